Source: an optimization exercise on an open RTL-to-GDS flow (aim: small area and a short achievable clock period). Production flows keep margins and buffers that such runs may drop.
RTL that was checked went through simulation tests only; none was proved equivalent to the original.
The runs stand in the order in which they began. Some may have run side by side, so a run need not build on the results above it, and the first need not be the original design.
Some runs may be left out. An edit can pass the tests and still lose a function that they never use.
No functional check of the RTL was part of runs 4 to 7.
No activity file was given, so power comes from the tool's default toggle rates.

--- design/flow/design.v ---
package usb_eps_pkg;
    localparam int unsigned EPS_AW = 8;
    localparam int unsigned EPS_DW = 16;
    typedef enum logic [1:0] {
        H_IDLE = 2'b00,
        H_WAIT = 2'b01,
        H_DONE = 2'b10
    } host_st_e;
    typedef enum logic [1:0] {
        TAG_NONE = 2'b00,
        TAG_ENG  = 2'b01,
        TAG_HOST = 2'b10
    } tag_e;
endpackage
module usb_eps_ram #(
    parameter int unsigned AW = 8,
    parameter int unsigned DW = 16
) (
    input  logic          clk_i,
    input  logic          we_i,
    input  logic          re_i,
    input  logic [AW-1:0] addr_i,
    input  logic [DW-1:0] wdata_i,
    output logic [DW-1:0] rdata_o
);
    logic [DW-1:0] mem [2**AW];
    logic [DW-1:0] rdata_q;
    always_ff @(posedge clk_i) begin
        if (we_i) begin
            mem[addr_i] <= wdata_i;
        end
        if (re_i) begin
            rdata_q <= we_i ? wdata_i : mem[addr_i];
        end
    end
    assign rdata_o = rdata_q;
endmodule
import usb_eps_pkg::*;
module usb_eps_arb #(
    parameter int unsigned AW = usb_eps_pkg::EPS_AW,
    parameter int unsigned DW = usb_eps_pkg::EPS_DW
) (
    input  logic          clk,
    input  logic          rst,
    input  logic          eps_read_0,
    input  logic          eps_write_0,
    input  logic          eps_zero_0,
    input  logic [AW-1:0] eps_addr_0,
    input  logic [DW-1:0] eps_wrdata_0,
    output logic [DW-1:0] eps_rddata_3,
    input  logic          host_req,
    input  logic          host_we,
    input  logic [AW-1:0] host_addr,
    input  logic [DW-1:0] host_wdata,
    output logic [DW-1:0] host_rdata,
    output logic          host_ack,
    output logic          host_busy
);
    logic [1:0]    st_q, st_d;
    logic [1:0]    tag1_q, tag1_d, tag2_q;
    logic          we_q, we_d, re_q, re_d, rd2_q;
    logic [AW-1:0] addr_q, addr_d;
    logic [DW-1:0] wdata_q, wdata_d;
    logic [DW-1:0] ram_rdata;
    logic [DW-1:0] eps_rddata_q, host_rdata_q;
    logic          host_ack_q;
    logic          eng_cmd, grant, init_busy;
    logic [AW-1:0] init_addr;
    logic          init_q;
    logic [AW-1:0] init_cnt_q;
    always_ff @(posedge clk) begin
        if (rst) begin
            init_q     <= 1'b1;
            init_cnt_q <= '0;
        end else if (init_q) begin
            init_cnt_q <= init_cnt_q + 1'b1;
            if (&init_cnt_q) begin
                init_q <= 1'b0;
            end
        end
    end
    assign init_busy = init_q;
    assign init_addr = init_cnt_q;
    assign eng_cmd = eps_read_0 | eps_write_0;
    assign grant   = (st_q == H_IDLE) & host_req & ~eng_cmd & ~init_busy;
    always_comb begin
        addr_d  = eps_addr_0;
        wdata_d = eps_zero_0 ? '0 : eps_wrdata_0;
        we_d    = eps_write_0;
        re_d    = eps_read_0 & ~eps_write_0;
        tag1_d  = eng_cmd ? TAG_ENG : TAG_NONE;
        if (init_busy) begin
            addr_d  = init_addr;
            wdata_d = '0;
            we_d    = 1'b1;
            re_d    = 1'b0;
            tag1_d  = TAG_NONE;
        end else if (grant) begin
            addr_d  = host_addr;
            wdata_d = host_wdata;
            we_d    = host_we;
            re_d    = ~host_we;
            tag1_d  = TAG_HOST;
        end
    end
    always_comb begin
        st_d = st_q;
        unique case (st_q)
            H_IDLE:  if (grant) st_d = H_WAIT;
            H_WAIT:  if (host_ack_q) st_d = H_DONE;
            H_DONE:  st_d = H_IDLE;
            default: st_d = H_IDLE;
        endcase
    end
    always_ff @(posedge clk) begin
        if (rst) begin
            st_q         <= H_IDLE;
            tag1_q       <= TAG_NONE;
            tag2_q       <= TAG_NONE;
            we_q         <= 1'b0;
            re_q         <= 1'b0;
            rd2_q        <= 1'b0;
            host_ack_q   <= 1'b0;
            eps_rddata_q <= '0;
            host_rdata_q <= '0;
        end else begin
            st_q       <= st_d;
            tag1_q     <= tag1_d;
            tag2_q     <= tag1_q;
            we_q       <= we_d;
            re_q       <= re_d;
            rd2_q      <= re_q;
            host_ack_q <= (tag2_q == TAG_HOST);
            if (tag2_q == TAG_ENG && rd2_q) begin
                eps_rddata_q <= ram_rdata;
            end
            if (tag2_q == TAG_HOST && rd2_q) begin
                host_rdata_q <= ram_rdata;
            end
        end
    end
    always_ff @(posedge clk) begin
        addr_q  <= addr_d;
        wdata_q <= wdata_d;
    end
    usb_eps_ram #(
        .AW (AW),
        .DW (DW)
    ) u_ram (
        .clk_i   (clk),
        .we_i    (we_q),
        .re_i    (re_q),
        .addr_i  (addr_q),
        .wdata_i (wdata_q),
        .rdata_o (ram_rdata)
    );
    assign eps_rddata_3 = eps_rddata_q;
    assign host_rdata   = host_rdata_q;
    assign host_ack     = host_ack_q;
    assign host_busy    = (st_q != H_IDLE) | init_busy;
endmodule
--- design/flow/run.sh ---
#!/bin/bash
# synth_recipe.tcl (not shown) runs the flow's synth.tcl, then flattens the netlist and writes it again
# the make line also repeats each setting of config.mk as NAME=value (left out here)
make -C /OpenROAD-flow-scripts/flow DESIGN_CONFIG=/design/flow/config.mk WORK_HOME=/design/flow/orfs CLKGATE_MAP_FILE= SYNTH_SCRIPT=/design/flow/synth_recipe.tcl finish
--- design/flow/config.mk ---
export PLATFORM = sky130hd
export DESIGN_NAME = usb_eps_arb
export DESIGN_NICKNAME = usb_eps_arb
export VERILOG_FILES = /design/flow/design.v
export SDC_FILE = /design/flow/constraint.sdc
export NUM_CORES = 4
export LEC_CHECK = 0
export CAP_MARGIN = 20
export CORE_MARGIN = 2
export CORE_UTILIZATION = 45
export SLEW_MARGIN = 20
--- design/flow/constraint.sdc ---
create_clock -name core_clock -period 4.5 [get_ports {clk}]
set_input_delay 0.9000 -clock core_clock [delete_from_list [all_inputs] [get_ports {clk}]]
set_output_delay 0.9000 -clock core_clock [all_outputs]
set_load 0.01 [all_outputs]
==> impl_metrics.yaml, run 1 <==
final_layout:
  fillers: 27500
  nNetsFinal: 8140
  drive_above_1_share_pct: 29.5
  fin_util_pct: 52.1
  syn2layout_area_growth_pct: 15.1
  layout.cells.most_common_list: "edfxtp_1, mux4_2, buf_4"
  mostFrequentLayoutCell: "edfxtp_1"
worst_setup_path:
  crit_start: "addr_q[2]$_DFF_P_"
  startpoint_type: "flip-flop"
  cp.arrival_ns: 5.15
  r2r-start: "addr_q[2]$_DFF_P_"
  reg2reg_slack_ns: 0.05
  path_max_fanout: 22
  reg2reg_to: "u_ram.rdata_q[12]$_DFFE_PP_"
  cpMaxStageDelayCell: "nor2_4"
  worstPathCellList: "inv_2 -> nor2_4 -> a32oi_1 -> a31oi_1 -> buf_4 -> nand4_1 -> o32a_1"
  crit_type: "reg -> reg"
  max_stage_delay_ns: 0.86
  cp-end-kind: "flip-flop"
  ff2ff_path_depth: 7
  cp.required_ns: 5.21
  crit_end: "u_ram.rdata_q[12]$_DFFE_PP_"
synthesis:
  synthTopCellsByArea: "edfxtp_1, mux4_2, mux2i_1"
  syn-num-nets: 7432
  ys_seq_area_share_pct: 77.4
  yosysTopAreaCell: "edfxtp_1"
  synth-main-ff-cell: "edfxtp_1"
  ys_seq_elements: 4187
  syn_area_um2: 161000
  yosysTopAreaCellShare_pct: 76.5
  synth_edf_count: 4112
  synth_cell_types: 81
  syn_inst: 7376
  yosysWarningCount: 2
  avgSynthCellArea_um2: 21.9
  ys_async_sr_fraction_pct: 0
placed_design:
  dp_slack_ns: 0.0553
  place.gp.congestion: 0.888
  dp.final_hpwl_um: 288000
  numPortBuffers: 88
floorplanning:
  fp-row-count: 219
  core_um2: 356000
  die_area_um2: 364000
  boundaryPins: 89
  dieHeight_um: 603
  chipWidth_um: 603
  initial_core_util_pct: 45.3
cts:
  path_clk_slew_ns: 0.06
  root_buffer: "clkbuf_16"
  cts_buffers: 422
  htreeDepth: 5
  clockBufferDepth: 4
  clkLatencyLatePin_ns: 0.99
  clock-sinks: 4187
  cts_tree: "built"
sta:
  relSlewSlack_pct: 14.3
  fmax_ghz: 0.225
  setup_violations: 0
  slew_violations: 0
  worst_pin_slew_ns: 1.28
  period_needed_ns: 4.45
  clock-skew-final_ns: 0.0586
  hold_slack_ns: 0.457
  fin_crit_sh_pct: 98.8
  fin_ws_ns: 0.0525
  timing_hold_violations_final: 0
  rsz0062_at_grt: "false"
  setup_tns_ns: 0
worst_hold_path:
  worstHoldPathType: "reg -> reg"
routing:
  postRouteWirelength_um: 465000
  num_vias: 82400
  drc: 0
  wl_per_cell_um: 35.3
  first_pass_iters: 6
  first_iter_violations: 12500
  vias_per_cell: 6.25
  ant_nets: 0
power_and_ir_drop:
  p_per_area_nw_per_um2: 437
  power.switching_mw: 16.9
  power_frac_clock_pct: 43.6
  switching_share_pct: 20.9
  internal_power_mw: 64.3
  irDropWorstVdd_mv: 0.352
  p_leak_nw: 54.3
  power.total_mw: 81.2
  seqPwrFrac_pct: 52.0
  power_frac_comb_pct: 4.4
outcome:
  outcome: "timing/DRC/antenna clean"
global_routing:
  antenna_found_initial: 12
  top_usage_layer: "met2"
  grt_usage_pct: 25.3
  grt_start_max_net_pins: 141
  grt_pass1_vias: 80600
  grt_overflow: 0
  use_met1_pct: 36.7
  met2_usage_pct: 39.4
  grt_util_met3_pct: 4.34
  grt_pass1_wl_um: 646000
run:
  drv_cap: 0
==> cells in the mapped netlist (all sizes together), types with 11 or more instances <==
library cell  count
a211oi           23
a21oi           144
a221oi           11
a22oi           134
a31oi            16
a32oi            21
and3             12
buf             302
clkbuf          133
dfxtp            75
edfxtp         4112
inv              11
mux2             32
mux2i           333
mux4            986
nand2           245
nand3            62
nand3b           21
nor2            313
nor2b            19
nor3             45
nor4             22
o211ai           13
o21ai            46
o221ai           22
o22a             13
o22ai            84
==> logic make-up after synthesis <==
| group | share of synthesized area (%) |
|---|---|
| flip-flops | 77.4 |
| AND/OR/NAND/NOR | 2.18 |
| multiplexers | 16.1 |
| adder cells (fa/ha/maj) | 0.00775 |
| XOR/XNOR | 0.0271 |
| buffers and inverters | 1.80 |
| AO/OA/AOI/OAI | 2.51 |
==> state kept, by name (all words and copies together) (netlist names) <==
name           cells
addr_q             8
eps_rddata_q      16
host_ack_q         1
host_rdata_q      16
init_cnt_q         8
init_q             1
rd2_q              1
re_q               1
st_q               2
tag1_q             2
tag2_q             2
u_ram.mem       4096
u_ram.rdata_q     16
wdata_q           16
we_q               1
==> repair_timing <==
| item | 4_1_cts | 5_1_grt |
|---|---|---|
| gates resized for setup | 0 | 1 |
| hold buffers | 0 | 0 |
| setup endpoints to repair | 0 | 2 |
| setup buffers | 0 | 2 |
==> power groups by stage <==
stage          combinational, mW  clock, mW  sequential, mW
2_1_floorplan               2.32          0            43.0
6_report                    3.55       35.4            42.2
4_1_cts                     3.54       35.9            42.2
3_3_place_gp                3.53          0            43.1
3_5_place_dp                3.53          0            43.1
5_1_grt                     3.68       37.3            42.2
==> cell type report <==
| type | count | area (um^2) | area share (%) |
|---|---|---|---|
| flip-flops and latches | 4187 | 125000 | 67.3 |
| multi-input cells | 2740 | 34100 | 18.4 |
| clock buffers | 523 | 11300 | 6.08 |
| repair buffers | 719 | 6640 | 3.58 |
| well taps | 4751 | 5940 | 3.20 |
| clock inverters | 259 | 2640 | 1.42 |
| inverters | 14 | 65.1 | 0.0350 |
| diodes | 5 | 12.5 | 0.00673 |
==> through the flow <==
stage | cell area, um^2 | instances
2_1_floorplan | 161000 | 7376
3_3_place_gp | 172000 | 12400
3_5_place_dp | 172000 | 12400
4_1_cts | 186000 | 13200
5_1_grt | 186000 | 13200
6_report | 186000 | 13200
==> per-layer routing <==
metal	wire [um]	part of all wire (%)	vias up
li1	-	-	32500
met1	186000	40	44600
met2	218000	47	4587
met3	44900	9.7	701
met4	16400	3.5	0
met5	0	0	-
==> worst max-delay path: cells and delay by family (launching register included) <==
family / cells / cell delay, ns
DFF: 1 / 0.79
buffers and inverters: 2 / 0.44
AOI/OAI and AO/OA: 3 / 1.57
and+or+nand+nor: 2 / 1.28
==> how the worst min path moves through the flow <==
stage,startpoint,to,depth (start not counted),slack [ns]
floorplan,tag1_q[0]$_SDFF_PP0_,tag2_q[0]$_SDFF_PP0_,1,0.41
global placement,tag1_q[1]$_SDFF_PP0_,tag2_q[1]$_SDFF_PP0_,1,0.42
detailed placement,tag1_q[0]$_SDFF_PP0_,tag2_q[0]$_SDFF_PP0_,1,0.43
CTS,host_wdata[7],wdata_q[7]$_SDFF_PP0_,3,0.40
global route,host_wdata[7],wdata_q[7]$_SDFF_PP0_,3,0.44
finish,tag1_q[0]$_SDFF_PP0_,tag2_q[0]$_SDFF_PP0_,1,0.46
==> inputs of run 2 (changes only) <==
==> design/flow/design.v (replaced) <==
package usb_eps_pkg;
    localparam int unsigned EPS_AW = 8;
    localparam int unsigned EPS_DW = 16;
    typedef enum logic [1:0] {
        H_IDLE = 2'b00,
        H_WAIT = 2'b01,
        H_DONE = 2'b10
    } host_st_e;
    typedef enum logic [1:0] {
        TAG_NONE = 2'b00,
        TAG_ENG  = 2'b01,
        TAG_HOST = 2'b10
    } tag_e;
endpackage
module usb_eps_ram #(
    parameter int unsigned AW = 8,
    parameter int unsigned DW = 16,
    parameter int unsigned NP = 8             
) (
    input  logic                 clk_i,
    input  logic [2**(AW/2)-1:0] whi_i,       
    input  logic [2**(AW/2)-1:0] rhi_i,       
    input  logic [2**(AW/2)-1:0] lo_i,        
    input  logic [DW-1:0]        wdata_i,
    output logic [DW-1:0]        rdata_o      
);
    localparam int unsigned NW = 2**AW;
    localparam int unsigned NH = 2**(AW/2);
    localparam int unsigned GW = NW / NP;     
    logic [DW-1:0] mem [NW];
    logic [NW-1:0] rsel;
    logic [NP-1:0][DW-1:0] part_d;
    logic [NP-1:0][DW-1:0] part_q;
    for (genvar w = 0; w < NW; w++) begin : g_word
        assign rsel[w] = rhi_i[w / NH] & lo_i[w % NH];
        always_ff @(posedge clk_i) begin
            if (whi_i[w / NH] & lo_i[w % NH]) begin
                mem[w] <= wdata_i;
            end
        end
    end
    always_comb begin
        for (int p = 0; p < NP; p++) begin
            part_d[p] = '0;
            for (int k = 0; k < GW; k++) begin
                part_d[p] = part_d[p] | (mem[p*GW+k] & {DW{rsel[p*GW+k]}});
            end
        end
    end
    always_ff @(posedge clk_i) begin
        part_q <= part_d;
    end
    always_comb begin
        rdata_o = '0;
        for (int p = 0; p < NP; p++) begin
            rdata_o = rdata_o | part_q[p];
        end
    end
endmodule
import usb_eps_pkg::*;
module usb_eps_arb #(
    parameter int unsigned AW = usb_eps_pkg::EPS_AW,
    parameter int unsigned DW = usb_eps_pkg::EPS_DW
) (
    input  logic          clk,
    input  logic          rst,
    input  logic          eps_read_0,
    input  logic          eps_write_0,
    input  logic          eps_zero_0,
    input  logic [AW-1:0] eps_addr_0,
    input  logic [DW-1:0] eps_wrdata_0,
    output logic [DW-1:0] eps_rddata_3,
    input  logic          host_req,
    input  logic          host_we,
    input  logic [AW-1:0] host_addr,
    input  logic [DW-1:0] host_wdata,
    output logic [DW-1:0] host_rdata,
    output logic          host_ack,
    output logic          host_busy
);
    localparam int unsigned HW = AW / 2;
    localparam int unsigned NH = 2**HW;
    logic          eng_cmd, grant, init_busy, init_next;
    logic          busy_q;
    logic          init_q;
    logic [AW-1:0] init_cnt_q;
    always_ff @(posedge clk) begin
        if (rst) begin
            init_q     <= 1'b1;
            init_cnt_q <= '0;
        end else if (init_q) begin
            init_cnt_q <= init_cnt_q + 1'b1;
            if (&init_cnt_q) begin
                init_q <= 1'b0;
            end
        end
    end
    assign init_busy = init_q;
    assign init_next = rst | (init_q & ~&init_cnt_q);
    assign eng_cmd = eps_read_0 | eps_write_0;
    assign grant   = ~busy_q & host_req & ~eng_cmd;
    function automatic logic [NH-1:0] dec(input logic [HW-1:0] a);
        dec = '0;
        dec[a] = 1'b1;
    endfunction
    logic [NH-1:0] eh_q, el_q, hh_q, hl_q;
    logic [DW-1:0] ed_q, hd_q;
    logic          e_sel_q, e_we_q, h_we_q, clr_q;
    logic          e_rd_q, h_rd_q, h1_q;
    always_ff @(posedge clk) begin
        eh_q    <= dec(eps_addr_0[AW-1:HW]);
        el_q    <= dec(eps_addr_0[HW-1:0]);
        hh_q    <= dec(host_addr[AW-1:HW]);
        hl_q    <= dec(host_addr[HW-1:0]);
        ed_q    <= eps_zero_0 ? '0 : eps_wrdata_0;
        hd_q    <= host_wdata;
        e_sel_q <= eng_cmd;
        e_we_q  <= eps_write_0;
        h_we_q  <= grant & host_we;
        clr_q   <= init_busy;
    end
    always_ff @(posedge clk) begin
        if (rst) begin
            e_rd_q <= 1'b0;
            h_rd_q <= 1'b0;
            h1_q   <= 1'b0;
        end else begin
            e_rd_q <= eps_read_0 & ~eps_write_0 & ~init_busy;
            h_rd_q <= grant & ~host_we;
            h1_q   <= grant;
        end
    end
    logic [NH-1:0] whi, rhi, lo;
    logic [DW-1:0] wdata, ram_rdata;
    assign whi   = (e_we_q ? eh_q : '0) | (h_we_q ? hh_q : '0) | {NH{clr_q}};
    assign rhi   = e_sel_q ? eh_q : hh_q;
    assign lo    = (e_sel_q ? el_q : hl_q) | {NH{clr_q}};
    assign wdata = clr_q ? '0 : (e_sel_q ? ed_q : hd_q);
    usb_eps_ram #(
        .AW (AW),
        .DW (DW)
    ) u_ram (
        .clk_i   (clk),
        .whi_i   (whi),
        .rhi_i   (rhi),
        .lo_i    (lo),
        .wdata_i (wdata),
        .rdata_o (ram_rdata)
    );
    logic e_rd2_q, h_rd2_q, h2_q;
    always_ff @(posedge clk) begin
        if (rst) begin
            e_rd2_q <= 1'b0;
            h_rd2_q <= 1'b0;
            h2_q    <= 1'b0;
        end else begin
            e_rd2_q <= e_rd_q;
            h_rd2_q <= h_rd_q;
            h2_q    <= h1_q;
        end
    end
    logic [DW-1:0] eps_rddata_q, host_rdata_q;
    logic          host_ack_q;
    always_ff @(posedge clk) begin
        if (rst) begin
            host_ack_q   <= 1'b0;
            eps_rddata_q <= '0;
            host_rdata_q <= '0;
        end else begin
            host_ack_q <= h2_q;
            if (e_rd2_q) begin
                eps_rddata_q <= ram_rdata;
            end
            if (h_rd2_q) begin
                host_rdata_q <= ram_rdata;
            end
        end
    end
    always_ff @(posedge clk) begin
        busy_q <= init_next | grant | h1_q | h2_q | host_ack_q;
    end
    assign eps_rddata_3 = eps_rddata_q;
    assign host_rdata   = host_rdata_q;
    assign host_ack     = host_ack_q;
    assign host_busy    = busy_q;
endmodule
==> impl_metrics.yaml, run 2 <==
sta:
  hold_slack_ns: 0.348
  fin_crit_sh_pct: 88.3
  fin_ws_ns: 0.526
  rsz0062_at_grt: "false"
  setup_violations: 0
  slew_violations: 0
  setup_tns_ns: 0
  relSlewSlack_pct: 16.4
  fmax_ghz: 0.252
  period_needed_ns: 3.97
  timing_hold_violations_final: 0
  clock-skew-final_ns: 0.121
  worst_pin_slew_ns: 1.25
routing:
  ant_nets: 0
  num_vias: 90700
  vias_per_cell: 6.39
  wl_per_cell_um: 34.2
  first_pass_iters: 8
  first_iter_violations: 13500
  drc: 0
  postRouteWirelength_um: 486000
synthesis:
  synth-main-ff-cell: "edfxtp_1"
  avgSynthCellArea_um2: 18.5
  ys_async_sr_fraction_pct: 0
  syn_area_um2: 156000
  synth_edf_count: 4096
  syn-num-nets: 8522
  yosysTopAreaCellShare_pct: 78.7
  yosysMostFrequentCell: "edfxtp_1"
  synthTopCellsByArea: "edfxtp_1, a22oi_1, dfxtp_1"
  synth_commonest_cells: "edfxtp_1, a22oi_1, nand4_1"
  ys_seq_area_share_pct: 82.3
  yosysWarningCount: 3
  syn_inst: 8450
  ys_seq_elements: 4373
  yosysTopAreaCell: "edfxtp_1"
  synth_cell_types: 51
worst_setup_path:
  critPathMostFrequentCell: "buf_4"
  cpMaxStageDelayCell: "dfxtp_4"
  cp.arrival_ns: 4.75
  reg2reg_to: "u_ram.part_q[28]$_DFF_P_"
  r2r-start: "e_sel_q$_DFF_P_"
  reg2reg_slack_ns: 0.53
  max_stage_delay_ns: 0.75
  path_max_fanout: 35
  worstPathCellList: "buf_4 -> nand2b_1 -> o22ai_1 -> buf_4 -> a22oi_1 -> nand4_1 -> or4_1"
  cp.required_ns: 5.28
  ff2ff_path_depth: 7
  cp-end-kind: "flip-flop"
  startpoint_type: "flip-flop"
  crit_type: "reg -> reg"
cts:
  root_buffer: "clkbuf_16"
  clockBufferDepth: 4
  cts_tree: "built"
  post-cts-setup-buffer-count: 0
  cts_resized: 0
  cts_hold_buf: 0
  htreeDepth: 5
  clkLatencyLatePin_ns: 1.02
  path_clk_slew_ns: 0.06
  cts_buffers: 429
  clock-sinks: 4373
final_layout:
  largest_registers: "u_ram.mem: 4096 flops, u_ram.part_q: 128 flops"
  drive_above_1_share_pct: 15.5
  largest_reg_flops: 4096
  regMostFlops: "u_ram.mem"
  mostFrequentLayoutCell: "edfxtp_1"
  syn2layout_area_growth_pct: 16.2
  layout.cells.most_common_list: "edfxtp_1, a22oi_1, buf_4"
  nNetsFinal: 9273
floorplanning:
  core_um2: 346000
  chipWidth_um: 593
  boundaryPins: 89
  dieHeight_um: 593
  die_area_um2: 352000
  initial_core_util_pct: 45.2
  fp-row-count: 216
power_and_ir_drop:
  p_per_area_nw_per_um2: 449
  p_leak_nw: 70.3
  irDropWorstVdd_mv: 0.415
global_routing:
  grt_usage_pct: 27.1
  grt_start_max_net_pins: 179
  grt_pass1_vias: 86200
  antenna_found_initial: 55
  grt_pass1_wl_um: 672000
  grt_overflow: 0
run:
  drv_cap: 0
placed_design:
  numPortBuffers: 88
  place.gp.congestion: 0.950
  dp_slack_ns: 0.768
  dp.final_hpwl_um: 302000
worst_hold_path:
  worstHoldPathType: "in -> reg"
  hold_depth: 1
  hold_end: "hd_q[14]$_DFF_P_"
  hold_start: "host_wdata[14]"
outcome:
  outcome: "timing/DRC/antenna clean"
-- run 2: cell count changes after synthesis, sizes merged, moves of 137 or more --
cell	change
a22oi	+1914
clkbuf	+161
a21oi	-137
mux4	-986
or4	+155
o22ai	+175
nand2	-217
dfxtp	+202
buf	-191
nand4	+505
mux2i	-314
-- run 2: area by class of cell --
cell class                      count  area [um^2]
Fill cell                       27100       164000
Timing Repair Buffer              725         6230
Multi-Input combinational cell   3659        26300
Sequential cell                  4373       129000
Antenna cell                       42          105
Clock buffer                      593        11900
Clock inverter                    218         2540
Inverter                           13         48.8
Tap cell                         4578         5730
-- run 2: how the worst max path moves through the flow --
stage	from	to	slack (ns)	cells after the start
4_1_cts	e_sel_q$_DFF_P_	u_ram.part_q[28]$_DFF_P_	0.67	7
6_report	e_sel_q$_DFF_P_	u_ram.part_q[28]$_DFF_P_	0.53	7
3_3_place_gp	e_sel_q$_DFF_P_	u_ram.part_q[28]$_DFF_P_	0.80	7
3_5_place_dp	e_sel_q$_DFF_P_	u_ram.part_q[21]$_DFF_P_	0.77	7
5_1_grt	e_sel_q$_DFF_P_	u_ram.part_q[28]$_DFF_P_	0.51	7
2_1_floorplan	e_sel_q$_DFF_P_	u_ram.mem[0][10]$_DFFE_PP_	-1.73	8
-- run 2: metal layers --
layer / track usage [%] / wire length (um)
met4: 11.6 / 21800
met1: 37.0 / 186000
met5: 0 / 137
met2: 41.8 / 223000
met3: 6.28 / 55000
-- run 2: power by group --
group          switching [mW]  total [mW]  internal [mW]
sequential             0.0419        43.8           43.8
clock                    15.4        36.6           21.2
combinational           0.821        1.06          0.234
total                    16.2        81.5           65.3
-- run 2: kinds of logic after synthesis --
group | after synthesis | share of synthesized area (%)
AOI/OAI and AO/OA | 2394 | 11.6
xor gates and xnor gates | 7 | 0.0392
adders and majority gates | 17 | 0.136
buffers and inverters | 418 | 1.25
DFF | 4373 | 82.3
muxes | 19 | 0.122
and+or+nand+nor | 1222 | 4.60
-- run 2: worst max-delay path, delay by kind of cell (launching register included) --
family / cells / cell delay, ns
buffers and inverters: 2 / 0.61
flip-flops: 1 / 0.75
AO/OA/AOI/OAI: 2 / 0.68
AND/OR/NAND/NOR: 3 / 1.66
-- run 2: through the flow --
| stage | utilization, % | instances | total power, mW | instance area [um^2] |
|---|---|---|---|---|
| after global routing | 52.4 | 14200 | 83.5 | 181000 |
| after floorplan | - | 8450 | 45.2 | 156000 |
| after CTS | 52.4 | 14200 | 81.8 | 181000 |
| after global placement | 48.2 | 13300 | 45.7 | 167000 |
| final | 52.5 | 14200 | 81.5 | 181000 |
| after detailed placement | 48.2 | 13300 | 45.7 | 167000 |
==> inputs of run 3 (changes only) <==
--- a/design/flow/config.mk
+++ b/design/flow/config.mk
@@ -10,2 +10,3 @@
 export CORE_UTILIZATION = 45
+export SETUP_SLACK_MARGIN = 2.0
 export SLEW_MARGIN = 20
==> impl_metrics.yaml, run 3 <==
cts:
  path_clk_slew_ns: 0.07
  cts_hold_buf: 0
  clock-sinks: 4373
  clkLatencyLatePin_ns: 1.01
  cts_buffers: 424
  clockBufferDepth: 4
  htreeDepth: 5
  root_buffer: "clkbuf_16"
  cts_tree: "built"
floorplanning:
  fp-row-count: 216
  dieHeight_um: 593
  boundaryPins: 89
  initial_core_util_pct: 45.2
  die_area_um2: 352000
  chipWidth_um: 593
  core_um2: 346000
power_and_ir_drop:
  power_frac_comb_pct: 1.9
  power_frac_clock_pct: 44.2
  internal_power_mw: 64.9
  power.switching_mw: 16.4
  irDropWorstVdd_mv: 0.357
  switching_share_pct: 20.2
  p_per_area_nw_per_um2: 418
  power.total_mw: 81.3
  p_leak_nw: 74.8
  seqPwrFrac_pct: 53.9
sta:
  clock-skew-final_ns: 0.0921
  period_needed_ns: 2.92
  rsz0062_at_grt: "true"
  fin_ws_ns: 1.58
  setup_tns_ns: 0
  setup_violations: 0
  worst_pin_slew_ns: 1.14
  fin_crit_sh_pct: 64.9
  relSlewSlack_pct: 23.8
  slew_violations: 0
  fmax_ghz: 0.342
  timing_hold_violations_final: 0
worst_setup_path:
  cp.arrival_ns: 3.76
  crit_type: "reg -> reg"
  reg2reg_slack_ns: 1.58
  path_max_fanout: 7
  cp-end-kind: "flip-flop"
  startpoint_type: "flip-flop"
  cp.required_ns: 5.34
synthesis:
  ys_async_sr_fraction_pct: 0
  synth_edf_count: 4096
  synthTopCellsByArea: "edfxtp_1, a22oi_1, dfxtp_1"
  avgSynthCellArea_um2: 18.5
  syn-num-nets: 8522
  synth.area.mux_share_pct: 0.122
  yosysTopAreaCell: "edfxtp_1"
  synth_compound_gate_area_share_pct: 11.6
  synth_simple_gate_area_share_pct: 4.60
  syn_area_um2: 156000
  synth_comb_area_leader: "compound AO/OA/AOI/OAI gates"
  synth-main-ff-cell: "edfxtp_1"
  ys_seq_area_share_pct: 82.3
  syn_inst: 8450
  synthAdderAreaFrac_pct: 0.136
  synth_commonest_cells: "edfxtp_1, a22oi_1, nand4_1"
  yosysWarningCount: 3
  ys_seq_elements: 4373
  yosysTopAreaCellShare_pct: 78.7
  synth_cell_types: 51
  yosysMostFrequentCell: "edfxtp_1"
  synthXorXnorAreaFrac_pct: 0.0392
final_layout:
  mostFrequentLayoutCell: "edfxtp_1"
  regMostFlops: "u_ram.mem"
  layout.cells.most_common_list: "edfxtp_1, a22oi_1, buf_4"
  drive_above_1_share_pct: 26.8
  largest_registers: "u_ram.mem: 4096 flops, u_ram.part_q: 128 flops"
  nNetsFinal: 9915
  syn2layout_area_growth_pct: 24.5
  largest_reg_flops: 4096
global_routing:
  antenna_found_initial: 74
  grt_usage_pct: 28.6
  grt_overflow: 0
  grt_start_max_net_pins: 129
  grt_pass1_vias: 89700
  grt_pass1_wl_um: 706000
worst_hold_path:
  worstHoldPathType: "in -> reg"
routing:
  ant_nets: 0
  vias_per_cell: 6.48
  postRouteWirelength_um: 520000
  first_pass_iters: 6
  num_vias: 96300
  wl_per_cell_um: 35.0
  first_iter_violations: 15600
  drc: 0
placed_design:
  dp_slack_ns: 0.769
  place.gp.congestion: 0.932
  dp.final_hpwl_um: 301000
  numPortBuffers: 88
outcome:
  outcome: "timing/DRC/antenna clean"
run:
  drv_cap: 0
-- run 3: final timing paths --
check | start | end | cells after the start
worst min-delay path | host_wdata[5] | hd_q[5]$_DFF_P_ | 1
worst min register to register | h_rd_q$_SDFF_PP0_ | h_rd2_q$_SDFF_PP0_ | 1
worst max register to register | clr_q$_DFF_P_ | u_ram.part_q[99]$_DFF_P_ | 14
worst max-delay path | clr_q$_DFF_P_ | u_ram.part_q[99]$_DFF_P_ | 14
-- run 3: area by class of cell --
class	instances	area, um^2
Fill cell	25800	151000
Timing Repair Buffer	1349	14800
Clock buffer	586	11800
Tap cell	4578	5730
Multi-Input combinational cell	3682	31200
Antenna cell	63	158
Inverter	13	48.8
Sequential cell	4373	129000
Clock inverter	208	2300
-- run 3: kinds of logic (layout without fill, tap and decap cells) --
logic type,count (synthesis),in the layout
DFF,4373,4373
AOI/OAI and AO/OA,2394,2412
and+or+nand+nor,1222,1227
buffers and inverters,418,2156
muxes,19,19
adders and majority gates,17,17
xor gates and xnor gates,7,7
other,0,63
-- run 3: stage by stage --
step	cell area, um^2	instances	utilization, %	hold WS, ns
5_1_grt	194000	14800	56.2	0.334
3_5_place_dp	167000	13300	48.2	0.442
3_3_place_gp	167000	13300	48.2	0.434
6_report	195000	14900	56.2	0.340
2_1_floorplan	156000	8450	-	0.329
4_1_cts	192000	14700	55.4	0.289
-- run 3: power groups by stage --
stage / clock, mW / sequential (mW) / combinational (mW)
floorplan: 0 / 44.7 / 0.519
CTS: 36.1 / 43.8 / 1.36
global placement: 0 / 44.7 / 0.968
detailed placement: 0 / 44.7 / 0.981
finish: 35.9 / 43.8 / 1.52
global route: 37.6 / 43.8 / 1.55
-- run 3: metal layers --
metal / vias to the layer above / track usage [%] / share of wire (%)
met3: 1179 / 7.30 / 12
met2: 6600 / 42.3 / 44
met5: - / 0 / 0.045
li1: 38800 / - / -
met1: 49600 / 39.6 / 38
met4: 36 / 13.7 / 5.4
-- run 3: worst max-delay path: stages, from the launching register on --
cell     delay, ns
dfxtp_4       0.40
buf_4         0.16
buf_12        0.14
nor2_4        0.14
buf_6         0.13
buf_4         0.11
buf_12        0.11
buf_6         0.11
o22ai_1       0.11
buf_6         0.17
buf_2         0.18
buf_4         0.17
a22oi_1       0.13
nand4_1       0.22
or4_1         0.46
-- run 3: what timing repair did --
item                                    in CTS  in global routing
pin swaps                                  483                305
cloned                                      79                 17
endpoints found under the setup margin    7065               1413
resized for setup                         1148                347
setup buffers                              461                121
==> inputs of run 4 (changes only) <==
--- a/design/flow/design.v
+++ b/design/flow/design.v
@@ -20,5 +20,5 @@
     input  logic                 clk_i,
-    input  logic [2**(AW/2)-1:0] whi_i,       
-    input  logic [2**(AW/2)-1:0] rhi_i,       
-    input  logic [2**(AW/2)-1:0] lo_i,        
+    input  logic [2**(AW/2)-1:0] whi_ni,      
+    input  logic [2**(AW/2)-1:0] rhi_ni,      
+    input  logic [2**(AW/2)-1:0] lo_ni,       
     input  logic [DW-1:0]        wdata_i,
@@ -29,20 +29,31 @@
     localparam int unsigned GW = NW / NP;     
-    logic [DW-1:0] mem [NW];
-    logic [NW-1:0] rsel;
-    logic [NP-1:0][DW-1:0] part_d;
-    logic [NP-1:0][DW-1:0] part_q;
+    localparam int unsigned LK = 3;           
+    localparam int unsigned NL = (GW + LK - 1) / LK;
+    logic [NW-1:0]         mem [DW];          
+    logic [NW-1:0]         rsel, wsel;
+    logic [NP-1:0][DW-1:0] part_d, part_q;
     for (genvar w = 0; w < NW; w++) begin : g_word
-        assign rsel[w] = rhi_i[w / NH] & lo_i[w % NH];
-        always_ff @(posedge clk_i) begin
-            if (whi_i[w / NH] & lo_i[w % NH]) begin
-                mem[w] <= wdata_i;
-            end
-        end
-    end
-    always_comb begin
-        for (int p = 0; p < NP; p++) begin
-            part_d[p] = '0;
-            for (int k = 0; k < GW; k++) begin
-                part_d[p] = part_d[p] | (mem[p*GW+k] & {DW{rsel[p*GW+k]}});
-            end
+        usb_eps_wl u_rsel (.a_ni(rhi_ni[w / NH]), .b_ni(lo_ni[w % NH]), .y_o(rsel[w]));
+        usb_eps_wl u_wsel (.a_ni(whi_ni[w / NH]), .b_ni(lo_ni[w % NH]), .y_o(wsel[w]));
+        for (genvar b = 0; b < DW; b++) begin : g_bit
+            always_ff @(posedge clk_i) begin
+                if (wsel[w]) begin
+                    mem[b][w] <= wdata_i[b];
+                end
+            end
+        end
+    end
+    for (genvar p = 0; p < NP; p++) begin : g_part
+        for (genvar b = 0; b < DW; b++) begin : g_bit
+            logic [NL-1:0] leaf_n;
+            for (genvar l = 0; l < NL; l++) begin : g_leaf
+                localparam int unsigned W0 = p*GW + l*LK;
+                localparam int unsigned K  = (GW - l*LK < LK) ? GW - l*LK : LK;
+                usb_eps_rdleaf #(.K(K)) u_leaf (
+                    .sel_i (rsel[W0 +: K]),
+                    .d_i   (mem[b][W0 +: K]),
+                    .y_no  (leaf_n[l])
+                );
+            end
+            assign part_d[p][b] = ~&leaf_n;
         end
@@ -58,2 +69,18 @@
     end
+endmodule
+module usb_eps_rdleaf #(
+    parameter int unsigned K = 12
+) (
+    input  logic [K-1:0] sel_i,
+    input  logic [K-1:0] d_i,
+    output logic         y_no
+);
+    assign y_no = ~|(sel_i & d_i);
+endmodule
+module usb_eps_wl (
+    input  logic a_ni,
+    input  logic b_ni,
+    output logic y_o
+);
+    assign y_o = ~(a_ni | b_ni);
 endmodule
@@ -105,17 +132,16 @@
     endfunction
-    logic [NH-1:0] eh_q, el_q, hh_q, hl_q;
-    logic [DW-1:0] ed_q, hd_q;
-    logic          e_sel_q, e_we_q, h_we_q, clr_q;
+    logic [AW-1:0] addr_m;
+    logic [DW-1:0] wdata_m;
+    logic          we_m;
+    assign addr_m  = eng_cmd ? eps_addr_0 : host_addr;
+    assign wdata_m = eng_cmd ? (eps_zero_0 ? '0 : eps_wrdata_0) : host_wdata;
+    assign we_m    = eps_write_0 | (grant & host_we);
+    logic [NH-1:0] whi_nq, rhi_nq, lo_nq;
+    logic [DW-1:0] wdata_q;
     logic          e_rd_q, h_rd_q, h1_q;
     always_ff @(posedge clk) begin
-        eh_q    <= dec(eps_addr_0[AW-1:HW]);
-        el_q    <= dec(eps_addr_0[HW-1:0]);
-        hh_q    <= dec(host_addr[AW-1:HW]);
-        hl_q    <= dec(host_addr[HW-1:0]);
-        ed_q    <= eps_zero_0 ? '0 : eps_wrdata_0;
-        hd_q    <= host_wdata;
-        e_sel_q <= eng_cmd;
-        e_we_q  <= eps_write_0;
-        h_we_q  <= grant & host_we;
-        clr_q   <= init_busy;
+        whi_nq  <= ~((we_m ? dec(addr_m[AW-1:HW]) : '0) | {NH{init_busy}});
+        rhi_nq  <= ~dec(addr_m[AW-1:HW]);
+        lo_nq   <= ~(dec(addr_m[HW-1:0]) | {NH{init_busy}});
+        wdata_q <= init_busy ? '0 : wdata_m;
     end
@@ -132,8 +158,3 @@
     end
-    logic [NH-1:0] whi, rhi, lo;
-    logic [DW-1:0] wdata, ram_rdata;
-    assign whi   = (e_we_q ? eh_q : '0) | (h_we_q ? hh_q : '0) | {NH{clr_q}};
-    assign rhi   = e_sel_q ? eh_q : hh_q;
-    assign lo    = (e_sel_q ? el_q : hl_q) | {NH{clr_q}};
-    assign wdata = clr_q ? '0 : (e_sel_q ? ed_q : hd_q);
+    logic [DW-1:0] ram_rdata;
     usb_eps_ram #(
@@ -143,6 +164,6 @@
         .clk_i   (clk),
-        .whi_i   (whi),
-        .rhi_i   (rhi),
-        .lo_i    (lo),
-        .wdata_i (wdata),
+        .whi_ni  (whi_nq),
+        .rhi_ni  (rhi_nq),
+        .lo_ni   (lo_nq),
+        .wdata_i (wdata_q),
         .rdata_o (ram_rdata)
--- a/design/flow/config.mk
+++ b/design/flow/config.mk
@@ -9,4 +9,5 @@
 export CORE_MARGIN = 2
-export CORE_UTILIZATION = 45
+export CORE_UTILIZATION = 60
 export SETUP_SLACK_MARGIN = 2.0
 export SLEW_MARGIN = 20
+export SYNTH_HIERARCHICAL = 1
==> impl_metrics.yaml, run 4 <==
outcome:
  outcome: "timing/DRC/antenna clean"
sta:
  slew_violations: 0
  worst_pin_slew_ns: 1.24
  setup_violations: 0
  rsz0062_at_grt: "true"
  timing_hold_violations_final: 0
  fin_crit_sh_pct: 58.5
  hold_slack_ns: 0.456
  relSlewSlack_pct: 17.3
  setup_tns_ns: 0
  clock-skew-final_ns: 0.0813
  period_needed_ns: 2.63
  fmax_ghz: 0.380
synthesis:
  ys_seq_area_share_pct: 85.6
  yosysMostFrequentCell: "edfxtp_1"
  synthTopCellsByArea: "edfxtp_1, a222oi_1, dfxtp_1"
  syn_area_um2: 149000
  yosysWarningCount: 10
  avgSynthCellArea_um2: 21.0
  ys_seq_elements: 4337
  syn_inst: 7109
  synth-main-ff-cell: "edfxtp_1"
  synth_cell_types: 51
  yosysTopAreaCell: "edfxtp_1"
  syn-num-nets: 7167
  yosysTopAreaCellShare_pct: 82.4
  ys_async_sr_fraction_pct: 0
  synth_edf_count: 4096
  synth_commonest_cells: "edfxtp_1, a222oi_1, nor2_1"
power_and_ir_drop:
  irDropWorstVdd_mv: 0.414
  power.total_mw: 80.1
  p_leak_nw: 68.9
  p_per_area_nw_per_um2: 459
worst_setup_path:
  crit_type: "reg -> reg"
  cp.required_ns: 5.39
  cp.arrival_ns: 3.53
  cp-end-kind: "flip-flop"
  startpoint_type: "flip-flop"
  path_max_fanout: 16
cts:
  cts_hold_buf: 0
  clockBufferDepth: 4
  root_buffer: "clkbuf_16"
  cts_tree: "built"
  clkLatencyLatePin_ns: 1.02
  path_clk_slew_ns: 0.06
  htreeDepth: 5
  clock-sinks: 4337
  cts_buffers: 432
global_routing:
  grt_pass1_wl_um: 586000
  antenna_found_initial: 30
  grt_start_max_net_pins: 179
  grt_overflow: 0
  grt_usage_pct: 32.9
  grt_pass1_vias: 79600
floorplanning:
  boundaryPins: 89
  dieHeight_um: 503
  chipWidth_um: 503
  die_area_um2: 253000
  fp-row-count: 183
  initial_core_util_pct: 60.2
  core_um2: 248000
placed_design:
  dp.final_hpwl_um: 251000
  placed_area_um2: 159000
  numPortBuffers: 88
  place.gp.congestion: 0.866
final_layout:
  layout.cells.most_common_list: "edfxtp_1, a222oi_1, buf_4"
  final_area_um2: 175000
  mostFrequentLayoutCell: "edfxtp_1"
  register_area_um2: 128000
  nNetsFinal: 8305
  syn2layout_area_growth_pct: 17.0
  largest_reg_flops: 4096
  drive_above_1_share_pct: 18.8
  multi_input_area_um2: 21800
  regMostFlops: "u_ram.mem"
  largest_registers: "u_ram.mem: 4096 flops, u_ram.part_q: 128 flops"
  fin_util_pct: 70.5
  fillers: 15500
run:
  drv_cap: 0
routing:
  num_vias: 83700
  postRouteWirelength_um: 423000
  wl_per_cell_um: 35.4
  ant_nets: 0
  drc: 0
  first_pass_iters: 10
  first_iter_violations: 16900
  vias_per_cell: 7.01
worst_hold_path:
  worstHoldPathType: "reg -> reg"
-- run 4: timing repair --
item	in CTS	in global routing
pin swaps	60	60
setup endpoints to repair	184	76
setup buffers	68	46
cloned	0	1
hold endpoints to repair	0	0
gates resized for setup	149	29
-- run 4: worst paths after layout --
kind	startpoint	slack (ns)	cells after the start	endpoint
setup reg to reg	lo_nq[9]$_DFF_P_	1.87	6	u_ram.part_q[104]$_DFF_P_
setup / recovery	lo_nq[9]$_DFF_P_	1.87	6	u_ram.part_q[104]$_DFF_P_
hold reg to reg	e_rd_q$_SDFF_PP0_	0.46	1	e_rd2_q$_SDFF_PP0_
hold / removal	e_rd_q$_SDFF_PP0_	0.46	1	e_rd2_q$_SDFF_PP0_
-- run 4: cells by family after synthesis --
group                    share of synthesized area, %
flip-flops                                       85.6
XOR/XNOR                                       0.0687
adder cells (fa/ha/maj)                        0.0251
buffers and inverters                          0.0771
AND/OR/NAND/NOR                                  3.99
AO/OA/AOI/OAI                                    9.93
multiplexers                                    0.309
-- run 4: critical path, stage by stage, from the launching register on --
cell and delay, ns:
dfxtp_4 0.44, buf_12 0.15, buf_4 0.14, nor2_1 0.25, a222oi_1 0.82, nand4_1 0.30
or3_1 0.44
-- run 4: layer usage --
metal / routed length [um] / vias to the layer above / track usage, %
met5: 127 / - / 0
met4: 18600 / 18 / 13.8
met3: 42200 / 642 / 5.76
li1: - / 34700 / -
met2: 203000 / 4903 / 51.4
met1: 159000 / 43500 / 46.3
-- run 4: Yosys stat by module, one instance, submodules excluded, a selection --
module | flops+latches | area, um^2 | cells inside
usb_eps_arb | 113 | 4130 | 405
usb_eps_wl | 0 | 3.75 | 1
-- run 4: metrics by stage --
step | setup WS (ns) | std cells
after floorplan | 1.88 | 7109
after detailed placement | 0.947 | 11000
after CTS | 1.93 | 11900
after global placement | 0.971 | 11000
final | 1.87 | 12000
after global routing | 1.96 | 11900
-- run 4: area by class of cell --
class                   count  share of cell area, %
multi-input cells        2746                   12.5
well taps                3330                   2.38
inverters                   2                0.00430
flip-flops and latches   4337                   73.3
repair buffers            728                   3.80
clock inverters           193                   1.18
diodes                     23                 0.0329
clock buffers             592                   6.85
-- run 4: report_power, final --
| group | leakage (nW) | total, mW | internal [mW] | switching, mW |
|---|---|---|---|---|
| logic | 9.53 | 1.16 | 0.250 | 0.914 |
| clock network | 6.89 | 35.5 | 20.9 | 14.6 |
| registers | 52.5 | 43.5 | 43.4 | 0.0415 |
| total | 68.9 | 80.1 | 64.6 | 15.5 |
==> inputs of run 5 (changes only) <==
--- a/design/flow/config.mk
+++ b/design/flow/config.mk
@@ -10,3 +10,5 @@
 export CORE_UTILIZATION = 60
-export SETUP_SLACK_MARGIN = 2.0
+export CTS_CLUSTER_DIAMETER = 100
+export CTS_CLUSTER_SIZE = 30
+export SETUP_SLACK_MARGIN = 2.3
 export SLEW_MARGIN = 20
==> impl_metrics.yaml, run 5 <==
outcome:
  outcome: "timing/DRC/antenna clean"
routing:
  postRouteWirelength_um: 428000
  first_iter_violations: 17600
  wl_per_cell_um: 36.3
  vias_per_cell: 7.13
  num_vias: 84100
  ant_nets: 0
  drc: 0
  first_pass_iters: 10
global_routing:
  grt_pass1_vias: 78200
  antenna_found_initial: 17
  grt_util_met3_pct: 5.03
  grt_start_max_net_pins: 148
  top_usage_layer: "met2"
  met2_usage_pct: 52.0
  grt_overflow: 0
  use_met1_pct: 47.9
  grt_usage_pct: 33.2
  grt_pass1_wl_um: 589000
worst_hold_path:
  hold_start: "e_rd_q$_SDFF_PP0_"
  worstHoldPathType: "reg -> reg"
run:
  drv_cap: 0
power_and_ir_drop:
  p_leak_nw: 66.6
  seqPwrFrac_pct: 68.2
  power_frac_clock_pct: 29.4
  power.total_mw: 63.6
  switching_share_pct: 19.6
  power.switching_mw: 12.5
  p_per_area_nw_per_um2: 374
  power_frac_comb_pct: 2.4
  irDropWorstVdd_mv: 0.444
  internal_power_mw: 51.2
synthesis:
  synth_commonest_cells: "edfxtp_1, a222oi_1, nor2_1"
  yosysTopAreaCellShare_pct: 82.4
  syn-num-nets: 7167
  yosysMostFrequentCell: "edfxtp_1"
  synth_cell_types: 51
  yosysWarningCount: 10
  syn_area_um2: 149000
  ys_seq_area_share_pct: 85.6
  synthTopCellsByArea: "edfxtp_1, a222oi_1, dfxtp_1"
  synth_edf_count: 4096
  syn_inst: 7109
  synth-main-ff-cell: "edfxtp_1"
  ys_async_sr_fraction_pct: 0
  ys_seq_elements: 4337
  yosysTopAreaCell: "edfxtp_1"
  avgSynthCellArea_um2: 21.0
worst_setup_path:
  cp-end-kind: "flip-flop"
  crit_type: "reg -> reg"
  path_max_fanout: 8
  cp.required_ns: 5.23
  startpoint_type: "flip-flop"
  cp.arrival_ns: 3.28
  r2r-start: "rhi_nq[4]$_DFF_P_"
  crit_start: "rhi_nq[4]$_DFF_P_"
cts:
  root_buffer: "clkbuf_16"
  clock-sinks: 4337
  path_clk_slew_ns: 0.12
  cts_buffers: 162
  clockBufferDepth: 3
  htreeDepth: 4
  clkLatencyLatePin_ns: 0.87
  cts_tree: "built"
sta:
  fmax_ghz: 0.392
  rsz0062_at_grt: "true"
  fin_crit_sh_pct: 56.7
  setup_tns_ns: 0
  slew_violations: 0
  worst_pin_slew_ns: 1.28
  timing_hold_violations_final: 0
  setup_violations: 0
  period_needed_ns: 2.55
  relSlewSlack_pct: 14.5
  clock-skew-final_ns: 0.0332
final_layout:
  regMostFlops: "u_ram.mem"
  largest_registers: "u_ram.mem: 4096 flops, u_ram.part_q: 128 flops"
  nNetsFinal: 8366
  layout.cells.most_common_list: "edfxtp_1, a222oi_1, buf_4"
  mostFrequentLayoutCell: "edfxtp_1"
  fin_util_pct: 68.7
  syn2layout_area_growth_pct: 14.0
  largest_reg_flops: 4096
  fin_cells: 11800
  drive_above_1_share_pct: 19.5
floorplanning:
  dieHeight_um: 503
  chipWidth_um: 503
  core_um2: 248000
  fp-row-count: 183
  boundaryPins: 89
  die_area_um2: 253000
  initial_core_util_pct: 60.2
placed_design:
  dp.final_hpwl_um: 253000
  place.gp.congestion: 0.885
  numPortBuffers: 88
  place_inst: 11000
run 5: per-module statistics from Yosys, one instance, submodules excluded, a selection:
module,area (um^2),times used,cells inside
usb_eps_wl,3.75,512,1
usb_eps_arb,4130,1,405
run 5: final timing paths:
kind,slack (ns),cells past startpoint,to
min reg2reg,0.47,1,e_rd2_q$_SDFF_PP0_
min,0.47,1,e_rd2_q$_SDFF_PP0_
max reg2reg,1.95,6,u_ram.part_q[33]$_DFF_P_
max,1.95,6,u_ram.part_q[33]$_DFF_P_
run 5: final cells by class:
type	instances	area (um^2)
Sequential cell	4337	128000
Fill cell	16000	77700
Multi-Input combinational cell	2752	22600
Timing Repair Buffer	1053	10700
Clock buffer	291	4710
Tap cell	3330	4170
Clock inverter	6	70.1
Antenna cell	15	37.5
Inverter	2	7.51
run 5: per-stage QoR:
step	hold WS (ns)	area, um^2	worst slack, ns
5_1_grt	0.472	170000	1.99
3_5_place_dp	0.436	159000	0.992
6_report	0.466	170000	1.95
3_3_place_gp	0.431	159000	1.07
2_1_floorplan	0.414	149000	1.88
4_1_cts	0.465	169000	2.05
run 5: kinds of logic (layout without fill, tap and decap cells):
family,after synthesis,in the layout,share of synthesized area [%]
AND/OR/NAND/NOR,1217,1223,3.99
flip-flops,4337,4337,85.6
buffers and inverters,26,1352,0.0771
multiplexers,43,43,0.309
adder cells (fa/ha/maj),3,3,0.0251
AO/OA/AOI/OAI,1473,1473,9.93
XOR/XNOR,10,10,0.0687
other,0,15,0
run 5: critical path: stages (launching register included):
cell	delay, ns
dfxtp_4	0.52
buf_12	0.18
nor2_4	0.05
buf_6	0.14
a222oi_1	0.80
nand4_1	0.29
or3_1	0.41
run 5: metal layers:
| layer | share of wire, % | wire length [um] |
|---|---|---|
| met4 | 4.4 | 18800 |
| met3 | 10 | 42700 |
| met1 | 38 | 163000 |
| met5 | 0.016 | 67 |
| met2 | 47 | 203000 |
run 5: what timing repair did:
item | in CTS | in global routing
endpoints found under the hold margin | 0 | 0
setup endpoints to repair | 394 | 284
hold buffers | 0 | 0
gates resized for setup | 650 | 131
setup buffers | 301 | 100
cloned | 40 | 9
pin swaps | 604 | 372
run 5: power groups by stage:
stage | logic [mW] | clock network [mW] | registers [mW]
floorplan | 0.531 | 0 | 44.3
global placement | 1.11 | 0 | 44.4
detailed placement | 1.13 | 0 | 44.4
CTS | 1.43 | 18.9 | 43.4
global route | 1.61 | 20.2 | 43.4
finish | 1.55 | 18.7 | 43.4
==> inputs of run 6 (changes only) <==
--- a/design/flow/design.v
+++ b/design/flow/design.v
@@ -28,8 +28,9 @@
     localparam int unsigned NH = 2**(AW/2);
-    localparam int unsigned GW = NW / NP;     
-    localparam int unsigned LK = 3;           
-    localparam int unsigned NL = (GW + LK - 1) / LK;
+    localparam int unsigned LK = 3;                   
+    localparam int unsigned NL = (NW + LK - 1) / LK;  
+    localparam int unsigned GL = (NL + NP - 1) / NP;  
+    localparam int unsigned NQ = (GL + 3) / 4;        
     logic [NW-1:0]         mem [DW];          
     logic [NW-1:0]         rsel, wsel;
-    logic [NP-1:0][DW-1:0] part_d, part_q;
+    logic [NP-1:0][DW-1:0] part_nd, part_nq;
     for (genvar w = 0; w < NW; w++) begin : g_word
@@ -45,15 +46,22 @@
     end
-    for (genvar p = 0; p < NP; p++) begin : g_part
-        for (genvar b = 0; b < DW; b++) begin : g_bit
-            logic [NL-1:0] leaf_n;
-            for (genvar l = 0; l < NL; l++) begin : g_leaf
-                localparam int unsigned W0 = p*GW + l*LK;
-                localparam int unsigned K  = (GW - l*LK < LK) ? GW - l*LK : LK;
-                usb_eps_rdleaf #(.K(K)) u_leaf (
-                    .sel_i (rsel[W0 +: K]),
-                    .d_i   (mem[b][W0 +: K]),
-                    .y_no  (leaf_n[l])
-                );
-            end
-            assign part_d[p][b] = ~&leaf_n;
+    for (genvar b = 0; b < DW; b++) begin : g_bit
+        logic [NL-1:0] leaf_n;
+        for (genvar l = 0; l < NL; l++) begin : g_leaf
+            localparam int unsigned K = (NW - l*LK < LK) ? NW - l*LK : LK;
+            usb_eps_rdleaf #(.K(K)) u_leaf (
+                .sel_i (rsel[l*LK +: K]),
+                .d_i   (mem[b][l*LK +: K]),
+                .y_no  (leaf_n[l])
+            );
+        end
+        for (genvar p = 0; p < NP; p++) begin : g_part
+            localparam int unsigned L0 = p*GL;
+            localparam int unsigned PL = (NL - L0 < GL) ? NL - L0 : GL;
+            localparam int unsigned PQ = (PL + 3) / 4;
+            logic [PQ-1:0] quad;
+            for (genvar q = 0; q < PQ; q++) begin : g_quad
+                localparam int unsigned K = (PL - q*4 < 4) ? PL - q*4 : 4;
+                usb_eps_nand #(.K(K)) u_nand (.a_i(leaf_n[L0 + q*4 +: K]), .y_o(quad[q]));
+            end
+            usb_eps_nor #(.K(PQ)) u_nor (.a_i(quad), .y_o(part_nd[p][b]));
         end
@@ -61,3 +69,3 @@
     always_ff @(posedge clk_i) begin
-        part_q <= part_d;
+        part_nq <= part_nd;
     end
@@ -66,3 +74,3 @@
         for (int p = 0; p < NP; p++) begin
-            rdata_o = rdata_o | part_q[p];
+            rdata_o = rdata_o | ~part_nq[p];
         end
@@ -85,2 +93,18 @@
     assign y_o = ~(a_ni | b_ni);
+endmodule
+module usb_eps_nand #(
+    parameter int unsigned K = 4
+) (
+    input  logic [K-1:0] a_i,
+    output logic         y_o
+);
+    assign y_o = ~&a_i;
+endmodule
+module usb_eps_nor #(
+    parameter int unsigned K = 3
+) (
+    input  logic [K-1:0] a_i,
+    output logic         y_o
+);
+    assign y_o = ~|a_i;
 endmodule
==> impl_metrics.yaml, run 6 <==
cts:
  clkLatencyLatePin_ns: 0.88
  root_buffer: "clkbuf_16"
  cts_tree: "built"
  cts_buffers: 162
  clock-sinks: 4337
  htreeDepth: 4
  path_clk_slew_ns: 0.11
  clockBufferDepth: 3
global_routing:
  grt_usage_pct: 33.2
  grt_pass1_wl_um: 588000
  antenna_found_initial: 14
  grt_start_max_net_pins: 185
  grt_overflow: 0
  grt_pass1_vias: 76900
sta:
  setup_tns_ns: 0
  timing_hold_violations_final: 0
  relSlewSlack_pct: 21.4
  period_needed_ns: 2.43
  clock-skew-final_ns: 0.0370
  worst_pin_slew_ns: 1.18
  setup_violations: 0
  slew_violations: 0
  hold_slack_ns: 0.404
  fin_crit_sh_pct: 54.0
  fmax_ghz: 0.411
  rsz0062_at_grt: "true"
routing:
  first_iter_violations: 19300
  drc: 0
  num_vias: 84100
  wl_per_cell_um: 36.8
  vias_per_cell: 7.19
  ant_nets: 0
  postRouteWirelength_um: 430000
  first_pass_iters: 12
power_and_ir_drop:
  internal_power_mw: 50.8
  power.total_mw: 63.3
  irDropWorstVdd_mv: 0.442
  p_per_area_nw_per_um2: 374
  power_frac_comb_pct: 2.1
  power.switching_mw: 12.5
  seqPwrFrac_pct: 68.6
  power_frac_clock_pct: 29.3
  p_leak_nw: 65.7
  switching_share_pct: 19.7
worst_setup_path:
  cpMaxStageDelayCell: "a222oi_1"
  max_stage_delay_ns: 0.62
  path_max_fanout: 8
  crit_type: "reg -> reg"
  crit_family: "simple AND/OR/NAND/NOR gates"
  startpoint_type: "flip-flop"
  cp.arrival_ns: 3.20
  cp-end-kind: "flip-flop"
  worstPathCellList: "buf_12 -> buf_12 -> nor2_4 -> buf_6 -> buf_6 -> a222oi_1 -> nand4_1 -> nor3_2"
  cp.buffers_inverters: 4
  cp.required_ns: 5.27
placed_design:
  dp.final_hpwl_um: 251000
  numPortBuffers: 88
  place.gp.congestion: 0.864
  placed_area_um2: 159000
synthesis:
  ys_async_sr_fraction_pct: 0
  yosysTopAreaCell: "edfxtp_1"
  syn_area_um2: 149000
  yosysWarningCount: 10
  yosysTopAreaCellShare_pct: 82.5
  avgSynthCellArea_um2: 21.1
  synth-main-ff-cell: "edfxtp_1"
  ys_seq_area_share_pct: 85.7
  yosysMostFrequentCell: "edfxtp_1"
  syn_inst: 7077
  synth_cell_types: 52
  ys_seq_elements: 4337
  synth_commonest_cells: "edfxtp_1, a222oi_1, nor2_1"
  synth_edf_count: 4096
  synthTopCellsByArea: "edfxtp_1, a222oi_1, dfxtp_1"
  syn-num-nets: 7135
outcome:
  outcome: "timing/DRC/antenna clean"
floorplanning:
  core_um2: 246000
  fp-row-count: 182
  die_area_um2: 252000
  initial_core_util_pct: 60.5
  boundaryPins: 89
  dieHeight_um: 502
  chipWidth_um: 502
run:
  drv_cap: 0
final_layout:
  mostFrequentLayoutCell: "edfxtp_1"
  nNetsFinal: 8284
  largest_reg_flops: 4096
  largest_registers: "u_ram.mem: 4096 flops, u_ram.part_nq: 128 flops"
  layout.cells.most_common_list: "edfxtp_1, a222oi_1, buf_4"
  final_area_um2: 169000
  drive_above_1_share_pct: 18.6
  syn2layout_area_growth_pct: 13.5
  regMostFlops: "u_ram.mem"
worst_hold_path:
  worstHoldPathType: "in -> reg"
==> run 6: changes by cell type in the layout (fill, tap and decap cells not counted), sizes merged, moves of 3 or more <==
cell	delta
a222oi	+80
a22oi	-128
buf	-49
clkbuf	-11
clkinv	+3
diode	+10
inv	+22
nand3	-16
nand4	+32
nor3	+128
nor4	-32
or2	+16
or3	-128
==> run 6: what timing repair did <==
| item | CTS | global route |
|---|---|---|
| endpoints found under the hold margin | 0 | 0 |
| gates resized for setup | 461 | 223 |
| setup endpoints to repair | 239 | 190 |
| gates cloned | 14 | 22 |
| pin swaps | 360 | 413 |
| hold buffers | 0 | 0 |
| setup buffers | 184 | 184 |
==> run 6: modules after synthesis, one instance, submodules excluded, a selection <==
| module | flops+latches | cells |
|---|---|---|
| usb_eps_arb | 113 | 405 |
| usb_eps_wl | 0 | 1 |
==> run 6: power by group through the flow <==
stage	sequential, mW	combinational [mW]	clock, mW
floorplan	44.3	0.510	0
global placement	44.3	1.01	0
detailed placement	44.3	1.04	0
CTS	43.4	1.15	18.7
global route	43.4	1.42	20.0
finish	43.4	1.35	18.6
==> run 6: layout make-up <==
type,instances,area [um^2]
Sequential cell,4337,128000
Multi-Input combinational cell,2705,22100
Inverter,18,67.6
Fill cell,15900,77200
Clock inverter,14,153
Tap cell,3312,4140
Antenna cell,25,62.6
Timing Repair Buffer,1002,10100
Clock buffer,281,4540
==> run 6: per-layer routing <==
metal | vias up | wire [um] | GRT usage [%]
li1 | 34400 | - | -
met1 | 43900 | 167000 | 49.8
met2 | 5245 | 203000 | 51.8
met3 | 479 | 46200 | 4.75
met4 | 4 | 14400 | 9.52
met5 | - | 23 | 0
==> run 6: cells by family (layout without fill, tap and decap cells) <==
group	after synthesis	count (layout)	share of synthesized area, %
compound gates	1425	1425	9.41
xor+xnor	10	10	0.0688
fa+ha+maj	3	3	0.0252
buf+inv	42	1315	0.117
flops	4337	4337	85.7
mux	43	43	0.310
other cells	0	25	0
simple gates	1217	1224	4.34
==> run 6: worst register-to-register path, stage by stage (launching register included) <==
cell and delay (ns):
dfxtp_4 0.44, buf_12 0.15, buf_12 0.15, nor2_4 0.05, buf_6 0.14, buf_6 0.12, a222oi_1 0.62, nand4_1 0.43
nor3_2 0.24
==> run 6: path summary, 6_finish.rpt <==
check / depth (start not counted) / slack, ns / from / to
worst max-delay path: 8 / 2.07 / lo_nq[10]$_DFF_P_ / u_ram.part_nq[59]$_DFF_P_
worst min-delay path: 2 / 0.40 / rst / init_cnt_q[4]$_SDFFE_PP0P_
worst max register to register: 8 / 2.07 / lo_nq[10]$_DFF_P_ / u_ram.part_nq[59]$_DFF_P_
worst min register to register: 1 / 0.45 / h_rd_q$_SDFF_PP0_ / h_rd2_q$_SDFF_PP0_
==> run 6: through the flow <==
step	std cells	utilization, %	setup slack [ns]
global route	11700	68.7	2.11
finish	11700	68.7	2.07
CTS	11500	67.6	2.15
floorplan	7077	-	1.88
global placement	11000	64.3	0.873
detailed placement	11000	64.4	0.850
==> inputs of run 7 (changes only) <==
--- a/design/flow/design.v
+++ b/design/flow/design.v
@@ -21,4 +21,4 @@
     input  logic [2**(AW/2)-1:0] whi_ni,      
-    input  logic [2**(AW/2)-1:0] rhi_ni,      
-    input  logic [2**(AW/2)-1:0] lo_ni,       
+    input  logic [2**(AW/2)-1:0] wlo_ni,      
+    input  logic [2**AW-1:0]     rsel_i,      
     input  logic [DW-1:0]        wdata_i,
@@ -33,7 +33,6 @@
     logic [NW-1:0]         mem [DW];          
-    logic [NW-1:0]         rsel, wsel;
+    logic [NW-1:0]         wsel;
     logic [NP-1:0][DW-1:0] part_nd, part_nq;
     for (genvar w = 0; w < NW; w++) begin : g_word
-        usb_eps_wl u_rsel (.a_ni(rhi_ni[w / NH]), .b_ni(lo_ni[w % NH]), .y_o(rsel[w]));
-        usb_eps_wl u_wsel (.a_ni(whi_ni[w / NH]), .b_ni(lo_ni[w % NH]), .y_o(wsel[w]));
+        usb_eps_wl u_wsel (.a_ni(whi_ni[w / NH]), .b_ni(wlo_ni[w % NH]), .y_o(wsel[w]));
         for (genvar b = 0; b < DW; b++) begin : g_bit
@@ -51,3 +50,3 @@
             usb_eps_rdleaf #(.K(K)) u_leaf (
-                .sel_i (rsel[l*LK +: K]),
+                .sel_i (rsel_i[l*LK +: K]),
                 .d_i   (mem[b][l*LK +: K]),
@@ -153,18 +152,29 @@
     function automatic logic [NH-1:0] dec(input logic [HW-1:0] a);
-        dec = '0;
-        dec[a] = 1'b1;
+        for (int i = 0; i < NH; i++) begin
+            dec[i] = (a == HW'(i));
+        end
     endfunction
-    logic [AW-1:0] addr_m;
+    logic [NH-1:0] e_hi, e_lo, h_hi, h_lo, r_hi, r_lo, w_hi, w_lo;
+    logic          h_we;
     logic [DW-1:0] wdata_m;
-    logic          we_m;
-    assign addr_m  = eng_cmd ? eps_addr_0 : host_addr;
+    assign e_hi    = dec(eps_addr_0[AW-1:HW]);
+    assign e_lo    = dec(eps_addr_0[HW-1:0]);
+    assign h_hi    = dec(host_addr[AW-1:HW]);
+    assign h_lo    = dec(host_addr[HW-1:0]);
+    assign h_we    = grant & host_we;
+    assign r_hi    = eng_cmd ? e_hi : h_hi;
+    assign r_lo    = eng_cmd ? e_lo : h_lo;
+    assign w_hi    = (eps_write_0 ? e_hi : '0) | (h_we ? h_hi : '0) | {NH{init_busy}};
+    assign w_lo    = r_lo | {NH{init_busy}};
     assign wdata_m = eng_cmd ? (eps_zero_0 ? '0 : eps_wrdata_0) : host_wdata;
-    assign we_m    = eps_write_0 | (grant & host_we);
-    logic [NH-1:0] whi_nq, rhi_nq, lo_nq;
-    logic [DW-1:0] wdata_q;
-    logic          e_rd_q, h_rd_q, h1_q;
-    always_ff @(posedge clk) begin
-        whi_nq  <= ~((we_m ? dec(addr_m[AW-1:HW]) : '0) | {NH{init_busy}});
-        rhi_nq  <= ~dec(addr_m[AW-1:HW]);
-        lo_nq   <= ~(dec(addr_m[HW-1:0]) | {NH{init_busy}});
+    logic [NH-1:0]      whi_nq, wlo_nq;
+    logic [2**AW-1:0]   rsel_q;
+    logic [DW-1:0]      wdata_q;
+    logic               e_rd_q, h_rd_q, h1_q;
+    always_ff @(posedge clk) begin
+        whi_nq  <= ~w_hi;
+        wlo_nq  <= ~w_lo;
+        for (int w = 0; w < 2**AW; w++) begin
+            rsel_q[w] <= r_hi[w / NH] & r_lo[w % NH];
+        end
         wdata_q <= init_busy ? '0 : wdata_m;
@@ -189,4 +199,4 @@
         .whi_ni  (whi_nq),
-        .rhi_ni  (rhi_nq),
-        .lo_ni   (lo_nq),
+        .wlo_ni  (wlo_nq),
+        .rsel_i  (rsel_q),
         .wdata_i (wdata_q),
==> impl_metrics.yaml, run 7 <==
final_layout:
  regMostFlops: "u_ram.mem"
  syn2layout_area_growth_pct: 8.60
  drive_above_1_share_pct: 13.4
  mostFrequentLayoutCell: "edfxtp_1"
  nNetsFinal: 8066
  fillers: 17500
  fin_util_pct: 65.5
  largest_reg_flops: 4096
  largest_registers: "u_ram.mem: 4096 flops, rsel_q: 256 flops, u_ram.part_nq: 128 flops"
  layout.cells.most_common_list: "edfxtp_1, a222oi_1, dfxtp_1"
cts:
  cts_tree: "built"
  clkLatencyLatePin_ns: 0.91
  clock-sinks: 4577
  cts_buffers: 170
  cts_hold_buf: 0
  root_buffer: "clkbuf_16"
  path_clk_slew_ns: 0.11
  htreeDepth: 4
  clockBufferDepth: 3
floorplanning:
  fp-row-count: 187
  die_area_um2: 265000
  boundaryPins: 89
  chipWidth_um: 514
  core_um2: 259000
  dieHeight_um: 514
  initial_core_util_pct: 60.3
routing:
  ant_nets: 0
  first_iter_violations: 17800
  first_pass_iters: 10
  drc: 0
  num_vias: 85200
  wl_per_cell_um: 37.9
  vias_per_cell: 7.32
  postRouteWirelength_um: 441000
synthesis:
  yosysMostFrequentCell: "edfxtp_1"
  ys_seq_area_share_pct: 84.9
  synth_cell_types: 58
  avgSynthCellArea_um2: 21.0
  ys_seq_elements: 4577
  ys_async_sr_fraction_pct: 0
  syn_area_um2: 156000
  syn-num-nets: 7489
  synthTopCellsByArea: "edfxtp_1, a222oi_1, dfxtp_1"
  yosysTopAreaCell: "edfxtp_1"
  synth-main-ff-cell: "edfxtp_1"
  yosysWarningCount: 10
  syn_inst: 7433
  synth_commonest_cells: "edfxtp_1, a222oi_1, dfxtp_1"
  yosysTopAreaCellShare_pct: 78.7
  synth_edf_count: 4096
sta:
  slew_violations: 0
  worst_pin_slew_ns: 1.28
  fin_crit_sh_pct: 53.2
  setup_tns_ns: 0
  setup_violations: 0
  rsz0062_at_grt: "true"
  fmax_ghz: 0.418
  period_needed_ns: 2.39
  clock-skew-final_ns: 0.0386
  timing_hold_violations_final: 0
  relSlewSlack_pct: 14.5
run:
  drv_cap: 0
worst_setup_path:
  startpoint_type: "flip-flop"
  max_stage_delay_ns: 0.47
  crit_family: "flip-flops"
  worstPathCellList: "buf_6"
  cpMaxStageDelayCell: "dfxtp_4"
  crit_type: "reg -> out"
  cp-end-kind: "primary output"
  cp.buffers_inverters: 1
  cp.arrival_ns: 1.49
  cp.required_ns: 3.60
  path_max_fanout: 2
global_routing:
  grt_pass1_vias: 78600
  grt_start_max_net_pins: 182
  grt_pass1_wl_um: 610000
  grt_usage_pct: 32.8
  antenna_found_initial: 39
  grt_overflow: 0
outcome:
  outcome: "timing/DRC/antenna clean"
placed_design:
  dp.final_hpwl_um: 270000
  numPortBuffers: 88
  place.gp.congestion: 0.882
worst_hold_path:
  worstHoldPathType: "reg -> reg"
==> run 7: cell types whose count changed in the layout (fill, tap and decap cells not counted), sizes merged, moves of 54 or more <==
cell   previous run  this run
buf             947       455
dfxtp           241       481
diode            25        79
nor2            582       300
nor3            132       369
==> run 7: cell type report <==
type	count	area, um^2	area share (%)
antenna	79	198	0.117
clock buffer	299	4850	2.86
clock inverter	10	103	0.0605
inverter	16	60.1	0.0354
multi-input combinational	2737	22900	13.5
sequential	4577	133000	78.3
tap	3402	4260	2.51
timing repair buffer	508	4520	2.66
==> run 7: timing repair <==
| action | CTS | global route |
|---|---|---|
| pin swaps | 17 | 12 |
| hold endpoints to repair | 0 | 0 |
| setup buffers | 8 | 7 |
| resized for setup | 234 | 25 |
| endpoints found under the setup margin | 404 | 188 |
| gates cloned | 5 | 0 |
==> run 7: Yosys stat by module, one instance, submodules excluded, a selection <==
module	copies in the design	area [um^2]
usb_eps_arb	1	12300
usb_eps_wl	256	3.75
==> run 7: worst paths after layout <==
| path | to | start | depth (start not counted) | slack, ns |
|---|---|---|---|---|
| max | host_ack | host_ack_q$_SDFF_PP0_ | 1 | 2.11 |
| min | host_ack_q$_SDFF_PP0_ | h2_q$_SDFF_PP0_ | 1 | 0.46 |
| max reg2reg | u_ram.mem[8][33]$_DFFE_PP_ | wlo_nq[1]$_DFF_P_ | 2 | 2.25 |
| min reg2reg | host_ack_q$_SDFF_PP0_ | h2_q$_SDFF_PP0_ | 1 | 0.46 |
==> run 7: kinds of logic after synthesis <==
group | count (synthesis) | share of synthesized area [%]
mux | 45 | 0.343
xor+xnor | 4 | 0.0224
fa+ha+maj | 1 | 0.00801
buf+inv | 124 | 0.629
simple gates | 1228 | 5.02
flops | 4577 | 84.9
compound gates | 1454 | 9.10
==> run 7: through the flow <==
stage	cells	setup slack [ns]	hold slack (ns)	area (um^2)
CTS	11500	2.06	0.462	169000
global route	11600	2.09	0.473	170000
global placement	11200	0.736	0.450	164000
floorplan	7433	2.32	0.414	156000
detailed placement	11200	0.647	0.454	164000
finish	11600	2.11	0.462	170000
==> run 7: routing by layer <==
metal | global-route usage, % | routed length (um)
met1 | 49.1 | 173000
met2 | 51.1 | 209000
met3 | 4.89 | 47000
met4 | 9.08 | 11800
met5 | 0.511 | 224
Power of run 7 is not shown: the default activity estimate is doubtful for this run.
==> inputs of run 8 (changes only) <==
--- a/design/flow/design.v
+++ b/design/flow/design.v
@@ -133,3 +133,3 @@
     logic          eng_cmd, grant, init_busy, init_next;
-    logic          busy_q;
+    logic          busy_q, host_busy_q;
     logic          init_q;
@@ -217,3 +217,3 @@
     logic [DW-1:0] eps_rddata_q, host_rdata_q;
-    logic          host_ack_q;
+    logic          host_ack_q, h3_q;
     always_ff @(posedge clk) begin
@@ -234,3 +234,5 @@
     always_ff @(posedge clk) begin
-        busy_q <= init_next | grant | h1_q | h2_q | host_ack_q;
+        h3_q        <= h2_q;
+        busy_q      <= init_next | grant | h1_q | h2_q | h3_q;
+        host_busy_q <= init_next | grant | h1_q | h2_q | host_ack_q;
     end
@@ -239,3 +241,3 @@
     assign host_ack     = host_ack_q;
-    assign host_busy    = busy_q;
-endmodule
+    assign host_busy    = host_busy_q;
+endmodule
==> impl_metrics.yaml, run 8 <==
routing:
  first_pass_iters: 13
  first_iter_violations: 18800
  num_vias: 85500
  vias_per_cell: 7.34
  postRouteWirelength_um: 440000
  ant_nets: 0
  drc: 0
  wl_per_cell_um: 37.7
floorplanning:
  chipWidth_um: 513
  initial_core_util_pct: 60.2
  core_um2: 259000
  boundaryPins: 89
  dieHeight_um: 513
  fp-row-count: 187
  die_area_um2: 264000
final_layout:
  regMostFlops: "u_ram.mem"
  fillers: 17500
  layout.cells.most_common_list: "edfxtp_1, a222oi_1, dfxtp_1"
  drive_above_1_share_pct: 12.1
  fin_cells: 11700
  largest_registers: "u_ram.mem: 4096 flops, rsel_q: 256 flops, u_ram.part_nq: 128 flops"
  nNetsFinal: 8079
  largest_reg_flops: 4096
  fin_util_pct: 65.4
  syn2layout_area_growth_pct: 8.75
  mostFrequentLayoutCell: "edfxtp_1"
  final_area_um2: 169000
global_routing:
  top_usage_layer: "met2"
  grt_overflow: 0
  grt_util_met3_pct: 4.77
  antenna_found_initial: 53
  met2_usage_pct: 49.9
  grt_start_max_net_pins: 143
  grt_pass1_vias: 78600
  grt_usage_pct: 32.7
  use_met1_pct: 49.8
  grt_pass1_wl_um: 607000
sta:
  slew_violations: 0
  relSlewSlack_pct: 15.5
  fin_crit_sh_pct: 51.0
  worst_pin_slew_ns: 1.27
  period_needed_ns: 2.30
  timing_hold_violations_final: 0
  setup_violations: 0
  rsz0062_at_grt: "true"
  fmax_ghz: 0.436
  clock-skew-final_ns: 0.0357
  setup_tns_ns: 0
cts:
  cts_buffers: 170
  cts_hold_buf: 0
  clockBufferDepth: 3
  path_clk_slew_ns: 0.12
  clkLatencyLatePin_ns: 0.90
  htreeDepth: 4
  root_buffer: "clkbuf_16"
  cts_tree: "built"
  clock-sinks: 4579
worst_setup_path:
  worstPathCellList: "nand4_1 -> or2_1 -> mux2i_1 -> nor2_1"
  cp.arrival_ns: 3.05
  cp-end-kind: "flip-flop"
  max_stage_delay_ns: 0.76
  crit_type: "reg -> reg"
  cp.required_ns: 5.25
  path_max_fanout: 10
  cpMaxStageDelayCell: "nand4_1"
  startpoint_type: "flip-flop"
synthesis:
  syn-num-nets: 7494
  synth_commonest_cells: "edfxtp_1, a222oi_1, dfxtp_1"
  yosysTopAreaCell: "edfxtp_1"
  syn_inst: 7438
  synth_edf_count: 4096
  yosysTopAreaCellShare_pct: 79.0
  synth-main-ff-cell: "edfxtp_1"
  ys_async_sr_fraction_pct: 0
  ys_seq_elements: 4579
  synth_cell_types: 56
  synthTopCellsByArea: "edfxtp_1, a222oi_1, dfxtp_1"
  syn_area_um2: 156000
  yosysMostFrequentCell: "edfxtp_1"
  ys_seq_area_share_pct: 85.2
  yosysWarningCount: 10
  avgSynthCellArea_um2: 20.9
placed_design:
  placed_area_um2: 164000
  dp.final_hpwl_um: 266000
  place.gp.congestion: 0.909
  numPortBuffers: 88
  place_inst: 11200
run:
  drv_cap: 0
outcome:
  outcome: "timing/DRC/antenna clean"
worst_hold_path:
  worstHoldPathType: "in -> reg"
run 8: cell count changes after synthesis, sizes merged, moves of 2 or more:
cell | previous run | this run
nor3 | 369 | 371
nand3 | 131 | 133
clkbuf | 27 | 29
buf | 81 | 78
dfxtp | 481 | 483
inv | 16 | 18
run 8: kinds of logic (layout without fill, tap and decap cells):
kind of cell | count (synthesis) | count (layout) | synth area share (%)
xor+xnor | 4 | 4 | 0.0225
buf+inv | 125 | 845 | 0.545
mux | 45 | 45 | 0.316
fa+ha+maj | 1 | 1 | 0.00803
other cells | 0 | 86 | 0
flops | 4579 | 4579 | 85.2
simple gates | 1230 | 1230 | 4.79
compound gates | 1454 | 1460 | 9.12
run 8: routing by layer:
metal / wire length [um] / vias up
li1: - / 34700
met1: 176000 / 45100
met2: 203000 / 5221
met3: 47000 / 486
met4: 13400 / 18
met5: 119 / -
run 8: per-module statistics from Yosys, one instance, submodules excluded, a selection:
module,cells,copies in the design,cell area [um^2],flops+latches
usb_eps_wl,1,256,3.75,0
usb_eps_arb,1022,1,11700,355
run 8: what timing repair did:
item	in CTS	in global routing
setup buffers	10	3
cloned	6	0
endpoints found under the setup margin	275	87
gates resized for setup	220	21
pin swaps	9	11
run 8: critical path: cells and delay by family (launching register included):
kind | cells | cell delay (ns)
flops | 1 | 0.66
mux | 1 | 0.15
simple gates | 3 | 1.35
run 8: area by class of cell:
type / count / area (um^2) / area share, %
sequential: 4579 / 133000 / 78.4
tap: 3402 / 4260 / 2.51
timing repair buffer: 514 / 4540 / 2.68
inverter: 18 / 67.6 / 0.0399
clock inverter: 7 / 100 / 0.0591
clock buffer: 306 / 4900 / 2.89
multi-input combinational: 2740 / 22500 / 13.3
antenna: 86 / 215 / 0.127
run 8: worst paths after layout:
| path | start | end | slack (ns) | cells after the start |
|---|---|---|---|---|
| max | u_ram.part_nq[15]$_DFF_P_ | eps_rddata_q[15]$_SDFFE_PP0P_ | 2.20 | 4 |
| min | rst | init_cnt_q[5]$_SDFFE_PP0P_ | 0.28 | 2 |
| max reg2reg | u_ram.part_nq[15]$_DFF_P_ | eps_rddata_q[15]$_SDFFE_PP0P_ | 2.20 | 4 |
| min reg2reg | h2_q$_SDFF_PP0_ | h3_q$_DFF_P_ | 0.40 | 0 |
run 8: stage by stage:
step           hold WS [ns]  setup slack [ns]
2_1_floorplan         0.359              2.30
3_3_place_gp          0.375             0.956
3_5_place_dp          0.377             0.893
4_1_cts               0.225              2.18
5_1_grt               0.267              2.10
6_report              0.279              2.20
Power of run 8 is not shown: the default activity estimate is doubtful for this run.
==> inputs of run 9 (changes only) <==
--- a/design/flow/config.mk
+++ b/design/flow/config.mk
@@ -7,9 +7,9 @@
 export LEC_CHECK = 0
-export CAP_MARGIN = 20
+export CAP_MARGIN = 10
 export CORE_MARGIN = 2
-export CORE_UTILIZATION = 60
+export CORE_UTILIZATION = 65
 export CTS_CLUSTER_DIAMETER = 100
 export CTS_CLUSTER_SIZE = 30
-export SETUP_SLACK_MARGIN = 2.3
-export SLEW_MARGIN = 20
+export SETUP_SLACK_MARGIN = 2.25
+export SLEW_MARGIN = 10
 export SYNTH_HIERARCHICAL = 1
==> impl_metrics.yaml, run 9 <==
outcome:
  outcome: "timing/DRC/antenna clean"
sta:
  fmax_ghz: 0.435
  period_needed_ns: 2.30
  clock-skew-final_ns: 0.0505
  slew_violations: 0
  setup_tns_ns: 0
  rsz0062_at_grt: "true"
  relSlewSlack_pct: 3.71
  worst_pin_slew_ns: 1.44
  timing_hold_violations_final: 0
  fin_crit_sh_pct: 51.1
  setup_violations: 0
placed_design:
  numPortBuffers: 88
  dp.final_hpwl_um: 256000
  place.gp.congestion: 0.883
  place_inst: 11000
worst_hold_path:
  worstHoldPathType: "reg -> reg"
  hold_start: "h2_q$_SDFF_PP0_"
floorplanning:
  core_um2: 238000
  chipWidth_um: 493
  initial_core_util_pct: 65.4
  die_area_um2: 243000
  boundaryPins: 89
  fp-row-count: 179
  dieHeight_um: 493
routing:
  first_iter_violations: 19100
  first_pass_iters: 13
  num_vias: 85700
  drc: 0
  wl_per_cell_um: 37.9
  vias_per_cell: 7.52
  postRouteWirelength_um: 432000
  ant_nets: 0
synthesis:
  syn_area_um2: 156000
  syn_inst: 7438
  ys_seq_area_share_pct: 85.2
  synth_cell_types: 56
  synth_edf_count: 4096
  synthTopCellsByArea: "edfxtp_1, a222oi_1, dfxtp_1"
  synth-main-ff-cell: "edfxtp_1"
  synth_commonest_cells: "edfxtp_1, a222oi_1, dfxtp_1"
  yosysTopAreaCellShare_pct: 79.0
  ys_seq_elements: 4579
  syn-num-nets: 7494
  yosysWarningCount: 10
  yosysMostFrequentCell: "edfxtp_1"
  ys_async_sr_fraction_pct: 0
  avgSynthCellArea_um2: 20.9
  yosysTopAreaCell: "edfxtp_1"
worst_setup_path:
  cp.arrival_ns: 2.92
  cp.required_ns: 5.12
  startpoint_type: "flip-flop"
  max_stage_delay_ns: 1.17
  worstPathCellList: "nor2_1 -> buf_4"
  crit_family: "flip-flops"
  crit_start: "wlo_nq[13]$_DFF_P_"
  reg2reg_slack_ns: 2.20
  cp-end-kind: "flip-flop"
  cp.buffers_inverters: 1
  crit_type: "reg -> reg"
  r2r-start: "wlo_nq[13]$_DFF_P_"
  path_max_fanout: 16
  cpMaxStageDelayCell: "dfxtp_2"
cts:
  htreeDepth: 4
  clock-sinks: 4579
  root_buffer: "clkbuf_16"
  clockBufferDepth: 3
  path_clk_slew_ns: 0.12
  clkLatencyLatePin_ns: 0.90
  cts_hold_buf: 0
  cts_buffers: 170
  cts_tree: "built"
run:
  drv_cap: 0
global_routing:
  grt_overflow: 0
  grt_pass1_vias: 79200
  grt_start_max_net_pins: 190
  met2_usage_pct: 53.2
  antenna_found_initial: 49
  top_usage_layer: "met2"
  grt_usage_pct: 34.8
  grt_pass1_wl_um: 597000
  use_met1_pct: 51.4
  grt_util_met3_pct: 6.19
final_layout:
  largest_registers: "u_ram.mem: 4096 flops, rsel_q: 256 flops, u_ram.part_nq: 128 flops"
  syn2layout_area_growth_pct: 8.62
  regMostFlops: "u_ram.mem"
  nNetsFinal: 8099
  largest_reg_flops: 4096
  mostFrequentLayoutCell: "edfxtp_1"
  drive_above_1_share_pct: 12.4
  fin_cells: 11400
  layout.cells.most_common_list: "edfxtp_1, a222oi_1, dfxtp_1"
==> run 9: cell counts after synthesis <==
Identical to the previous run, type by type.
==> run 9: Yosys stat by module (local to each module, per instance), excerpt <==
module       times used  flops+latches  area, um^2
usb_eps_arb           1            355       11700
usb_eps_wl          256              0        3.75
==> run 9: path summary, 6_finish.rpt <==
path,endpoint,depth (start not counted)
hold reg to reg,h3_q$_DFF_P_,0
hold / removal,h3_q$_DFF_P_,0
setup reg to reg,u_ram.mem[15][77]$_DFFE_PP_,2
setup / recovery,u_ram.mem[15][77]$_DFFE_PP_,2
==> run 9: per-stage QoR <==
| stage | instance area (um^2) | hold WS [ns] | worst slack, ns | util, % |
|---|---|---|---|---|
| 2_1_floorplan | 156000 | 0.359 | 2.30 | - |
| 3_3_place_gp | 163000 | 0.367 | 0.680 | 68.6 |
| 5_1_grt | 169000 | 0.403 | 2.20 | 71.0 |
| 6_report | 169000 | 0.388 | 2.20 | 71.0 |
| 4_1_cts | 169000 | 0.389 | 2.21 | 70.9 |
| 3_5_place_dp | 163000 | 0.375 | 0.576 | 68.6 |
==> run 9: logic make-up (layout without fill, tap and decap cells) <==
family                     count (synthesis)  after routing  synth area share (%)
DFF                                     4579           4579                  85.2
AOI/OAI and AO/OA                       1454           1465                  9.12
and+or+nand+nor                         1230           1230                  4.79
buffers and inverters                    125            856                 0.545
muxes                                     45             45                 0.316
xor gates and xnor gates                   4              4                0.0225
adders and majority gates                  1              1               0.00803
other                                      0             57                     0
==> run 9: routing by layer <==
layer / routed length (um) / up-vias
li1: - / 34700
met1: 160000 / 44300
met2: 203000 / 6035
met3: 53000 / 663
met4: 16500 / 10
met5: 54 / -
==> run 9: cell type report <==
type | count | area, um^2
Clock buffer | 301 | 4940
Tap cell | 3167 | 3960
Clock inverter | 8 | 81.3
Multi-Input combinational cell | 2745 | 22600
Fill cell | 14600 | 68900
Antenna cell | 57 | 143
Inverter | 18 | 67.6
Sequential cell | 4579 | 133000
Timing Repair Buffer | 529 | 4590
==> run 9: timing repair <==
action | in CTS | in global routing
pin swaps | 10 | 6
setup endpoints to repair | 328 | 161
resized for setup | 227 | 17
setup buffers | 10 | 17
gates cloned | 10 | 1
Power of run 9 is not shown: the default activity estimate is doubtful for this run.
==> inputs of run 10 (changes only) <==
--- a/design/flow/design.v
+++ b/design/flow/design.v
@@ -70,7 +70,14 @@
     end
-    always_comb begin
-        rdata_o = '0;
-        for (int p = 0; p < NP; p++) begin
-            rdata_o = rdata_o | ~part_nq[p];
-        end
+    localparam int unsigned NR = (NP + 3) / 4;
+    for (genvar b = 0; b < DW; b++) begin : g_out
+        logic [NR-1:0] half;
+        for (genvar r = 0; r < NR; r++) begin : g_nand
+            localparam int unsigned K = (NP - r*4 < 4) ? NP - r*4 : 4;
+            logic [K-1:0] pin;
+            for (genvar k = 0; k < K; k++) begin : g_in
+                assign pin[k] = part_nq[r*4 + k][b];
+            end
+            usb_eps_nand #(.K(K)) u_nand (.a_i(pin), .y_o(half[r]));
+        end
+        usb_eps_or #(.K(NR)) u_or (.a_i(half), .y_o(rdata_o[b]));
     end
@@ -108,2 +115,10 @@
     assign y_o = ~|a_i;
+endmodule
+module usb_eps_or #(
+    parameter int unsigned K = 2
+) (
+    input  logic [K-1:0] a_i,
+    output logic         y_o
+);
+    assign y_o = |a_i;
 endmodule
--- a/design/flow/config.mk
+++ b/design/flow/config.mk
@@ -10,4 +10,4 @@
 export CORE_UTILIZATION = 65
-export CTS_CLUSTER_DIAMETER = 100
-export CTS_CLUSTER_SIZE = 30
+export CTS_CLUSTER_DIAMETER = 90
+export CTS_CLUSTER_SIZE = 26
 export SETUP_SLACK_MARGIN = 2.25
==> impl_metrics.yaml, run 10 <==
cts:
  cts_buffers: 194
  path_clk_slew_ns: 0.10
  clkLatencyLatePin_ns: 0.89
  clockBufferDepth: 3
  clock-sinks: 4579
  cts_hold_buf: 0
  cts_tree: "built"
  htreeDepth: 4
  root_buffer: "clkbuf_16"
synthesis:
  synth_edf_count: 4096
  synth_cell_types: 56
  yosysTopAreaCell: "edfxtp_1"
  ys_seq_elements: 4579
  ys_async_sr_fraction_pct: 0
  synth_commonest_cells: "edfxtp_1, a222oi_1, dfxtp_1"
  yosysTopAreaCellShare_pct: 79.0
  yosysMostFrequentCell: "edfxtp_1"
  synthTopCellsByArea: "edfxtp_1, a222oi_1, dfxtp_1"
  syn_area_um2: 156000
  synth-main-ff-cell: "edfxtp_1"
  ys_seq_area_share_pct: 85.2
  syn_inst: 7438
  yosysWarningCount: 10
  syn-num-nets: 7494
  avgSynthCellArea_um2: 20.9
worst_hold_path:
  hold_end: "init_cnt_q[5]$_SDFFE_PP0P_"
  worstHoldPathType: "in -> reg"
  hold_start: "rst"
  hold_depth: 2
final_layout:
  largest_reg_flops: 4096
  layout.cells.most_common_list: "edfxtp_1, a222oi_1, dfxtp_1"
  final_area_um2: 169000
  fin_cells: 11400
  nNetsFinal: 8070
  regMostFlops: "u_ram.mem"
  syn2layout_area_growth_pct: 8.72
  mostFrequentLayoutCell: "edfxtp_1"
  drive_above_1_share_pct: 11.9
  largest_registers: "u_ram.mem: 4096 flops, rsel_q: 256 flops, u_ram.part_nq: 128 flops"
global_routing:
  grt_start_max_net_pins: 138
  grt_usage_pct: 35.0
  antenna_found_initial: 47
  grt_pass1_vias: 79200
  grt_overflow: 0
  grt_pass1_wl_um: 599000
worst_setup_path:
  cp.required_ns: 5.26
  startpoint_type: "flip-flop"
  reg2reg_to: "host_rdata_q[8]$_SDFFE_PP0P_"
  cp-end-kind: "flip-flop"
  cp.arrival_ns: 3.19
  reg2reg_slack_ns: 2.07
  r2r-start: "u_ram.part_nq[40]$_DFF_P_"
  ff2ff_path_depth: 4
  crit_type: "reg -> reg"
  path_max_fanout: 7
floorplanning:
  die_area_um2: 243000
  boundaryPins: 89
  fp-row-count: 179
  dieHeight_um: 493
  initial_core_util_pct: 65.4
  core_um2: 238000
  chipWidth_um: 493
routing:
  ant_nets: 0
  first_pass_iters: 12
  num_vias: 86400
  vias_per_cell: 7.57
  first_iter_violations: 20600
  drc: 0
  postRouteWirelength_um: 434000
  wl_per_cell_um: 38.0
sta:
  timing_hold_violations_final: 0
  period_needed_ns: 2.43
  setup_violations: 0
  fmax_ghz: 0.412
  clock-skew-final_ns: 0.0295
  slew_violations: 0
  fin_crit_sh_pct: 54.0
  worst_pin_slew_ns: 1.25
  setup_tns_ns: 0
  rsz0062_at_grt: "true"
  relSlewSlack_pct: 16.3
outcome:
  outcome: "timing/DRC/antenna clean"
placed_design:
  place_inst: 11000
  place.gp.congestion: 0.904
  dp.final_hpwl_um: 263000
  numPortBuffers: 88
  placed_area_um2: 163000
run:
  drv_cap: 0
==> run 10: cell counts after synthesis <==
No cell type changed its count.
==> run 10: logic make-up (layout without fill, tap and decap cells) <==
| group | after synthesis | in the layout | share of synthesized area, % |
|---|---|---|---|
| adder cells (fa/ha/maj) | 1 | 1 | 0.00803 |
| buffers and inverters | 125 | 833 | 0.545 |
| AO/OA/AOI/OAI | 1454 | 1462 | 9.12 |
| other | 0 | 80 | 0 |
| flip-flops | 4579 | 4579 | 85.2 |
| AND/OR/NAND/NOR | 1230 | 1230 | 4.79 |
| XOR/XNOR | 4 | 4 | 0.0225 |
| multiplexers | 45 | 45 | 0.316 |
==> run 10: final cells by class <==
class | count | area [um^2]
Clock buffer | 331 | 5560
Sequential cell | 4579 | 133000
Fill cell | 14600 | 68800
Clock inverter | 5 | 51.3
Timing Repair Buffer | 479 | 4190
Antenna cell | 80 | 200
Inverter | 18 | 67.6
Multi-Input combinational cell | 2742 | 22500
Tap cell | 3167 | 3960
==> run 10: metal layers <==
layer	up-vias	global-route usage, %	share of wire (%)
li1	34700	-	-
met1	44800	52.7	37
met2	6223	52.5	46
met3	654	5.74	13
met4	4	13.0	3.8
met5	-	0	0.0062
==> run 10: critical path, stage by stage (launching register included) <==
cell     delay [ns]
dfxtp_1        0.75
nand4_1        0.79
or2_1          0.54
mux2i_1        0.18
nor2_1         0.05
==> run 10: how the worst max path moves through the flow <==
stage | from | end | slack [ns]
CTS | eps_rddata_q[13]$_SDFFE_PP0P_ | eps_rddata_3[13] | 2.20
global route | u_ram.part_nq[40]$_DFF_P_ | host_rdata_q[8]$_SDFFE_PP0P_ | 2.13
global placement | eps_write_0 | rsel_q[226]$_DFF_P_ | 0.84
floorplan | eps_read_0 | whi_nq[0]$_DFF_P_ | 2.30
detailed placement | eps_read_0 | rsel_q[108]$_DFF_P_ | 0.80
finish | u_ram.part_nq[40]$_DFF_P_ | host_rdata_q[8]$_SDFFE_PP0P_ | 2.07
==> run 10: stage by stage <==
stage / hold WS [ns] / utilization, % / worst slack [ns]
floorplan: 0.359 / - / 2.30
global placement: 0.368 / 68.5 / 0.840
detailed placement: 0.377 / 68.5 / 0.796
CTS: 0.274 / 71.0 / 2.20
global route: 0.311 / 71.1 / 2.13
finish: 0.325 / 71.1 / 2.07
==> run 10: timing repair <==
| item | CTS | global route |
|---|---|---|
| cloned | 8 | 0 |
| pin swaps | 8 | 4 |
| setup endpoints to repair | 306 | 188 |
| setup buffers | 6 | 3 |
| gates resized for setup | 219 | 13 |
==> run 10: per-module statistics from Yosys, one instance, submodules excluded, excerpt <==
| module | cells inside | area [um^2] | flops+latches | copies in the design |
|---|---|---|---|---|
| usb_eps_wl | 1 | 3.75 | 0 | 256 |
| usb_eps_arb | 1022 | 11700 | 355 | 1 |
Power of run 10 is not shown: the default activity estimate is doubtful for this run.
==> inputs of run 11 (changes only) <==
--- a/design/flow/design.v
+++ b/design/flow/design.v
@@ -20,4 +20,4 @@
     input  logic                 clk_i,
-    input  logic [2**(AW/2)-1:0] whi_ni,      
-    input  logic [2**(AW/2)-1:0] wlo_ni,      
+    input  logic [1:0][2**(AW/2)-1:0] whi_ni,  
+    input  logic [1:0][2**(AW/2)-1:0] wlo_ni,  
     input  logic [2**AW-1:0]     rsel_i,      
@@ -36,3 +36,7 @@
     for (genvar w = 0; w < NW; w++) begin : g_word
-        usb_eps_wl u_wsel (.a_ni(whi_ni[w / NH]), .b_ni(wlo_ni[w % NH]), .y_o(wsel[w]));
+        usb_eps_wl u_wsel (
+            .a_ni (whi_ni[(w % NH) / (NH/2)][w / NH]),
+            .b_ni (wlo_ni[(w / NH) / (NH/2)][w % NH]),
+            .y_o  (wsel[w])
+        );
         for (genvar b = 0; b < DW; b++) begin : g_bit
@@ -184,3 +188,3 @@
     assign wdata_m = eng_cmd ? (eps_zero_0 ? '0 : eps_wrdata_0) : host_wdata;
-    logic [NH-1:0]      whi_nq, wlo_nq;
+    logic [1:0][NH-1:0] whi_nq, wlo_nq;
     logic [2**AW-1:0]   rsel_q;
@@ -189,4 +193,6 @@
     always_ff @(posedge clk) begin
-        whi_nq  <= ~w_hi;
-        wlo_nq  <= ~w_lo;
+        whi_nq[0] <= ~(w_hi & {NH{|w_lo[NH/2-1:0]}});
+        whi_nq[1] <= ~(w_hi & {NH{|w_lo[NH-1:NH/2]}});
+        wlo_nq[0] <= ~(w_lo & {NH{|w_hi[NH/2-1:0]}});
+        wlo_nq[1] <= ~(w_lo & {NH{|w_hi[NH-1:NH/2]}});
         for (int w = 0; w < 2**AW; w++) begin
==> design/flow/config.mk (replaced) <==
export PLATFORM = sky130hd
export DESIGN_NAME = usb_eps_arb
export DESIGN_NICKNAME = usb_eps_arb
export VERILOG_FILES = /design/flow/design.v
export SDC_FILE = /design/flow/constraint.sdc
export NUM_CORES = 4
export LEC_CHECK = 0
export CAP_MARGIN = 20
export CORE_MARGIN = 2
export CORE_UTILIZATION = 60
export CTS_CLUSTER_DIAMETER = 100
export CTS_CLUSTER_SIZE = 30
export SETUP_SLACK_MARGIN = 2.3
export SLEW_MARGIN = 20
export SYNTH_HIERARCHICAL = 1
==> impl_metrics.yaml, run 11 <==
worst_setup_path:
  cp.arrival_ns: 3.06
  cp.buffers_inverters: 1
  reg2reg_slack_ns: 2.17
  worstPathCellList: "buf_4 -> a222oi_1 -> nand4_1 -> nor3_4"
  cpMaxStageDelayCell: "a222oi_1"
  startpoint_type: "flip-flop"
  path_max_fanout: 16
  cp-end-kind: "flip-flop"
  cp.required_ns: 5.23
  crit_type: "reg -> reg"
  crit_family: "simple AND/OR/NAND/NOR gates"
  max_stage_delay_ns: 0.79
final_layout:
  drive_above_1_share_pct: 11.4
  fillers: 17100
  largest_reg_flops: 4096
  regMostFlops: "u_ram.mem"
  largest_registers: "u_ram.mem: 4096 flops, rsel_q: 256 flops, u_ram.part_nq: 128 flops"
  final_area_um2: 169000
  syn2layout_area_growth_pct: 9.03
  mostFrequentLayoutCell: "edfxtp_1"
  layout.cells.most_common_list: "edfxtp_1, a222oi_1, nor2_1"
  fin_cells: 11700
  register_area_um2: 133000
  nNetsFinal: 8172
  multi_input_area_um2: 21800
synthesis:
  ys_seq_elements: 4611
  yosysTopAreaCell: "edfxtp_1"
  ys_seq_area_share_pct: 85.9
  syn-num-nets: 7540
  synthTopCellsByArea: "edfxtp_1, a222oi_1, dfxtp_1"
  yosysMostFrequentCell: "edfxtp_1"
  synth_cell_types: 45
  yosysWarningCount: 10
  synth_commonest_cells: "edfxtp_1, a222oi_1, nor2_1"
  syn_area_um2: 155000
  synth_edf_count: 4096
  synth-main-ff-cell: "edfxtp_1"
  yosysTopAreaCellShare_pct: 79.3
  avgSynthCellArea_um2: 20.7
  ys_async_sr_fraction_pct: 0
  syn_inst: 7484
routing:
  postRouteWirelength_um: 462000
  first_iter_violations: 19200
  first_pass_iters: 12
  wl_per_cell_um: 39.6
  num_vias: 86100
  drc: 0
  vias_per_cell: 7.38
  ant_nets: 0
global_routing:
  grt_pass1_wl_um: 629000
  grt_pass1_vias: 79100
  antenna_found_initial: 43
  grt_usage_pct: 34.5
  grt_overflow: 0
  grt_start_max_net_pins: 153
cts:
  clockBufferDepth: 3
  clock-sinks: 4611
  root_buffer: "clkbuf_16"
  htreeDepth: 4
  cts_hold_buf: 0
  cts_tree: "built"
  cts_buffers: 171
  path_clk_slew_ns: 0.11
  clkLatencyLatePin_ns: 0.87
worst_hold_path:
  worstHoldPathType: "reg -> reg"
placed_design:
  placed_area_um2: 164000
  dp.final_hpwl_um: 288000
  place_inst: 11300
  place.gp.congestion: 0.895
  numPortBuffers: 88
sta:
  fmax_ghz: 0.429
  clock-skew-final_ns: 0.0336
  fin_crit_sh_pct: 51.8
  worst_pin_slew_ns: 1.31
  timing_hold_violations_final: 0
  period_needed_ns: 2.33
  setup_tns_ns: 0
  setup_violations: 0
  rsz0062_at_grt: "true"
  relSlewSlack_pct: 12.3
  slew_violations: 0
floorplanning:
  dieHeight_um: 512
  die_area_um2: 263000
  boundaryPins: 89
  fp-row-count: 186
  initial_core_util_pct: 60.4
  chipWidth_um: 512
  core_um2: 257000
run:
  drv_cap: 0
outcome:
  outcome: "timing/DRC/antenna clean"
[run 11: worst paths after layout]
check / from / end / cells past startpoint
setup / recovery: rsel_q[54]$_DFF_P_ / u_ram.part_nq[30]$_DFF_P_ / 4
hold / removal: h2_q$_SDFF_PP0_ / h3_q$_DFF_P_ / 0
setup reg to reg: rsel_q[54]$_DFF_P_ / u_ram.part_nq[30]$_DFF_P_ / 4
hold reg to reg: h2_q$_SDFF_PP0_ / h3_q$_DFF_P_ / 0
[run 11: area by class of cell]
cell class / instances / area share (%)
repair buffers: 525 / 2.67
flip-flops and latches: 4611 / 78.9
clock buffers: 303 / 2.94
clock inverters: 8 / 0.0429
diodes: 20 / 0.0296
well taps: 3384 / 2.50
inverters: 17 / 0.0377
multi-input cells: 2790 / 12.9
[run 11: per-layer routing]
metal	track usage, %	vias up	wire length, um
met3	5.73	702	52100
li1	-	34600	-
met4	12.4	20	19700
met5	0	-	127
met1	49.5	44900	172000
met2	54.2	5874	218000
[run 11: cell families after synthesis]
group                      count (synthesis)  synth area share, %
DFF                                     4611                 85.9
AOI/OAI and AO/OA                       1496                 9.29
buffers and inverters                     83                0.229
muxes                                     36                0.234
adders and majority gates                  1              0.00806
xor gates and xnor gates                   6               0.0339
and+or+nand+nor                         1251                 4.27
[run 11: repair_timing]
action	in CTS	in global routing
cloned	0	0
pin swaps	15	12
endpoints found under the setup margin	386	250
gates resized for setup	246	12
setup buffers	17	5
[run 11: modules after synthesis, one instance, submodules excluded, a selection]
module / area [um^2] / copies in the design
usb_eps_arb: 11100 / 1
usb_eps_wl: 3.75 / 256
[run 11: metrics by stage]
stage | worst slack (ns) | util, % | hold slack, ns
final | 2.17 | 65.8 | 0.368
after global routing | 2.22 | 65.8 | 0.393
after global placement | 0.845 | 63.7 | 0.349
after CTS | 2.17 | 65.8 | 0.368
after floorplan | 2.19 | - | 0.336
after detailed placement | 0.758 | 63.7 | 0.353
Power of run 11 is not shown: the default activity estimate is doubtful for this run.
==> inputs of run 12 (changes only) <==
--- a/design/flow/design.v
+++ b/design/flow/design.v
@@ -20,4 +20,4 @@
     input  logic                 clk_i,
-    input  logic [1:0][2**(AW/2)-1:0] whi_ni,  
-    input  logic [1:0][2**(AW/2)-1:0] wlo_ni,  
+    input  logic [2**(AW/2)-1:0] whi_ni,      
+    input  logic [2**(AW/2)-1:0] wlo_ni,      
     input  logic [2**AW-1:0]     rsel_i,      
@@ -36,7 +36,3 @@
     for (genvar w = 0; w < NW; w++) begin : g_word
-        usb_eps_wl u_wsel (
-            .a_ni (whi_ni[(w % NH) / (NH/2)][w / NH]),
-            .b_ni (wlo_ni[(w / NH) / (NH/2)][w % NH]),
-            .y_o  (wsel[w])
-        );
+        usb_eps_wl u_wsel (.a_ni(whi_ni[w / NH]), .b_ni(wlo_ni[w % NH]), .y_o(wsel[w]));
         for (genvar b = 0; b < DW; b++) begin : g_bit
@@ -74,14 +70,7 @@
     end
-    localparam int unsigned NR = (NP + 3) / 4;
-    for (genvar b = 0; b < DW; b++) begin : g_out
-        logic [NR-1:0] half;
-        for (genvar r = 0; r < NR; r++) begin : g_nand
-            localparam int unsigned K = (NP - r*4 < 4) ? NP - r*4 : 4;
-            logic [K-1:0] pin;
-            for (genvar k = 0; k < K; k++) begin : g_in
-                assign pin[k] = part_nq[r*4 + k][b];
-            end
-            usb_eps_nand #(.K(K)) u_nand (.a_i(pin), .y_o(half[r]));
-        end
-        usb_eps_or #(.K(NR)) u_or (.a_i(half), .y_o(rdata_o[b]));
+    always_comb begin
+        rdata_o = '0;
+        for (int p = 0; p < NP; p++) begin
+            rdata_o = rdata_o | ~part_nq[p];
+        end
     end
@@ -119,10 +108,2 @@
     assign y_o = ~|a_i;
-endmodule
-module usb_eps_or #(
-    parameter int unsigned K = 2
-) (
-    input  logic [K-1:0] a_i,
-    output logic         y_o
-);
-    assign y_o = |a_i;
 endmodule
@@ -188,3 +169,3 @@
     assign wdata_m = eng_cmd ? (eps_zero_0 ? '0 : eps_wrdata_0) : host_wdata;
-    logic [1:0][NH-1:0] whi_nq, wlo_nq;
+    logic [NH-1:0]      whi_nq, wlo_nq;
     logic [2**AW-1:0]   rsel_q;
@@ -193,6 +174,4 @@
     always_ff @(posedge clk) begin
-        whi_nq[0] <= ~(w_hi & {NH{|w_lo[NH/2-1:0]}});
-        whi_nq[1] <= ~(w_hi & {NH{|w_lo[NH-1:NH/2]}});
-        wlo_nq[0] <= ~(w_lo & {NH{|w_hi[NH/2-1:0]}});
-        wlo_nq[1] <= ~(w_lo & {NH{|w_hi[NH-1:NH/2]}});
+        whi_nq  <= ~w_hi;
+        wlo_nq  <= ~w_lo;
         for (int w = 0; w < 2**AW; w++) begin
--- a/design/flow/config.mk
+++ b/design/flow/config.mk
@@ -10,4 +10,4 @@
 export CORE_UTILIZATION = 60
-export CTS_CLUSTER_DIAMETER = 100
-export CTS_CLUSTER_SIZE = 30
+export CTS_CLUSTER_DIAMETER = 90
+export CTS_CLUSTER_SIZE = 26
 export SETUP_SLACK_MARGIN = 2.3
==> impl_metrics.yaml, run 12 <==
synthesis:
  yosysMostFrequentCell: "edfxtp_1"
  yosysTopAreaCell: "edfxtp_1"
  ys_seq_elements: 4579
  ys_seq_area_share_pct: 85.2
  syn_area_um2: 156000
  synth_edf_count: 4096
  syn_inst: 7438
  avgSynthCellArea_um2: 20.9
  synth_compound_gate_area_share_pct: 9.12
  synth.area.mux_share_pct: 0.316
  synth-main-ff-cell: "edfxtp_1"
  synthXorXnorAreaFrac_pct: 0.0225
  ys_async_sr_fraction_pct: 0
  syn-num-nets: 7494
  synthAdderAreaFrac_pct: 0.00804
  yosysWarningCount: 10
  synth_simple_gate_area_share_pct: 4.79
  synth_commonest_cells: "edfxtp_1, a222oi_1, dfxtp_1"
  synthTopCellsByArea: "edfxtp_1, a222oi_1, dfxtp_1"
  synth_cell_types: 56
  synth_comb_area_leader: "compound AO/OA/AOI/OAI gates"
  yosysTopAreaCellShare_pct: 79.0
global_routing:
  grt_usage_pct: 32.7
  antenna_found_initial: 51
  grt_overflow: 0
  grt_start_max_net_pins: 143
  grt_pass1_wl_um: 608000
  grt_pass1_vias: 79100
final_layout:
  largest_reg_flops: 4096
  drive_above_1_share_pct: 12.4
  syn2layout_area_growth_pct: 9.17
  largest_registers: "u_ram.mem: 4096 flops, rsel_q: 256 flops, u_ram.part_nq: 128 flops"
  nNetsFinal: 8103
  mostFrequentLayoutCell: "edfxtp_1"
  layout.cells.most_common_list: "edfxtp_1, a222oi_1, dfxtp_1"
  regMostFlops: "u_ram.mem"
routing:
  vias_per_cell: 7.31
  ant_nets: 0
  num_vias: 85500
  first_pass_iters: 13
  drc: 0
  postRouteWirelength_um: 440000
  first_iter_violations: 19300
  wl_per_cell_um: 37.7
outcome:
  outcome: "timing/DRC/antenna clean"
worst_setup_path:
  max_stage_delay_ns: 0.35
  crit_family: "flip-flops"
  crit_type: "reg -> out"
  cp-end-kind: "primary output"
  worstPathCellList: "clkdlybuf4s15_2"
  cp.required_ns: 3.60
  path_max_fanout: 2
  startpoint_type: "flip-flop"
  cpMaxStageDelayCell: "dfxtp_2"
  cp.buffers_inverters: 1
  cp.arrival_ns: 1.44
floorplanning:
  boundaryPins: 89
  fp-row-count: 187
  initial_core_util_pct: 60.2
  chipWidth_um: 513
  die_area_um2: 264000
  dieHeight_um: 513
  core_um2: 259000
sta:
  period_needed_ns: 2.34
  slew_violations: 0
  setup_violations: 0
  setup_tns_ns: 0
  timing_hold_violations_final: 0
  worst_pin_slew_ns: 1.27
  relSlewSlack_pct: 15.3
  rsz0062_at_grt: "true"
  fin_ws_ns: 2.16
  fin_crit_sh_pct: 51.9
  fmax_ghz: 0.428
  clock-skew-final_ns: 0.0395
worst_hold_path:
  worstHoldPathType: "in -> reg"
cts:
  clockBufferDepth: 3
  path_clk_slew_ns: 0.10
  cts_buffers: 194
  clock-sinks: 4579
  htreeDepth: 4
  cts_tree: "built"
  root_buffer: "clkbuf_16"
  clkLatencyLatePin_ns: 0.88
run:
  drv_cap: 0
placed_design:
  dp.final_hpwl_um: 266000
  numPortBuffers: 88
  place.gp.congestion: 0.909
  dp_slack_ns: 0.893
==> run 12: what timing repair did <==
item                       CTS  global route
cloned                       6             0
setup buffers               11             3
setup endpoints to repair  293           112
hold buffers                 0             0
resized for setup          220            23
pin swaps                    6             9
==> run 12: layer usage <==
metal	GRT usage, %	vias up	routed length, um	part of all wire, %
met5	0	-	102	0.023
met4	9.50	14	14300	3.3
met3	5.04	545	49700	11
met2	49.8	5384	203000	46
met1	49.8	44800	174000	39
li1	-	34700	-	-
==> run 12: final cells by class <==
cell class | instances | area (um^2)
inverter | 18 | 67.6
clock inverter | 11 | 170
antenna | 77 | 193
fill | 17400 | 88800
clock buffer | 351 | 5510
tap | 3402 | 4260
timing repair buffer | 514 | 4520
sequential | 4579 | 133000
multi-input combinational | 2740 | 22500
==> run 12: worst paths after layout <==
path                                start                      endpoint  slack, ns  cells past startpoint
max          eps_rddata_q[9]$_SDFFE_PP0P_               eps_rddata_3[9]       2.16                      1
min                                   rst    init_cnt_q[5]$_SDFFE_PP0P_       0.30                      2
max reg2reg      u_ram.part_nq[6]$_DFF_P_  eps_rddata_q[6]$_SDFFE_PP0P_       2.21                      4
min reg2reg               h2_q$_SDFF_PP0_                  h3_q$_DFF_P_       0.40                      0
==> run 12: per-stage QoR <==
stage,std cells,utilization (%),hold WS [ns],area [um^2]
global route,11700,65.7,0.274,170000
CTS,11600,65.6,0.249,170000
detailed placement,11200,63.3,0.377,164000
finish,11700,65.7,0.301,170000
floorplan,7438,-,0.359,156000
global placement,11200,63.3,0.375,164000
==> run 12: kinds of logic after synthesis <==
family	count (synthesis)
AOI/OAI and AO/OA	1454
and+or+nand+nor	1230
adders and majority gates	1
DFF	4579
muxes	45
xor gates and xnor gates	4
buffers and inverters	125
==> run 12: modules after synthesis, one instance, submodules excluded, a selection <==
module	cells	flops+latches	area (um^2)
usb_eps_wl	1	0	3.75
usb_eps_arb	1022	355	11700
Power of run 12 is not shown: the default activity estimate is doubtful for this run.
==> inputs of run 13 (changes only) <==
--- a/design/flow/config.mk
+++ b/design/flow/config.mk
@@ -12,3 +12,3 @@
 export CTS_CLUSTER_SIZE = 26
-export SETUP_SLACK_MARGIN = 2.3
+export SETUP_SLACK_MARGIN = 2.2
 export SLEW_MARGIN = 20
==> impl_metrics.yaml, run 13 <==
outcome:
  outcome: "timing/DRC/antenna clean"
floorplanning:
  initial_core_util_pct: 60.2
  core_um2: 259000
  chipWidth_um: 513
  dieHeight_um: 513
  fp-row-count: 187
  boundaryPins: 89
  die_area_um2: 264000
global_routing:
  use_met1_pct: 50.0
  grt_start_max_net_pins: 143
  grt_pass1_wl_um: 609000
  grt_overflow: 0
  top_usage_layer: "met1"
  grt_pass1_vias: 79100
  antenna_found_initial: 48
  grt_usage_pct: 32.7
  grt_util_met3_pct: 5.03
  met2_usage_pct: 49.7
worst_setup_path:
  reg2reg_slack_ns: 2.18
  cp_num_cells: 5
  ff2ff_path_depth: 3
  reg2reg_to: "u_ram.mem[2][116]$_DFFE_PP_"
  cp.arrival_ns: 3.10
  cp-end-kind: "flip-flop"
  crit_end: "rsel_q[243]$_DFF_P_"
  path_max_fanout: 17
  cp.required_ns: 5.26
  crit_start: "eps_addr_0[5]"
  startpoint_type: "input port"
  r2r-start: "wlo_nq[4]$_DFF_P_"
  cpMaxStageDelayCell: "clkdlybuf4s50_1"
  cp.buffers_inverters: 2
  crit_type: "in -> reg"
  crit_family: "buffers and inverters"
  worstPathCellList: "clkdlybuf4s50_1 -> o211a_1 -> a32oi_1 -> buf_4 -> nor3_1"
  max_stage_delay_ns: 1.05
synthesis:
  synthTopCellsByArea: "edfxtp_1, a222oi_1, dfxtp_1"
  synth-main-ff-cell: "edfxtp_1"
  synth_cell_types: 56
  ys_seq_area_share_pct: 85.2
  syn_inst: 7438
  synth_edf_count: 4096
  yosysTopAreaCell: "edfxtp_1"
  avgSynthCellArea_um2: 20.9
  ys_async_sr_fraction_pct: 0
  syn_area_um2: 156000
  synth_commonest_cells: "edfxtp_1, a222oi_1, dfxtp_1"
  syn-num-nets: 7494
  ys_seq_elements: 4579
  yosysMostFrequentCell: "edfxtp_1"
  yosysWarningCount: 10
  yosysTopAreaCellShare_pct: 79.0
worst_hold_path:
  worstHoldPathType: "in -> reg"
placed_design:
  dp_slack_ns: 0.893
  dp.final_hpwl_um: 266000
  numPortBuffers: 88
  place.gp.congestion: 0.909
sta:
  clock-skew-final_ns: 0.0309
  rsz0062_at_grt: "true"
  relSlewSlack_pct: 19.9
  setup_tns_ns: 0
  setup_violations: 0
  slew_violations: 0
  fin_ws_ns: 2.17
  fin_crit_sh_pct: 51.8
  period_needed_ns: 2.33
  worst_pin_slew_ns: 1.20
  fmax_ghz: 0.429
  timing_hold_violations_final: 0
cts:
  root_buffer: "clkbuf_16"
  htreeDepth: 4
  cts_tree: "built"
  clkLatencyLatePin_ns: 0.88
  path_clk_slew_ns: 0.10
  cts_hold_buf: 0
  clock-sinks: 4579
  cts_buffers: 194
  clockBufferDepth: 3
run:
  drv_cap: 0
routing:
  ant_nets: 0
  drc: 0
  num_vias: 85700
  first_iter_violations: 18600
  first_pass_iters: 9
  postRouteWirelength_um: 441000
  wl_per_cell_um: 37.7
  vias_per_cell: 7.32
final_layout:
  fillers: 17500
  regMostFlops: "u_ram.mem"
  largest_reg_flops: 4096
  register_area_um2: 133000
  largest_registers: "u_ram.mem: 4096 flops, rsel_q: 256 flops, u_ram.part_nq: 128 flops"
  mostFrequentLayoutCell: "edfxtp_1"
  syn2layout_area_growth_pct: 9.00
  drive_above_1_share_pct: 12.2
  multi_input_area_um2: 22400
  layout.cells.most_common_list: "edfxtp_1, a222oi_1, dfxtp_1"
  nNetsFinal: 8102
==> run 13: metrics by stage <==
| stage | hold slack, ns | area, um^2 | utilization [%] | instances |
|---|---|---|---|---|
| 2_1_floorplan | 0.359 | 156000 | - | 7438 |
| 3_3_place_gp | 0.375 | 164000 | 63.3 | 11200 |
| 3_5_place_dp | 0.377 | 164000 | 63.3 | 11200 |
| 4_1_cts | 0.249 | 169000 | 65.5 | 11600 |
| 5_1_grt | 0.274 | 170000 | 65.6 | 11700 |
| 6_report | 0.303 | 170000 | 65.6 | 11700 |
==> run 13: how the worst min path moves through the flow <==
stage,start,endpoint,slack [ns],cells past startpoint
6_report,rst,init_cnt_q[5]$_SDFFE_PP0P_,0.30,2
5_1_grt,rst,h1_q$_SDFF_PP0_,0.27,2
4_1_cts,rst,init_cnt_q[5]$_SDFFE_PP0P_,0.25,2
3_5_place_dp,h2_q$_SDFF_PP0_,h3_q$_DFF_P_,0.38,0
3_3_place_gp,h2_q$_SDFF_PP0_,h3_q$_DFF_P_,0.38,0
2_1_floorplan,h2_q$_SDFF_PP0_,h3_q$_DFF_P_,0.36,0
==> run 13: logic make-up (layout without fill, tap and decap cells) <==
| logic type | Yosys count | count (layout) | share of synthesized area, % |
|---|---|---|---|
| buf+inv | 125 | 893 | 0.545 |
| flops | 4579 | 4579 | 85.2 |
| xor+xnor | 4 | 4 | 0.0225 |
| fa+ha+maj | 1 | 1 | 0.00803 |
| compound gates | 1454 | 1460 | 9.12 |
| simple gates | 1230 | 1230 | 4.79 |
| mux | 45 | 45 | 0.316 |
| other cells | 0 | 81 | 0 |
==> run 13: layout make-up <==
class	count	area share, %
Timing Repair Buffer	513	2.56
Clock inverter	11	0.100
Multi-Input combinational cell	2740	13.2
Antenna cell	81	0.119
Clock buffer	351	3.25
Sequential cell	4579	78.2
Tap cell	3402	2.51
Inverter	18	0.0398
==> run 13: modules after synthesis (local to each module, per instance), a selection <==
module	cell area (um^2)	flops+latches	cells inside	times used
usb_eps_arb	11700	355	1022	1
usb_eps_wl	3.75	0	1	256
==> run 13: per-layer routing <==
layer / wire (um) / vias up
met5: 76 / -
met1: 175000 / 45000
li1: - / 34700
met4: 14200 / 12
met2: 203000 / 5398
met3: 49000 / 546
==> run 13: repair_timing <==
action | in CTS | in global routing
endpoints found under the setup margin | 206 | 66
hold endpoints to repair | 0 | 0
cloned | 6 | 0
setup buffers | 12 | 1
gates resized for setup | 179 | 7
pin swaps | 4 | 1
Power of run 13 is not shown: the default activity estimate is doubtful for this run.

[static timing again, ports no longer ideal]
Ports are ideal in the flow. The routed layouts listed here were re-timed in OpenROAD. Step 1 (the two cells are an assumption about what drives the block):
set clk [get_ports {clk}]
set_driving_cell -lib_cell sky130_fd_sc_hd__clkbuf_16 $clk
set_driving_cell -lib_cell sky130_fd_sc_hd__buf_2 [delete_from_list [all_inputs] $clk]
Step 2 also shifts input and output timing later by t, the mid clock arrival at the registers, as if the neighbouring blocks saw the same clock. Slacks: ideal ports / drivers / drivers and shift; pairs: ideal ports / drivers.
| run | shift t [ns] | setup slack, ns | hold WS [ns] | slew at the worst register clock pin (ns) |
|---|---|---|---|---|
| run 1 | 1.078 | 0.053 / 0.053 / 0.053 | 0.457 / 0.375 / 0.457 | 0.07 / 0.07 |
| run 2 | 1.073 | 0.526 / 0.526 / 0.526 | 0.348 / 0.264 / 0.463 | 0.07 / 0.07 |
| run 3 | 1.083 | 1.580 / 1.580 / 1.149 | 0.340 / 0.252 / 0.447 | 0.07 / 0.07 |
| run 4 | 1.073 | 1.866 / 1.866 / 1.086 | 0.456 / 0.439 / 0.456 | 0.07 / 0.07 |
| run 5 | 0.952 | 1.949 / 1.949 / 1.441 | 0.466 / 0.454 / 0.466 | 0.12 / 0.12 |
| run 6 | 0.948 | 2.070 / 2.070 / 1.587 | 0.404 / 0.339 / 0.449 | 0.12 / 0.12 |
| run 7 | 1.000 | 2.108 / 1.992 / 1.303 | 0.462 / 0.450 / 0.462 | 0.12 / 0.12 |
| run 8 | 0.982 | 2.204 / 2.145 / 1.267 | 0.279 / 0.202 / 0.397 | 0.12 / 0.12 |
| run 9 | 0.969 | 2.200 / 2.159 / 1.216 | 0.388 / 0.388 / 0.388 | 0.12 / 0.12 |
| run 10 | 0.980 | 2.070 / 2.070 / 1.291 | 0.325 / 0.282 / 0.391 | 0.11 / 0.11 |
| run 11 | 0.958 | 2.170 / 2.170 / 1.335 | 0.368 / 0.368 / 0.368 | 0.12 / 0.12 |
| run 12 | 0.976 | 2.164 / 2.047 / 1.299 | 0.301 / 0.212 / 0.397 | 0.11 / 0.11 |
| run 13 | 0.969 | 2.168 / 2.127 / 1.279 | 0.303 / 0.224 / 0.397 | 0.11 / 0.11 |
After both steps every run listed still meets setup and hold. The setup slack of run 9, which loses most, moves by -0.041 ns with the drivers and by -0.984 ns with both steps.
